What follows belongs to an exercise in optimizing a design on an open flow for small area; a production flow would make more cautious choices.
Where RTL was checked, it was by simulation tests only, not by an equivalence proof against the original.
The runs stand in the order in which they began. Some may have run side by side, so a run need not build on the results above it, and the first need not be the original design.
Some runs may be left out. An edit can pass the tests and still lose a function that they never use.
No functional check of the RTL was part of runs 1 and 2.
No activity file was given, so power comes from the tool's default toggle rates.

===== flow/design.v =====
package pic_alu_pkg;
    typedef struct packed {
        logic [5:0]              op;
        logic                    d;      
        logic [7-1:0] f;
    } byte_fmt_t;
    typedef struct packed {
        logic [3:0]              op;
        logic [3-1:0]   b;
        logic [7-1:0] f;
    } bit_fmt_t;
    typedef struct packed {
        logic [5:0]             op;
        logic [8-1:0] k;
    } lit_fmt_t;
    typedef union packed {
        byte_fmt_t bytef;
        bit_fmt_t  bitf;
        lit_fmt_t  litf;
    } instr_t;
    typedef enum logic [4:0] {
        ALU_NOP,
        ALU_ADDWF,
        ALU_ANDWF,
        ALU_CLRF,
        ALU_CLRW,
        ALU_COMF,
        ALU_DECF,
        ALU_INCF,
        ALU_IORWF,
        ALU_MOVF,
        ALU_MOVWF,
        ALU_RLF,
        ALU_RRF,
        ALU_SUBWF,
        ALU_SWAPF,
        ALU_XORWF,
        ALU_BCF,
        ALU_BSF,
        ALU_MOVLW,
        ALU_ADDLW,
        ALU_SUBLW,
        ALU_ANDLW,
        ALU_IORLW,
        ALU_XORLW
    } alu_op_e;
    typedef struct packed {
        alu_op_e                 op;
        logic                    dest_f;   
        logic [7-1:0] addr;
        logic [8-1:0]  lit;      
        logic                    valid;
    } uop_t;
    typedef struct packed {
        uop_t                   uop;
        logic [8-1:0] operand;   
    } exec_t;
    typedef struct packed {
        logic z;
        logic dc;
        logic c;
    } status_t;
    typedef struct packed {
        logic                    en;
        logic [7-1:0] addr;
        logic [8-1:0]  data;
    } file_wr_t;
endpackage
`timescale 1ns/1ps
module file_regs (
    input  logic                     clk,
    input  logic                     rst_n,
    input  logic [7-1:0]  rd_addr,
    output logic [8-1:0]   rd_data,
    input  pic_alu_pkg::file_wr_t    wr
);
    logic [8-1:0] mem [128];
    always_ff @(posedge clk or negedge rst_n) begin
        if (!rst_n) begin
            for (int i = 0; i < 128; i++) begin
                mem[i] <= '0;
            end
        end else if (wr.en) begin
            mem[wr.addr] <= wr.data;
        end
    end
    assign rd_data = mem[rd_addr];
endmodule
`timescale 1ns/1ps
module instr_decode (
    input  logic                clk,
    input  logic                rst_n,
    input  pic_alu_pkg::instr_t instr,
    input  logic                instr_valid,
    output pic_alu_pkg::uop_t   uop
);
    pic_alu_pkg::instr_t instr_q;
    logic   instr_vq;
    pic_alu_pkg::uop_t   uop_d;
    always_ff @(posedge clk) begin
        instr_q <= instr;   
    end
    always_ff @(posedge clk or negedge rst_n) begin
        if (!rst_n) begin
            instr_vq <= 1'b0;
        end else begin
            instr_vq <= instr_valid;
        end
    end
    always_comb begin
        uop_d.valid  = instr_vq;
        uop_d.op     = pic_alu_pkg::ALU_NOP;
        uop_d.addr   = instr_q.bytef.f;
        uop_d.dest_f = instr_q.bytef.d;
        uop_d.lit    = instr_q.litf.k;
        case (instr_q.bytef.op)
            6'b000111: uop_d.op = pic_alu_pkg::ALU_ADDWF;
            6'b000101: uop_d.op = pic_alu_pkg::ALU_ANDWF;
            6'b000001:   uop_d.op = instr_q.bytef.d ? pic_alu_pkg::ALU_CLRF : pic_alu_pkg::ALU_CLRW;
            6'b001001:  uop_d.op = pic_alu_pkg::ALU_COMF;
            6'b000011:  uop_d.op = pic_alu_pkg::ALU_DECF;
            6'b001010:  uop_d.op = pic_alu_pkg::ALU_INCF;
            6'b000100: uop_d.op = pic_alu_pkg::ALU_IORWF;
            6'b001000:  uop_d.op = pic_alu_pkg::ALU_MOVF;
            6'b000000: uop_d.op = instr_q.bytef.d ? pic_alu_pkg::ALU_MOVWF : pic_alu_pkg::ALU_NOP;
            6'b001101:   uop_d.op = pic_alu_pkg::ALU_RLF;
            6'b001100:   uop_d.op = pic_alu_pkg::ALU_RRF;
            6'b000010: uop_d.op = pic_alu_pkg::ALU_SUBWF;
            6'b001110: uop_d.op = pic_alu_pkg::ALU_SWAPF;
            6'b000110: uop_d.op = pic_alu_pkg::ALU_XORWF;
            6'b111010: uop_d.op = pic_alu_pkg::ALU_XORLW;
            6'b111001: uop_d.op = pic_alu_pkg::ALU_ANDLW;
            6'b111000: uop_d.op = pic_alu_pkg::ALU_IORLW;
            default: ;
        endcase
        case (instr_q.litf.op[5:1])
            5'b11111: uop_d.op = pic_alu_pkg::ALU_ADDLW;
            5'b11110: uop_d.op = pic_alu_pkg::ALU_SUBLW;
            default: ;
        endcase
        case (instr_q.bitf.op)
            4'b1100: uop_d.op = pic_alu_pkg::ALU_MOVLW;
            4'b0100:   uop_d.op = pic_alu_pkg::ALU_BCF;
            4'b0101:   uop_d.op = pic_alu_pkg::ALU_BSF;
            default: ;
        endcase
        if (instr_q.litf.op[5:4] == 2'b11) begin
            uop_d.dest_f = 1'b0;
        end
        if (uop_d.op == pic_alu_pkg::ALU_BCF || uop_d.op == pic_alu_pkg::ALU_BSF) begin
            uop_d.dest_f = 1'b1;
            uop_d.lit    = {{(8-3){1'b0}}, instr_q.bitf.b};
        end
    end
    always_ff @(posedge clk or negedge rst_n) begin
        if (!rst_n) begin
            uop <= '0;
        end else begin
            uop <= uop_d;
        end
    end
endmodule
`timescale 1ns/1ps
module operand_fetch (
    input  logic                     clk,
    input  logic                     rst_n,
    input  pic_alu_pkg::uop_t        uop,
    output logic [7-1:0]  rd_addr,
    input  logic [8-1:0]   rd_data,
    input  pic_alu_pkg::file_wr_t    wb,
    output pic_alu_pkg::exec_t       ex
);
    logic                   hit;
    logic [8-1:0] operand;
    assign rd_addr = uop.addr;
    assign hit     = wb.en && (wb.addr == uop.addr);
    assign operand = hit ? wb.data : rd_data;
    always_ff @(posedge clk or negedge rst_n) begin
        if (!rst_n) begin
            ex <= '0;
        end else begin
            ex.uop     <= uop;
            ex.operand <= operand;
        end
    end
endmodule
`timescale 1ns/1ps
module alu_execute (
    input  logic                    clk,
    input  logic                    rst_n,
    input  pic_alu_pkg::exec_t      ex,
    output pic_alu_pkg::file_wr_t   wr,
    output logic [8-1:0]  w,
    output pic_alu_pkg::status_t    status,
    output logic                    retired
);
    logic                   use_lit;
    logic                   is_sub;
    logic [8-1:0] add_a;
    logic [8-1:0] add_b;
    logic [8:0]   sum;
    logic [4:0]             nib;
    logic [8-1:0] bit_mask;
    logic [8-1:0] result;
    logic                   upd_z;
    logic                   active;
    logic                   wr_w;
    pic_alu_pkg::status_t                flags_nx;
    assign use_lit = (ex.uop.op == pic_alu_pkg::ALU_ADDLW) || (ex.uop.op == pic_alu_pkg::ALU_SUBLW);
    assign is_sub  = (ex.uop.op == pic_alu_pkg::ALU_SUBWF) || (ex.uop.op == pic_alu_pkg::ALU_SUBLW);
    assign add_a   = use_lit ? ex.uop.lit : ex.operand;
    assign add_b   = is_sub ? ~w : w;
    assign sum     = {1'b0, add_a} + {1'b0, add_b} + {{8{1'b0}}, is_sub};
    assign nib     = {1'b0, add_a[3:0]} + {1'b0, add_b[3:0]} + {4'd0, is_sub};   
    always_comb begin
        bit_mask = '0;
        bit_mask[ex.uop.lit[3-1:0]] = 1'b1;
    end
    always_comb begin
        result   = ex.operand;
        flags_nx = status;
        upd_z    = 1'b0;
        case (ex.uop.op)
            pic_alu_pkg::ALU_ADDWF, pic_alu_pkg::ALU_SUBWF, pic_alu_pkg::ALU_ADDLW, pic_alu_pkg::ALU_SUBLW: begin
                result      = sum[8-1:0];
                flags_nx.c  = sum[8];
                flags_nx.dc = nib[4];
                upd_z       = 1'b1;
            end
            pic_alu_pkg::ALU_ANDWF: begin
                result = w & ex.operand;
                upd_z  = 1'b1;
            end
            pic_alu_pkg::ALU_IORWF: begin
                result = w | ex.operand;
                upd_z  = 1'b1;
            end
            pic_alu_pkg::ALU_XORWF: begin
                result = w ^ ex.operand;
                upd_z  = 1'b1;
            end
            pic_alu_pkg::ALU_ANDLW: begin
                result = w & ex.uop.lit;
                upd_z  = 1'b1;
            end
            pic_alu_pkg::ALU_IORLW: begin
                result = w | ex.uop.lit;
                upd_z  = 1'b1;
            end
            pic_alu_pkg::ALU_XORLW: begin
                result = w ^ ex.uop.lit;
                upd_z  = 1'b1;
            end
            pic_alu_pkg::ALU_CLRF, pic_alu_pkg::ALU_CLRW: begin
                result = '0;
                upd_z  = 1'b1;
            end
            pic_alu_pkg::ALU_COMF: begin
                result = ~ex.operand;
                upd_z  = 1'b1;
            end
            pic_alu_pkg::ALU_DECF: begin
                result = ex.operand - 1'b1;
                upd_z  = 1'b1;
            end
            pic_alu_pkg::ALU_INCF: begin
                result = ex.operand + 1'b1;
                upd_z  = 1'b1;
            end
            pic_alu_pkg::ALU_MOVF: upd_z = 1'b1;              
            pic_alu_pkg::ALU_MOVWF: result = w;
            pic_alu_pkg::ALU_RLF: begin
                result     = {ex.operand[8-2:0], status.c};
                flags_nx.c = ex.operand[8-1];
            end
            pic_alu_pkg::ALU_RRF: begin
                result     = {status.c, ex.operand[8-1:1]};
                flags_nx.c = ex.operand[0];
            end
            pic_alu_pkg::ALU_SWAPF: result = {ex.operand[3:0], ex.operand[7:4]};
            pic_alu_pkg::ALU_BCF:   result = ex.operand & ~bit_mask;
            pic_alu_pkg::ALU_BSF:   result = ex.operand | bit_mask;
            pic_alu_pkg::ALU_MOVLW: result = ex.uop.lit;
            default: ;                           
        endcase
        if (upd_z) begin
            flags_nx.z = (result == '0);
        end
    end
    assign active = ex.uop.valid && (ex.uop.op != pic_alu_pkg::ALU_NOP);
    assign wr_w   = active && !ex.uop.dest_f;
    assign wr.en   = active && ex.uop.dest_f;
    assign wr.addr = ex.uop.addr;
    assign wr.data = result;
    always_ff @(posedge clk or negedge rst_n) begin
        if (!rst_n) begin
            w       <= '0;
            status  <= '0;
            retired <= 1'b0;
        end else begin
            retired <= ex.uop.valid;     
            if (active) begin
                status <= flags_nx;
            end
            if (wr_w) begin
                w <= result;
            end
        end
    end
endmodule
`timescale 1ns/1ps
module pic_alu_top (
    input  logic                    clk,
    input  logic                    rst_n,
    input  pic_alu_pkg::instr_t     instr,
    input  logic                    instr_valid,
    output logic [8-1:0]  w,
    output pic_alu_pkg::status_t    status,
    output logic                    retired
);
    pic_alu_pkg::uop_t                    uop;
    pic_alu_pkg::exec_t                   ex;
    pic_alu_pkg::file_wr_t                wr;       
    logic [7-1:0] rd_addr;
    logic [8-1:0]  rd_data;
    instr_decode u_decode (
        .clk         (clk),
        .rst_n       (rst_n),
        .instr       (instr),
        .instr_valid (instr_valid),
        .uop         (uop)
    );
    operand_fetch u_fetch (
        .clk     (clk),
        .rst_n   (rst_n),
        .uop     (uop),
        .rd_addr (rd_addr),
        .rd_data (rd_data),
        .wb      (wr),
        .ex      (ex)
    );
    file_regs u_file (
        .clk     (clk),
        .rst_n   (rst_n),
        .rd_addr (rd_addr),
        .rd_data (rd_data),
        .wr      (wr)
    );
    alu_execute u_exec (
        .clk     (clk),
        .rst_n   (rst_n),
        .ex      (ex),
        .wr      (wr),
        .w       (w),
        .status  (status),
        .retired (retired)
    );
endmodule

===== flow/run.sh =====
#!/bin/bash
# synth_recipe.tcl (not shown) runs the flow's synth.tcl, then flattens the netlist and writes it again
# the make line also repeats each setting of config.mk as NAME=value (left out here)
make -C /OpenROAD-flow-scripts/flow DESIGN_CONFIG=/design/flow/config.mk WORK_HOME=/design/flow/orfs CLKGATE_MAP_FILE= SYNTH_SCRIPT=/design/flow/synth_recipe.tcl finish

===== flow/config.mk =====
export PLATFORM = sky130hd
export DESIGN_NAME = pic_alu_top
export DESIGN_NICKNAME = pic_alu_top
export VERILOG_FILES = /design/flow/design.v
export SDC_FILE = /design/flow/constraint.sdc
export NUM_CORES = 4
export LEC_CHECK = 0
export CAP_MARGIN = 20
export CORE_MARGIN = 2
export CORE_UTILIZATION = 40
export SLEW_MARGIN = 20

===== flow/constraint.sdc =====
create_clock -name core_clock -period 5.0 [get_ports {clk}]
set_input_delay 1.0000 -clock core_clock [delete_from_list [all_inputs] [get_ports {clk}]]
set_output_delay 1.0000 -clock core_clock [all_outputs]
set_load 0.01 [all_outputs]

==> results of run 1 <==
==> cell usage after synthesis, drive strengths merged, types with 7 or more instances <==
master	count	share of area, %
nor2b	24	0.29
a222oi	44	0.86
nor3b	10	0.15
nand3	288	2.8
o22ai	79	0.97
nor4	41	0.50
nand2b	17	0.21
and3b	7	0.12
a31oi	23	0.28
o21ai	105	1.0
a21oi	182	1.8
mux2	877	19
mux2i	17	0.33
and2	9	0.11
ha	16	0.39
or4	15	0.22
nand2	175	1.3
a22o	31	0.53
clkbuf	291	2.1
xnor2	18	0.31
dfrtp	1089	53
or3	9	0.11
inv	23	0.17
buf	84	0.77
o31ai	28	0.41
dfxtp	14	0.55
o211ai	14	0.21
a22oi	252	3.7
nor3	35	0.34
and3	21	0.26
a32oi	17	0.29
or3b	8	0.14
a221oi	27	0.50
a21o	7	0.10
nand3b	15	0.24
nor2	283	2.1
nand4	85	1.0
or2	11	0.13
==> cells by family (layout without fill, tap and decap cells) <==
group                    Yosys count  count (layout)
flip-flops                      1103            1103
AND/OR/NAND/NOR                 1083            1083
multiplexers                     894             894
AO/OA/AOI/OAI                    882             882
buffers and inverters            399             595
XOR/XNOR                          22              22
adder cells (fa/ha/maj)           18              18
other                              0               8
==> layer usage <==
| layer | part of all wire [%] | wire length, um | up-vias | GRT usage, % |
|---|---|---|---|---|
| li1 | - | - | 16600 | - |
| met1 | 38 | 87400 | 21500 | 44.2 |
| met2 | 42 | 95400 | 2887 | 49.1 |
| met3 | 12 | 28700 | 782 | 12.7 |
| met4 | 7.8 | 17800 | 22 | 22.1 |
| met5 | 0.069 | 158 | - | 0 |
==> power groups by stage <==
stage,registers (mW),logic (mW),clock network (mW)
after floorplan,9.67,1.49,0
after global placement,9.83,2.83,0
after detailed placement,9.83,2.84,0
after CTS,9.67,2.85,9.33
after global routing,9.72,3.05,9.70
final,9.69,2.91,9.28
==> area by class of cell <==
class	instances	area, sq um	area share (%)
flip-flops and latches	1103	27500	46.3
multi-input cells	2899	22400	37.6
clock buffers	174	3420	5.75
repair buffers	347	3310	5.57
well taps	1662	2080	3.49
clock inverters	51	674	1.13
inverters	23	86.3	0.145
diodes	8	20.0	0.0336
==> per-stage QoR <==
| stage | utilization (%) | total power [mW] | setup slack, ns | cells | hold slack (ns) |
|---|---|---|---|---|---|
| after global placement | 43.5 | 12.7 | 0.692 | 6031 | 0.332 |
| final | 46.8 | 21.9 | 0.336 | 6267 | 0.216 |
| after floorplan | - | 11.2 | 0.957 | 4401 | 0.328 |
| after detailed placement | 43.5 | 12.7 | 0.570 | 6033 | 0.335 |
| after global routing | 46.8 | 22.5 | 0.266 | 6259 | 0.234 |
| after CTS | 46.7 | 21.9 | 0.564 | 6258 | 0.225 |
==> placed cells by master, fill, tap and decap left out, drive strengths merged, types with 24 or more instances in the layout <==
master,n
inv,26
mux2,877
a222oi,44
a221oi,27
nor4,41
buf,319
nand3,288
a22o,31
nor2b,24
dfrtp,1089
o22ai,79
nor2,283
o21ai,105
a22oi,252
clkinv,31
a21oi,182
clkbuf,175
nand2,175
clkdlybuf4s50,27
nor3,35
nand4,85
o31ai,28
==> sequential cells by signal, indices dropped and copies added (netlist names) <==
name,cells
u_file.mem,1024
u_fetch.ex,30
u_decode.uop,22
u_decode.instr_q,14
u_exec.w,8
u_exec.status,3
u_decode.instr_vq,1
u_exec.retired,1
==> critical path, stage by stage, from the launching register on <==
cell and delay (ns):
dfrtp_1 0.90, nor4bb_4 1.13, buf_4 0.54, a222oi_1 0.20, nand3_1 0.23, o21ai_0 0.40
o31ai_1 0.44, or3_1 0.29, mux2i_1 0.13, o21ai_0 0.18
==> worst paths after layout <==
path                                           from                  to  slack (ns)  cells past startpoint
worst min register to register  u_decode.instr_q[3]    u_decode.uop[12]        0.31                      0
worst min-delay path                          rst_n  u_file.mem[105][5]        0.22                      1
worst max register to register     u_decode.uop[11]       u_fetch.ex[7]        0.34                      9
min in group core_clock         u_decode.instr_q[3]    u_decode.uop[12]        0.31                      0
max in group asynchronous                     rst_n   u_file.mem[62][0]        3.49                      2
worst max-delay path               u_decode.uop[11]       u_fetch.ex[7]        0.34                      9
==> run summary, run 1 <==
Area growth, synth to finish=16.4%; clock network fraction of total power=42.4%; synthesized area per cell=11.6 sq um; Avg WL per Cell=36.6 um; Routed WL=229000 um; Hold Crit Class=input port to async pin; root buffer cell=clkbuf_16; logic gate share of total power=13.3%; # rows=131; Starting DRT DRC Count=6530; sequential share of the synthesized area=53.8%; Cell Int Power=15.6 mW; sequential power share=44.3%; peak supply drop=0.000334 V; Min Clock Period, post-route=4.66 ns; antenna violations before repair=17; portion of netlist area occupied by mux cells=19.6%; Vias=41800; Die H=362 um; Core ar.=127000 sq um; Horiz. Die Dim=362 um; ANT nets after route=0; compound-cell area share of the yosys netlist=11.9%; drt first pass iters=6; fmax=0.214 GHz; Starting Density=40.2%; Worst Setup End Kind=flip-flop; Worst EP arrival=5.30 ns; period utilisation layout=93.3%; gp weighted congestion=1.06; CTS hold repair buffers=0; outcome=finished clean; routed vias/inst=6.67; cell count after synthesis=4401; Fin. Hold Viols=0; count of flip-flops with a built-in enable after synthesis=0; Worst-Margin Slew=1.26 ns; share of cells above drive strength 1=32.2%; Cell variety after synth=86; leakage power total=27.0 nW; synthesized flop and latch total=1103; number of buffers added for setup after CTS=0; total number of yosys warnings=5; clock tree buffer depth=3; worst path required time=5.64 ns; Final Setup Violations=0; Die ar.=131000 sq um; CTS Sinks=1103; adder-cell share of the synthesized area=0.470%; XOR/XNOR Fraction of Synth Area=0.377%; GRT Util Overall=34.5%; Detailed Place HPWL=152000 um; ys flop type=dfrtp_1; CTS tree=built; htree depth=3; Nets=4527; Net Switching=6.32 mW; Fill cells=11600; RSZ-0062 raised after global routing=false; CTS buffer count=118; Net Sw Frac=28.9%; worst-skew pair later-pin latency=0.81 ns; post-CTS sizing=0; TNS Setup=0 ns; critical path launch point type=flip-flop; input/output buffers=28; syn nets=4436; critical path class=flip-flop to flip-flop; Max FO, Critical Path=20; Max Clock Skew=0.0906 ns; drt drc=0; Finished Cell Area=59500 sq um; max_slew headroom=16.1%; I/O pin cnt=29; maxcap violations=0; largest family of logic cells by synthesized area=multiplexers; asr flop ratio synth=98.7%; Max Slew Vio Count=0; Pwr Density=368 nW/um^2; Reg clk slew, reported paths=0.06 ns; Post-Syn Area=51100 sq um; first-pass GRT wire length=318000 um; dpl cell area=55400 sq um; total congestion overflow=0; vias in the first global route=39700; pin count of the biggest net entering global routing=144; post-synthesis simple-gate area fraction=10.6%
==> inputs of run 2 (changes only) <==
==> flow/design.v (replaced) <==
package pic_alu_pkg;
    typedef struct packed {
        logic [5:0]              op;
        logic                    d;      
        logic [7-1:0] f;
    } byte_fmt_t;
    typedef struct packed {
        logic [3:0]              op;
        logic [3-1:0]   b;
        logic [7-1:0] f;
    } bit_fmt_t;
    typedef struct packed {
        logic [5:0]             op;
        logic [8-1:0] k;
    } lit_fmt_t;
    typedef union packed {
        byte_fmt_t bytef;
        bit_fmt_t  bitf;
        lit_fmt_t  litf;
    } instr_t;
    typedef enum logic [4:0] {
        ALU_NOP,
        ALU_ADDWF,
        ALU_ANDWF,
        ALU_CLRF,
        ALU_CLRW,
        ALU_COMF,
        ALU_DECF,
        ALU_INCF,
        ALU_IORWF,
        ALU_MOVF,
        ALU_MOVWF,
        ALU_RLF,
        ALU_RRF,
        ALU_SUBWF,
        ALU_SWAPF,
        ALU_XORWF,
        ALU_BCF,
        ALU_BSF,
        ALU_MOVLW,
        ALU_ADDLW,
        ALU_SUBLW,
        ALU_ANDLW,
        ALU_IORLW,
        ALU_XORLW
    } alu_op_e;
    typedef struct packed {
        alu_op_e                 op;
        logic                    dest_f;   
        logic [7-1:0] addr;
        logic [8-1:0]  lit;      
        logic                    valid;
    } uop_t;
    typedef struct packed {
        uop_t                   uop;
        logic [8-1:0] operand;   
    } exec_t;
    typedef struct packed {
        logic z;
        logic dc;
        logic c;
    } status_t;
    typedef struct packed {
        logic                    en;
        logic [7-1:0] addr;
        logic [8-1:0]  data;
    } file_wr_t;
endpackage
`timescale 1ns/1ps
module file_regs (
    input  logic                     clk,
    input  logic                     rst_n,
    input  logic [7-1:0]  rd_addr,
    output logic [8-1:0]   rd_data,
    input  logic                     we,
    input  logic [7-1:0]  wr_addr,
    input  logic [8-1:0]   wr_data
);
    localparam int NG = 16;    
    localparam int NC = 8;     
    localparam int NT = (128 + 2) / 3;
    logic [8-1:0] s [128];
    logic [NG-1:0]          valid;
    logic                   phase;
    logic [NG-1:0]          wg;        
    logic [NC-1:0]          wc;        
    logic                   wvalid;    
    logic [NG-1:0]          b_g;       
    logic [8-1:0] c_b [NC];  
    logic [128-1:0] a_r;   
    logic [NG-1:0]          rg;
    logic [NC-1:0]          rc;
    logic [128-1:0] rsel;  
    logic [8-1:0] rn [NT];
    logic [8-1:0] raw;
    always_comb begin
        wg = '0;
        wg[wr_addr[6:3]] = 1'b1;
        wc = '0;
        wc[wr_addr[2:0]] = 1'b1;
        rg = '0;
        rg[rd_addr[6:3]] = 1'b1;
        rc = '0;
        rc[rd_addr[2:0]] = 1'b1;
    end
    assign wvalid = valid[wr_addr[6:3]];
    always_comb begin
        for (int g = 0; g < NG; g++) begin
            b_g[g] = !(we && wg[g]);
        end
        for (int c = 0; c < NC; c++) begin
            c_b[c] = wc[c] ? (wr_data ^ {8{phase}}) : {8{wvalid | phase}};
        end
        for (int i = 0; i < 128; i++) begin
            a_r[i] = we && wg[i / NC] && (wc[i % NC] || !valid[i / NC]);
            rsel[i] = rg[i / NC] && rc[i % NC];
        end
    end
    for (genvar i = 0; i < 128; i++) begin : g_row
        file_row u_row (
            .clk (clk),
            .a   (a_r[i]),
            .b   (b_g[i / NC]),
            .c   (c_b[i % NC]),
            .q   (s[i])
        );
    end
    always_ff @(posedge clk or negedge rst_n) begin
        if (!rst_n) begin
            phase <= 1'b0;
            valid <= '0;
        end else begin
            phase <= ~phase;
            if (we) begin
                valid <= valid | wg;
            end
        end
    end
    for (genvar t = 0; t < NT - 1; t++) begin : g_rd
        file_rd3 u_rd (
            .r  (rsel[3*t+2:3*t]),
            .q0 (s[3*t]),
            .q1 (s[3*t+1]),
            .q2 (s[3*t+2]),
            .n  (rn[t])
        );
    end
    assign rn[NT-1] = ~((s[128-2] & {8{rsel[128-2]}})
                      | (s[128-1] & {8{rsel[128-1]}}));
    always_comb begin
        raw = '1;
        for (int t = 0; t < NT; t++) begin
            raw = raw & rn[t];
        end
        raw = ~raw;
    end
    assign rd_data = valid[rd_addr[6:3]] ? (raw ^ {8{phase}}) : '0;
endmodule
module file_row (
    input  logic                    clk,
    input  logic                    a,
    input  logic                    b,
    input  logic [8-1:0]  c,
    output logic [8-1:0]  q
);
    always_ff @(posedge clk) begin
        q <= ~((q | {8{a}}) & ({8{b}} | c));
    end
endmodule
module file_rd3 (
    input  logic [2:0]              r,
    input  logic [8-1:0]  q0,
    input  logic [8-1:0]  q1,
    input  logic [8-1:0]  q2,
    output logic [8-1:0]  n
);
    assign n = ~((q0 & {8{r[0]}}) | (q1 & {8{r[1]}}) | (q2 & {8{r[2]}}));
endmodule
`timescale 1ns/1ps
module pic_alu_top (
    input  logic                    clk,
    input  logic                    rst_n,
    input  pic_alu_pkg::instr_t     instr,
    input  logic                    instr_valid,
    output logic [8-1:0]  w,
    output pic_alu_pkg::status_t    status,
    output logic                    retired
);
    logic [13:0]            iq;            
    logic                   iv;
    logic [13:0]            xq;            
    logic                   xv;
    logic [8-1:0] oq;            
    logic [8-1:0] w_e;
    logic [2:0]             st_e;          
    logic                   r_e;
    logic [8-1:0] rd_data;
    logic                   wr_en;
    logic [5:0]             op;
    logic                   d;
    logic [8-1:0] k;
    logic [8-1:0] fv;
    logic [8-1:0] x;
    logic [8-1:0] bm;
    logic                   is_lit, is_add, is_sub, is_inc, is_dec;
    logic                   use_w, inv_b, cin;
    logic [8-1:0] add_b;
    logic [8:0]   sum;
    logic [4:0]             nib;
    logic [8-1:0] result;
    logic                   act, dest_f, upd_z, upd_c, upd_dc;
    logic                   new_c;
    always_ff @(posedge clk) begin
        iq <= instr;   
        xq <= iq;
        oq <= (wr_en && (xq[6:0] == iq[6:0])) ? result : rd_data;
    end
    assign op = xq[13:8];
    assign d  = xq[7];
    assign k  = xq[7:0];
    assign fv = oq;
    assign wr_en = xv && act && dest_f;
    file_regs u_file (
        .clk     (clk),
        .rst_n   (rst_n),
        .rd_addr (iq[6:0]),
        .rd_data (rd_data),
        .we      (wr_en),
        .wr_addr (xq[6:0]),
        .wr_data (result)
    );
    assign is_lit = (op[5:4] == 2'b11);
    assign x      = is_lit ? k : fv;
    assign is_add = (op == 6'b000111) || (op[5:1] == 5'b11111);
    assign is_sub = (op == 6'b000010) || (op[5:1] == 5'b11110);
    assign is_inc = (op == 6'b001010);
    assign is_dec = (op == 6'b000011);
    assign use_w  = is_add || is_sub;
    assign inv_b  = is_sub || is_dec;
    assign cin    = is_sub || is_inc;
    assign add_b  = (use_w ? w_e : '0) ^ {8{inv_b}};
    assign sum    = {1'b0, x} + {1'b0, add_b} + {{8{1'b0}}, cin};
    assign nib    = {1'b0, x[3:0]} + {1'b0, add_b[3:0]} + {4'd0, cin};
    always_comb begin
        bm = '0;
        bm[xq[9:7]] = 1'b1;
    end
    always_comb begin
        result = fv;
        act    = 1'b1;
        dest_f = d;
        upd_z  = 1'b0;
        upd_c  = 1'b0;
        upd_dc = 1'b0;
        new_c  = sum[8];
        casez (op)
            6'b000000: begin act = d; result = w_e; end                  
            6'b000001: begin result = '0; upd_z = 1'b1; end             
            6'b000010, 6'b000111, 6'b000011, 6'b001010: begin           
                result = sum[8-1:0];
                upd_z  = 1'b1;
                upd_c  = use_w;
                upd_dc = use_w;
            end
            6'b000100: begin result = w_e | fv; upd_z = 1'b1; end       
            6'b000101: begin result = w_e & fv; upd_z = 1'b1; end       
            6'b000110: begin result = w_e ^ fv; upd_z = 1'b1; end       
            6'b001000: begin result = fv; upd_z = 1'b1; end             
            6'b001001: begin result = ~fv; upd_z = 1'b1; end            
            6'b001100: begin                                            
                result = {st_e[0], fv[7:1]};
                upd_c  = 1'b1;
                new_c  = fv[0];
            end
            6'b001101: begin                                            
                result = {fv[6:0], st_e[0]};
                upd_c  = 1'b1;
                new_c  = fv[7];
            end
            6'b001110: result = {fv[3:0], fv[7:4]};                     
            6'b0100??: begin result = fv & ~bm; dest_f = 1'b1; end      
            6'b0101??: begin result = fv | bm;  dest_f = 1'b1; end      
            6'b1100??: begin result = k; dest_f = 1'b0; end             
            6'b11111?, 6'b11110?: begin                                 
                result = sum[8-1:0];
                dest_f = 1'b0;
                upd_z  = 1'b1;
                upd_c  = 1'b1;
                upd_dc = 1'b1;
            end
            6'b111000: begin result = w_e | k; dest_f = 1'b0; upd_z = 1'b1; end   
            6'b111001: begin result = w_e & k; dest_f = 1'b0; upd_z = 1'b1; end   
            6'b111010: begin result = w_e ^ k; dest_f = 1'b0; upd_z = 1'b1; end   
            default: act = 1'b0;                                        
        endcase
    end
    always_ff @(posedge clk or negedge rst_n) begin
        if (!rst_n) begin
            iv      <= 1'b0;
            xv      <= 1'b0;
            w_e     <= '0;
            st_e    <= '0;
            r_e     <= 1'b0;
            w       <= '0;
            status  <= '0;
            retired <= 1'b0;
        end else begin
            iv <= instr_valid;
            xv <= iv;
            if (xv && act) begin
                if (!dest_f) w_e <= result;
                if (upd_z)  st_e[2] <= (result == '0);
                if (upd_dc) st_e[1] <= nib[4];
                if (upd_c)  st_e[0] <= new_c;
            end
            r_e     <= xv;
            w       <= w_e;
            status  <= st_e;
            retired <= r_e;
        end
    end
endmodule
==> flow/flow/run.sh (new file) <==
#!/bin/bash
# Layout flow: the standard flow, except that synthesis maps with ABC's
# speed script minus its final buffering and gate sizing steps. In a
# hierarchical synthesis those steps size every small module as if its own
# paths were critical; the placement and CTS repair steps size gates instead.
set -euo pipefail
W=$PWD

# ABC script: abc_speed.script without "buffer -c; topo; stime -c; upsize -c; dnsize -c"
grep -v -E '^(buffer|topo|stime|upsize|dnsize)' "$FLOW_HOME/scripts/abc_speed.script" > "$W/abc_nosize.script"

# ORFS synth.tcl calling ABC with that script, all other arguments kept
sed 's|log_cmd abc {\*}\$abc_args|log_cmd abc -script $::env(MY_ABC_SCRIPT) {*}[lrange $abc_args 2 end]|' \
    "$FLOW_HOME/scripts/synth.tcl" > "$W/synth_nosize.tcl"
grep -q 'MY_ABC_SCRIPT' "$W/synth_nosize.tcl"

# The standard flow's synthesis wrapper (nofsm, noshare, flatten, rename) around it
sed "s|source \$::env(SCRIPTS_DIR)/synth.tcl|source $W/synth_nosize.tcl|" synth_recipe.tcl > "$W/synth_recipe_nosize.tcl"
grep -q 'synth_nosize.tcl' "$W/synth_recipe_nosize.tcl"

# standard.sh with that synthesis script
sed "s|SYNTH_SCRIPT=[^ ]*|SYNTH_SCRIPT=$W/synth_recipe_nosize.tcl|" standard.sh > "$W/standard_nosize.sh"
grep -q 'synth_recipe_nosize.tcl' "$W/standard_nosize.sh"

export MY_ABC_SCRIPT="$W/abc_nosize.script"
bash "$W/standard_nosize.sh" finish > "$W/flow_make.log" 2>&1
==> flow/standard.sh (new file) <==
#!/bin/bash
# synth_recipe.tcl (not shown) runs the flow's synth.tcl, then flattens the netlist and writes it again
# the make line also repeats each setting of config.mk as NAME=value (left out here)
make -C /OpenROAD-flow-scripts/flow DESIGN_CONFIG=/design/flow/config.mk WORK_HOME=/design/flow/orfs CLKGATE_MAP_FILE= SYNTH_SCRIPT=/design/flow/synth_recipe.tcl "${@:-finish}"
--- a/flow/config.mk
+++ b/flow/config.mk
@@ -9,3 +9,4 @@
 export CORE_MARGIN = 2
 export CORE_UTILIZATION = 40
 export SLEW_MARGIN = 20
+export SYNTH_HIERARCHICAL = 1
removed: flow/run.sh
==> run summary, run 2 <==
Post-Syn Area=38200 sq um; ANT nets after route=0; I/O pin cnt=29; met2 GRT Util=51.2%; commonest cells after routing, fill and taps aside=dfxtp_1, o22ai_1, a222oi_1; Top reg by flops=u_file.g_row.u_row.q; Hold Path Depth=0; Detailed Place HPWL=122000 um; Worst Setup End Kind=flip-flop; most frequent cells after synthesis=dfxtp_1, o22ai_1, a222oi_1; Final Setup Violations=1; sequential share of the synthesized area=58.3%; critical path launch point type=flip-flop; CTS tree=built; Die H=313 um; total number of yosys warnings=14; syn nets=3532; Net Switching=5.91 mW; Max Slew Vio Count=0; Final Power=22.1 mW; clock tree buffer depth=3; # rows=113; Core ar.=94900 sq um; count of flip-flops with a built-in enable after synthesis=0; GRT Util Overall=35.7%; portion of netlist area occupied by mux cells=1.55%; gp weighted congestion=1.04; first-pass GRT wire length=257000 um; synthesized area per cell=11.0 sq um; top flop regs=u_file.g_row.u_row.q (1024), u_file.valid (16); clock network fraction of total power=38.4%; Horiz. Die Dim=313 um; Die ar.=98100 sq um; Reg2Reg Setup Slack=-0.08 ns; worst path required time=5.60 ns; htree depth=3; final worst setup slack=-0.0774 ns; Vias=38200; FF-to-FF path depth=12; routed vias/inst=7.27; leakage power total=17.5 nW; adder-cell share of the synthesized area=0.923%; Fill cells=8620; dpl ws=0.195 ns; outcome=failed layout checks; Worst EP arrival=5.67 ns; compound-cell area share of the yosys netlist=31.4%; drt drc=0; Area growth, synth to finish=23.3%; pin count of the biggest net entering global routing=44; Avg WL per Cell=34.6 um; Starting DRT DRC Count=8382; share of cells above drive strength 1=13.8%; Nets=3945; Max Clock Skew=0.0442 ns; drt first pass iters=11; Min Clock Period, post-route=5.08 ns; ys flop type=dfxtp_1; worst-skew pair later-pin latency=0.72 ns; XOR/XNOR Fraction of Synth Area=0.871%; number of buffers added for setup after CTS=0; post-synth top area cell=dfxtp_1; maxcap violations=0; Largest register FFs=1024; CTS Sinks=1103; asr flop ratio synth=3.90%; synthesized flop and latch total=1103; critical path class=flip-flop to flip-flop; Pwr Density=469 nW/um^2; GR Layer Usage met3=11.4%; total congestion overflow=0; cell count after synthesis=3488; post-synthesis simple-gate area fraction=6.66%; Routed WL=182000 um; peak supply drop=0.000283 V; CTS hold repair buffers=0; count leader, synth=dfxtp_1; most common cell after layout, fill and taps aside=dfxtp_1; Failed Checks=negative setup slack; Max FO, Critical Path=9; sequential power share=51.0%; largest family of logic cells by synthesized area=compound AO/OA/AOI/OAI gates; Net Sw Frac=26.7%; logic gate share of total power=10.5%; Cell variety after synth=61; vias in the first global route=35300; Synth top area share=55.5%; Area contributors post-synth=dfxtp_1, o22ai_1, a222oi_1; period utilisation layout=102%; Starting Density=40.3%; GR Util met1=47.5%; gr busiest metal=met2; Reg clk slew, reported paths=0.07 ns; fmax=0.197 GHz; input/output buffers=28; RSZ-0062 raised after global routing=false; max_slew headroom=22.6%; CTS buffer count=109; antenna violations before repair=4; Cell Int Power=16.2 mW; Hold Crit Class=flip-flop to flip-flop; post-CTS sizing=0; Fin. Hold Viols=0; Worst-Margin Slew=1.16 ns; root buffer cell=clkbuf_16
-- run 2: cell types whose count changed after synthesis, moves of 237 or more --
| cell | change |
|---|---|
| nand3_1 | -247 |
| o22ai_1 | +953 |
| a222oi_1 | +293 |
| clkbuf_1 | -291 |
| a22oi_1 | -237 |
| mux2_2 | -877 |
| dfrtp_1 | -1046 |
| dfxtp_1 | +1046 |
-- run 2: modules after synthesis, one instance, submodules excluded --
| module | cell area [sq um] | times used |
|---|---|---|
| file_regs | 4170 | 1 |
| pic_alu_top | 3790 | 1 |
| file_row | 210 | 128 |
| file_rd3 | 80.1 | 42 |
-- run 2: area by class of cell --
cell class / count / area [sq um] / share of cell area [%]
Sequential cell: 1103 / 22300 / 47.3
Multi-Input combinational cell: 2359 / 16600 / 35.3
Clock buffer: 164 / 3260 / 6.91
Timing Repair Buffer: 302 / 2820 / 5.99
Tap cell: 1265 / 1580 / 3.36
Clock inverter: 37 / 433 / 0.919
Inverter: 26 / 97.6 / 0.207
Antenna cell: 1 / 2.50 / 0.00531
-- run 2: kinds of logic (layout without fill, tap and decap cells) --
family / Yosys count / after routing
AOI/OAI and AO/OA: 1730 / 1730
xor gates and xnor gates: 38 / 38
adders and majority gates: 27 / 27
buffers and inverters: 26 / 529
DFF: 1103 / 1103
muxes: 47 / 47
other: 0 / 1
and+or+nand+nor: 517 / 517
-- run 2: worst paths after layout --
kind	to	from
max	oq[6]	iq[3]
max reg2reg	oq[6]	iq[3]
min in group asynchronous	r_e	rst_n
min reg2reg	xq[8]	iq[8]
min	xq[8]	iq[8]
max in group asynchronous	u_file.valid[12]	rst_n
-- run 2: power by group through the flow --
| stage | Combinational [mW] | Clock, mW | Sequential, mW |
|---|---|---|---|
| after floorplan | 1.30 | 0 | 11.1 |
| after global placement | 2.18 | 0 | 11.4 |
| after detailed placement | 2.25 | 0 | 11.4 |
| after CTS | 2.25 | 8.52 | 11.2 |
| after global routing | 2.45 | 8.91 | 11.4 |
| final | 2.33 | 8.50 | 11.3 |
-- run 2: critical path: stages, from the launching register on --
cell and delay (ns):
dfxtp_1 0.47, clkinv_1 0.19, ha_1 0.34, nand2b_1 0.23, o32ai_1 0.11, nand2_1 0.45, nor2_1 0.30, a222oi_1 0.96
nand4_1 0.32, or4_1 0.71, a2111o_1 0.43, o211a_1 0.13, mux2_1 0.28
-- run 2: stage by stage --
stage	setup TNS [ns]	hold slack [ns]	cells	utilization, %	instance area (sq um)
2_1_floorplan	0	0.310	3488	-	38300
3_3_place_gp	0	0.324	5055	45.8	43400
3_5_place_dp	0	0.312	5055	45.8	43400
4_1_cts	0	0.338	5256	49.7	47100
5_1_grt	0	0.345	5256	49.7	47100
6_report	-0.0774	0.336	5257	49.7	47100
-- run 2: layer usage --
metal / wire length (um) / vias up
li1: - / 15900
met1: 69700 / 18700
met2: 75200 / 3045
met3: 25400 / 611
met4: 11400 / 4
met5: 23 / -
==> inputs of run 3 (changes only) <==
--- a/flow/design.v
+++ b/flow/design.v
@@ -86,42 +86,64 @@
     logic [NC-1:0]          wc;        
     logic                   wvalid;    
     logic [NG-1:0]          b_g;       
-    logic [8-1:0] c_b [NC];  
-    logic [128-1:0] a_r;   
-    logic [NG-1:0]          rg;
+    localparam int NH = 2;     
+    logic [NH-1:0]          wh;        
+    logic [8-1:0] c_b [NH][NC];  
+    logic [NG-1:0]          rg;        
+    logic                   rvalid;
     logic [NC-1:0]          rc;
     logic [128-1:0] rsel;  
     logic [8-1:0] rn [NT];
     logic [8-1:0] raw;
     always_comb begin
-        wg = '0;
-        wg[wr_addr[6:3]] = 1'b1;
-        wc = '0;
-        wc[wr_addr[2:0]] = 1'b1;
-        rg = '0;
-        rg[rd_addr[6:3]] = 1'b1;
-        rc = '0;
-        rc[rd_addr[2:0]] = 1'b1;
+        for (int g = 0; g < NG; g++) begin
+            wg[g] = (wr_addr[6:3] == 4'(g));
+            rg[g] = (rd_addr[6:3] == 4'(g)) && valid[g];   
+        end
+        for (int c = 0; c < NC; c++) begin
+            wc[c] = (wr_addr[2:0] == 3'(c));
+            rc[c] = (rd_addr[2:0] == 3'(c));
+        end
     end
-    assign wvalid = valid[wr_addr[6:3]];
+    assign wvalid = |(wg & valid);
+    assign rvalid = |rg;
+    logic [8-1:0] pn;
+    logic [NH*NC-1:0]       sel_b, t_b;
+    assign pn = ~(wr_data ^ {8{phase}});
     always_comb begin
         for (int g = 0; g < NG; g++) begin
             b_g[g] = !(we && wg[g]);
         end
-        for (int c = 0; c < NC; c++) begin
-            c_b[c] = wc[c] ? (wr_data ^ {8{phase}}) : {8{wvalid | phase}};
+        for (int h = 0; h < NH; h++) begin
+            wh[h] = (wr_addr[6] == 1'(h));
+            for (int c = 0; c < NC; c++) begin
+                sel_b[h*NC+c] = wh[h] && wc[c];
+                t_b[h*NC+c]   = !(wh[h] && wc[c]) && !(wvalid || phase);
+            end
         end
+    end
+    always_comb begin
         for (int i = 0; i < 128; i++) begin
-            a_r[i] = we && wg[i / NC] && (wc[i % NC] || !valid[i / NC]);
             rsel[i] = rg[i / NC] && rc[i % NC];
         end
     end
+    for (genvar h = 0; h < NH; h++) begin : g_half
+        for (genvar c = 0; c < NC; c++) begin : g_cls
+            file_cbus u_cbus (
+                .sel (sel_b[h*NC+c]),
+                .t   (t_b[h*NC+c]),
+                .pn  (pn),
+                .c   (c_b[h][c])
+            );
+        end
+    end
     for (genvar i = 0; i < 128; i++) begin : g_row
         file_row u_row (
             .clk (clk),
-            .a   (a_r[i]),
-            .b   (b_g[i / NC]),
-            .c   (c_b[i % NC]),
+            .bn  (b_g[i / NC]),
+            .cn  (!wc[i % NC]),
+            .gv  (valid[i / NC]),
+            .c   (c_b[i / (128 / NH)][i % NC]),
             .q   (s[i])
         );
     end
@@ -154,19 +176,30 @@
         end
         raw = ~raw;
     end
-    assign rd_data = valid[rd_addr[6:3]] ? (raw ^ {8{phase}}) : '0;
+    assign rd_data = raw ^ {8{phase && rvalid}};
 endmodule
 module file_row (
     input  logic                    clk,
-    input  logic                    a,
-    input  logic                    b,
+    input  logic                    bn,
+    input  logic                    cn,
+    input  logic                    gv,
     input  logic [8-1:0]  c,
     output logic [8-1:0]  q
 );
+    logic a;
+    assign a = !(bn || (cn && gv));
     always_ff @(posedge clk) begin
-        q <= ~((q | {8{a}}) & ({8{b}} | c));
+        q <= ~((q | {8{a}}) & ({8{bn}} | c));
     end
 endmodule
+module file_cbus (
+    input  logic                    sel,
+    input  logic                    t,
+    input  logic [8-1:0]  pn,
+    output logic [8-1:0]  c
+);
+    assign c = ~((pn & {8{sel}}) | {8{t}});
+endmodule
 module file_rd3 (
     input  logic [2:0]              r,
     input  logic [8-1:0]  q0,
@@ -196,6 +229,9 @@
     logic                   r_e;
     logic [8-1:0] rd_data;
     logic                   wr_en;
+    logic                   wb_en;         
+    logic [7-1:0] wb_addr;
+    logic [8-1:0] wb_data;
     logic [5:0]             op;
     logic                   d;
     logic [8-1:0] k;
@@ -213,7 +249,15 @@
     always_ff @(posedge clk) begin
         iq <= instr;   
         xq <= iq;
-        oq <= (wr_en && (xq[6:0] == iq[6:0])) ? result : rd_data;
+        if (wr_en && (xq[6:0] == iq[6:0])) begin
+            oq <= result;
+        end else if (wb_en && (wb_addr == iq[6:0])) begin
+            oq <= wb_data;
+        end else begin
+            oq <= rd_data;
+        end
+        wb_addr <= xq[6:0];
+        wb_data <= result;
     end
     assign op = xq[13:8];
     assign d  = xq[7];
@@ -225,9 +269,9 @@
         .rst_n   (rst_n),
         .rd_addr (iq[6:0]),
         .rd_data (rd_data),
-        .we      (wr_en),
-        .wr_addr (xq[6:0]),
-        .wr_data (result)
+        .we      (wb_en),
+        .wr_addr (wb_addr),
+        .wr_data (wb_data)
     );
     assign is_lit = (op[5:4] == 2'b11);
     assign x      = is_lit ? k : fv;
@@ -245,59 +289,63 @@
         bm = '0;
         bm[xq[9:7]] = 1'b1;
     end
-    always_comb begin
-        result = fv;
-        act    = 1'b1;
-        dest_f = d;
-        upd_z  = 1'b0;
-        upd_c  = 1'b0;
-        upd_dc = 1'b0;
-        new_c  = sum[8];
-        casez (op)
-            6'b000000: begin act = d; result = w_e; end                  
-            6'b000001: begin result = '0; upd_z = 1'b1; end             
-            6'b000010, 6'b000111, 6'b000011, 6'b001010: begin           
-                result = sum[8-1:0];
-                upd_z  = 1'b1;
-                upd_c  = use_w;
-                upd_dc = use_w;
-            end
-            6'b000100: begin result = w_e | fv; upd_z = 1'b1; end       
-            6'b000101: begin result = w_e & fv; upd_z = 1'b1; end       
-            6'b000110: begin result = w_e ^ fv; upd_z = 1'b1; end       
-            6'b001000: begin result = fv; upd_z = 1'b1; end             
-            6'b001001: begin result = ~fv; upd_z = 1'b1; end            
-            6'b001100: begin                                            
-                result = {st_e[0], fv[7:1]};
-                upd_c  = 1'b1;
-                new_c  = fv[0];
-            end
-            6'b001101: begin                                            
-                result = {fv[6:0], st_e[0]};
-                upd_c  = 1'b1;
-                new_c  = fv[7];
-            end
-            6'b001110: result = {fv[3:0], fv[7:4]};                     
-            6'b0100??: begin result = fv & ~bm; dest_f = 1'b1; end      
-            6'b0101??: begin result = fv | bm;  dest_f = 1'b1; end      
-            6'b1100??: begin result = k; dest_f = 1'b0; end             
-            6'b11111?, 6'b11110?: begin                                 
-                result = sum[8-1:0];
-                dest_f = 1'b0;
-                upd_z  = 1'b1;
-                upd_c  = 1'b1;
-                upd_dc = 1'b1;
-            end
-            6'b111000: begin result = w_e | k; dest_f = 1'b0; upd_z = 1'b1; end   
-            6'b111001: begin result = w_e & k; dest_f = 1'b0; upd_z = 1'b1; end   
-            6'b111010: begin result = w_e ^ k; dest_f = 1'b0; upd_z = 1'b1; end   
-            default: act = 1'b0;                                        
-        endcase
-    end
+    logic byte_op;
+    logic f_movwf, f_clr, f_sub, f_dec, f_ior, f_and, f_xor, f_add;
+    logic f_movf, f_comf, f_inc, f_rrf, f_rlf, f_swap, f_bcf, f_bsf;
+    logic l_mov, l_ior, l_and, l_xor, l_sub, l_add;
+    logic g_and, g_ior, g_xor, g_pass, g_arith, g_flag, g_rot;
+    logic [8-1:0] lp, lq, lv, rv;
+    assign byte_op = (op[5:4] == 2'b00);
+    assign f_movwf = byte_op && (op[3:0] == 4'b0000) && d;
+    assign f_clr   = byte_op && (op[3:0] == 4'b0001);
+    assign f_sub   = byte_op && (op[3:0] == 4'b0010);
+    assign f_dec   = byte_op && (op[3:0] == 4'b0011);
+    assign f_ior   = byte_op && (op[3:0] == 4'b0100);
+    assign f_and   = byte_op && (op[3:0] == 4'b0101);
+    assign f_xor   = byte_op && (op[3:0] == 4'b0110);
+    assign f_add   = byte_op && (op[3:0] == 4'b0111);
+    assign f_movf  = byte_op && (op[3:0] == 4'b1000);
+    assign f_comf  = byte_op && (op[3:0] == 4'b1001);
+    assign f_inc   = byte_op && (op[3:0] == 4'b1010);
+    assign f_rrf   = byte_op && (op[3:0] == 4'b1100);
+    assign f_rlf   = byte_op && (op[3:0] == 4'b1101);
+    assign f_swap  = byte_op && (op[3:0] == 4'b1110);
+    assign f_bcf   = (op[5:2] == 4'b0100);
+    assign f_bsf   = (op[5:2] == 4'b0101);
+    assign l_mov   = (op[5:2] == 4'b1100);
+    assign l_ior   = (op == 6'b111000);
+    assign l_and   = (op == 6'b111001);
+    assign l_xor   = (op == 6'b111010);
+    assign l_sub   = (op[5:1] == 5'b11110);
+    assign l_add   = (op[5:1] == 5'b11111);
+    assign g_and   = f_and || l_and;
+    assign g_ior   = f_ior || l_ior;
+    assign g_xor   = f_xor || l_xor;
+    assign g_pass  = f_movf || l_mov;
+    assign g_arith = f_add || f_sub || f_inc || f_dec || l_add || l_sub;
+    assign g_flag  = f_add || f_sub || l_add || l_sub;    
+    assign g_rot   = f_rrf || f_rlf || f_swap;
+    assign lp = (w_e & {8{g_and || f_movwf}}) | (~w_e & {8{g_xor}})
+              | {8{g_ior || g_pass || f_bsf}} | (~bm & {8{f_bcf}});
+    assign lq = (w_e & {8{g_ior || g_xor || f_movwf}}) | {8{f_comf}}
+              | (bm & {8{f_bsf}});
+    assign lv = (x & lp) | (~x & lq);
+    assign rv = ({st_e[0], x[7:1]} & {8{f_rrf}})
+              | ({x[6:0], st_e[0]} & {8{f_rlf}})
+              | ({x[3:0], x[7:4]} & {8{f_swap}});
+    assign result = g_arith ? sum[8-1:0] : (g_rot ? rv : lv);
+    assign act    = f_movwf || f_clr || g_arith || g_and || g_ior || g_xor || g_pass
+                 || f_comf || g_rot || f_bcf || f_bsf;
+    assign dest_f = (byte_op && d) || f_bcf || f_bsf;
+    assign upd_z  = g_arith || g_and || g_ior || g_xor || f_movf || f_comf || f_clr;
+    assign upd_c  = g_flag || f_rrf || f_rlf;
+    assign upd_dc = g_flag;
+    assign new_c  = f_rrf ? x[0] : (f_rlf ? x[7] : sum[8]);
     always_ff @(posedge clk or negedge rst_n) begin
         if (!rst_n) begin
             iv      <= 1'b0;
             xv      <= 1'b0;
+            wb_en   <= 1'b0;
             w_e     <= '0;
             st_e    <= '0;
             r_e     <= 1'b0;
@@ -307,6 +355,7 @@
         end else begin
             iv <= instr_valid;
             xv <= iv;
+            wb_en <= wr_en;
             if (xv && act) begin
                 if (!dest_f) w_e <= result;
                 if (upd_z)  st_e[2] <= (result == '0);
--- a/flow/flow/run.sh
+++ b/flow/flow/run.sh
@@ -1,8 +1,4 @@
 #!/bin/bash
-# Layout flow: the standard flow, except that synthesis maps with ABC's
-# speed script minus its final buffering and gate sizing steps. In a
-# hierarchical synthesis those steps size every small module as if its own
-# paths were critical; the placement and CTS repair steps size gates instead.
 set -euo pipefail
 W=$PWD
 
@@ -23,4 +19,9 @@
 grep -q 'synth_recipe_nosize.tcl' "$W/standard_nosize.sh"
 
 export MY_ABC_SCRIPT="$W/abc_nosize.script"
-bash "$W/standard_nosize.sh" finish > "$W/flow_make.log" 2>&1
+cfg() { sed -n "s/^export $1 *= *//p" config.mk; }
+CTS="-sink_clustering_enable -repair_clock_nets -dont_use_dummy_load -buf_list {$(cfg CTS_BUF_LIST)}"
+[[ -n "$(cfg CTS_CLUSTER_SIZE)" ]] && CTS="$CTS -sink_clustering_size $(cfg CTS_CLUSTER_SIZE)"
+[[ -n "$(cfg CTS_CLUSTER_DIAMETER)" ]] && CTS="$CTS -sink_clustering_max_diameter $(cfg CTS_CLUSTER_DIAMETER)"
+echo "CTS_ARGS: $CTS" > "$W/flow_make.log"
+bash "$W/standard_nosize.sh" finish "ADDER_MAP_FILE=" "CTS_ARGS=$CTS" >> "$W/flow_make.log" 2>&1
==> flow/config.mk (replaced) <==
export PLATFORM = sky130hd
export DESIGN_NAME = pic_alu_top
export DESIGN_NICKNAME = pic_alu_top
export VERILOG_FILES = /design/flow/design.v
export SDC_FILE = /design/flow/constraint.sdc
export NUM_CORES = 4
export LEC_CHECK = 0
export CAP_MARGIN = 10
export CORE_MARGIN = 2
export CORE_UTILIZATION = 45
export CTS_BUF_LIST = sky130_fd_sc_hd__clkbuf_4
export CTS_CLUSTER_DIAMETER = 40
export CTS_CLUSTER_SIZE = 10
export SLEW_MARGIN = 10
export SYNTH_HIERARCHICAL = 1
==> run summary, run 3 <==
input/output buffers=28; routed vias/inst=7.37; Hold Crit Class=input port to async pin; final worst setup slack=-0.0141 ns; drt drc=0; Synth top area share=56.4%; synthesized flop and latch total=1119; Max Clock Skew=0.117 ns; Worst-Margin Slew=1.23 ns; Post-Syn Area=38200 sq um; Cell Int Power=11.6 mW; Fin. Hold Viols=0; ANT nets after route=0; total congestion overflow=0; Die ar.=87200 sq um; logic gate share of total power=9.9%; Final Setup Violations=1; CTS hold repair buffers=0; Worst path slowest cell=nor3_1; syn nets=3537; pin count of the biggest net entering global routing=74; RSZ-0062 raised after global routing=false; commonest cells after routing, fill and taps aside=dfxtp_1, o22ai_1, a222oi_1; count leader, synth=dfxtp_1; Starting DRT DRC Count=8448; Min Clock Period, post-route=5.01 ns; Core ar.=83800 sq um; largest family of logic cells by synthesized area=compound AO/OA/AOI/OAI gates; first-pass GRT wire length=242000 um; count of flip-flops with a built-in enable after synthesis=0; vias in the first global route=33900; htree depth=4; Net Switching=4.57 mW; GR Layer Usage met3=10.2%; Worst Setup End Kind=flip-flop; CTS Sinks=1119; gp weighted congestion=1.01; dpl ws=0.500 ns; maxcap violations=0; Vias=37400; worst-skew pair later-pin latency=1.13 ns; share of cells above drive strength 1=10.9%; fmax=0.199 GHz; critical path class=flip-flop to flip-flop; Max FO, Critical Path=14; dpl cell area=41900 sq um; critical path launch point type=flip-flop; antenna violations before repair=4; most common cell after layout, fill and taps aside=dfxtp_1; Pwr Density=375 nW/um^2; sequential power share=63.2%; Cell variety after synth=60; compound-cell area share of the yosys netlist=31.8%; Horiz. Die Dim=295 um; Routed WL=172000 um; Worst EP arrival=5.99 ns; Final Non-Filler Cells=5081; GR Util met1=50.4%; ys flop type=dfxtp_1; # rows=106; most frequent CP cell=nand3_1; Reg clk slew, reported paths=0.11 ns; Avg WL per Cell=33.9 um; outcome=failed layout checks; gr busiest metal=met2; sequential share of the synthesized area=59.3%; XOR/XNOR Fraction of Synth Area=1.01%; Starting Density=45.5%; CTS buffer count=151; root buffer cell=clkbuf_4; asr flop ratio synth=3.93%; period utilisation layout=100%; met2 GRT Util=55.4%; Top reg by flops=u_file.g_row.u_row.q; Final Power=16.2 mW; clock tree buffer depth=3; Nets=3954; post-synthesis simple-gate area fraction=6.89%; Failed Checks=negative setup slack; leakage power total=15.8 nW; Max Slew Vio Count=0; Detailed Place HPWL=118000 um; Die H=295 um; I/O pin cnt=29; clock network fraction of total power=26.9%; max_slew headroom=17.4%; post-synth top area cell=dfxtp_1; GRT Util Overall=38.3%; Net Sw Frac=28.3%; number of buffers added for setup after CTS=0; drt first pass iters=14; Largest register FFs=1024; Area contributors post-synth=dfxtp_1, o22ai_1, a222oi_1; synthesized area per cell=10.8 sq um; cell count after synthesis=3520; portion of netlist area occupied by mux cells=0.911%; adder-cell share of the synthesized area=0.0262%; critical path cell sequence=nor2b_1 > nand3_1 > nor2_1 > a222oi_1 > nand4_1 > nor3_1 > nand3_1 > a221oi_1 > xnor2_1 > mux2_1 > nand2_1 > o21ai_0; slowest stage delay, CP=0.89 ns; worst path required time=5.98 ns; Fill cells=7759; total number of yosys warnings=13; peak supply drop=0.000249 V; Finished Cell Area=43100 sq um; most frequent cells after synthesis=dfxtp_1, o22ai_1, a222oi_1; CTS tree=built; placed instance count=4918; post-CTS sizing=0; top flop regs=u_file.g_row.u_row.q (1024), u_file.valid (16); Area growth, synth to finish=12.8%
## run 3: area by class of cell
type / instances / area [sq um] / area share, %
Sequential cell: 1119 / 22600 / 52.5
Multi-Input combinational cell: 2389 / 15700 / 36.6
Tap cell: 1134 / 1420 / 3.29
Clock buffer: 151 / 1130 / 2.63
Antenna cell: 12 / 30.0 / 0.0697
Inverter: 12 / 45.0 / 0.105
Timing Repair Buffer: 264 / 2070 / 4.81
## run 3: critical path, delay by kind of cell, from the launching register on
| kind | cells | cell delay (ns) |
|---|---|---|
| AOI/OAI and AO/OA | 3 | 1.05 |
| xor gates and xnor gates | 1 | 0.13 |
| DFF | 1 | 0.65 |
| muxes | 1 | 0.30 |
| and+or+nand+nor | 7 | 2.74 |
## run 3: worst paths after layout
kind                       start  endpoint  slack [ns]  cells after the start
setup / recovery           iq[3]     oq[3]       -0.01                     12
hold / removal             rst_n        xv        0.03                      2
setup reg to reg           iq[3]     oq[3]       -0.01                     12
hold reg to reg               iv        xv        0.31                      0
max in group asynchronous  rst_n    w_e[3]        4.43                      2
min in group core_clock       iv        xv        0.31                      0
## run 3: layer usage
| metal | routed length [um] | vias up | share of wire [%] |
|---|---|---|---|
| li1 | - | 16000 | - |
| met1 | 65900 | 17800 | 38 |
| met2 | 71400 | 2945 | 42 |
| met3 | 21700 | 717 | 13 |
| met4 | 13000 | 0 | 7.5 |
| met5 | 0 | - | 0 |
## run 3: through the flow
stage	util (%)	hold slack (ns)	setup TNS (ns)
after floorplan	-	0.310	0
after global routing	51.4	0.101	0
after CTS	51.3	0.00304	0
after detailed placement	50.0	0.312	0
after global placement	50.0	0.310	0
final	51.4	0.0273	-0.0141
## run 3: cell families (layout without fill, tap and decap cells)
family,after synthesis,after routing
buf+inv,12,427
simple gates,536,536
compound gates,1775,1775
flops,1119,1119
other cells,0,12
xor+xnor,44,44
mux,33,33
fa+ha+maj,1,1
## run 3: power groups by stage
stage | sequential [mW] | clock, mW | combinational [mW]
floorplan | 10.2 | 0 | 0.722
global placement | 10.4 | 0 | 1.50
detailed placement | 10.4 | 0 | 1.53
CTS | 10.2 | 4.37 | 1.53
global route | 10.3 | 4.72 | 1.65
finish | 10.2 | 4.34 | 1.61
## run 3: per-module statistics from Yosys (local to each module, per instance)
module       times used  flip-flops and latches  cells
file_cbus            16                       0      8
file_rd3             42                       0      8
file_regs             1                      17    444
file_row            128                       8     17
pic_alu_top           1                      78    436
==> inputs of run 4 (changes only) <==
--- a/flow/design.v
+++ b/flow/design.v
@@ -71,6 +71,8 @@
     input  logic                     clk,
     input  logic                     rst_n,
     input  logic [7-1:0]  rd_addr,
+    input  logic                     byp_en,    
+    input  logic [8-1:0]   byp_data,
     output logic [8-1:0]   rd_data,
     input  logic                     we,
     input  logic [7-1:0]  wr_addr,
@@ -176,7 +178,7 @@
         end
         raw = ~raw;
     end
-    assign rd_data = raw ^ {8{phase && rvalid}};
+    assign rd_data = byp_en ? byp_data : (raw ^ {8{phase && rvalid}});
 endmodule
 module file_row (
     input  logic                    clk,
@@ -229,9 +231,8 @@
     logic                   r_e;
     logic [8-1:0] rd_data;
     logic                   wr_en;
-    logic                   wb_en;         
-    logic [7-1:0] wb_addr;
-    logic [8-1:0] wb_data;
+    logic                   iq_wf;         
+    logic                   xw;            
     logic [5:0]             op;
     logic                   d;
     logic [8-1:0] k;
@@ -249,29 +250,26 @@
     always_ff @(posedge clk) begin
         iq <= instr;   
         xq <= iq;
-        if (wr_en && (xq[6:0] == iq[6:0])) begin
-            oq <= result;
-        end else if (wb_en && (wb_addr == iq[6:0])) begin
-            oq <= wb_data;
-        end else begin
-            oq <= rd_data;
-        end
-        wb_addr <= xq[6:0];
-        wb_data <= result;
+        oq <= rd_data;
     end
     assign op = xq[13:8];
     assign d  = xq[7];
     assign k  = xq[7:0];
     assign fv = oq;
-    assign wr_en = xv && act && dest_f;
+    assign iq_wf = ((iq[13:12] == 2'b00) && iq[7]
+                    && (iq[11:8] != 4'b1011) && (iq[11:8] != 4'b1111))
+                || (iq[13:11] == 3'b010);
+    assign wr_en = xw;
     file_regs u_file (
         .clk     (clk),
         .rst_n   (rst_n),
         .rd_addr (iq[6:0]),
+        .byp_en  (wr_en && (xq[6:0] == iq[6:0])),
+        .byp_data(result),
         .rd_data (rd_data),
-        .we      (wb_en),
-        .wr_addr (wb_addr),
-        .wr_data (wb_data)
+        .we      (wr_en),
+        .wr_addr (xq[6:0]),
+        .wr_data (result)
     );
     assign is_lit = (op[5:4] == 2'b11);
     assign x      = is_lit ? k : fv;
@@ -345,7 +343,7 @@
         if (!rst_n) begin
             iv      <= 1'b0;
             xv      <= 1'b0;
-            wb_en   <= 1'b0;
+            xw      <= 1'b0;
             w_e     <= '0;
             st_e    <= '0;
             r_e     <= 1'b0;
@@ -355,7 +353,7 @@
         end else begin
             iv <= instr_valid;
             xv <= iv;
-            wb_en <= wr_en;
+            xw <= iv && iq_wf;
             if (xv && act) begin
                 if (!dest_f) w_e <= result;
                 if (upd_z)  st_e[2] <= (result == '0);
--- a/flow/flow/run.sh
+++ b/flow/flow/run.sh
@@ -24,4 +24,5 @@
 [[ -n "$(cfg CTS_CLUSTER_SIZE)" ]] && CTS="$CTS -sink_clustering_size $(cfg CTS_CLUSTER_SIZE)"
 [[ -n "$(cfg CTS_CLUSTER_DIAMETER)" ]] && CTS="$CTS -sink_clustering_max_diameter $(cfg CTS_CLUSTER_DIAMETER)"
 echo "CTS_ARGS: $CTS" > "$W/flow_make.log"
-bash "$W/standard_nosize.sh" finish "ADDER_MAP_FILE=" "CTS_ARGS=$CTS" >> "$W/flow_make.log" 2>&1
+bash "$W/standard_nosize.sh" finish "ADDER_MAP_FILE=" "CTS_ARGS=$CTS" \
+    "BUFFER_PORTS_ARGS=-buffer_cell sky130_fd_sc_hd__buf_1" >> "$W/flow_make.log" 2>&1
==> flow/config.mk (replaced) <==
export PLATFORM = sky130hd
export DESIGN_NAME = pic_alu_top
export DESIGN_NICKNAME = pic_alu_top
export VERILOG_FILES = /design/flow/design.v
export SDC_FILE = /design/flow/constraint.sdc
export NUM_CORES = 4
export LEC_CHECK = 0
export CAP_MARGIN = 5
export CORE_MARGIN = 2
export CORE_UTILIZATION = 55
export CTS_BUF_LIST = sky130_fd_sc_hd__clkbuf_4
export CTS_CLUSTER_DIAMETER = 35
export CTS_CLUSTER_SIZE = 8
export SETUP_SLACK_MARGIN = 0.5
export SLEW_MARGIN = 5
export SYNTH_HIERARCHICAL = 1
==> run summary, run 4 <==
period utilisation layout=92.2%; sequential power share=63.4%; top flop regs=u_file.g_row.u_row.q (1024), u_file.valid (16); clock tree buffer depth=3; Pwr Density=401 nW/um^2; Top reg by flops=u_file.g_row.u_row.q; Cell Int Power=12.3 mW; count leader, synth=dfxtp_1; vias in the first global route=36500; leakage power total=16.0 nW; syn nets=3515; RSZ-0062 raised after global routing=false; Area growth, synth to finish=13.8%; Fill cells=5611; # rows=96; most frequent cells after synthesis=dfxtp_1, o22ai_1, a222oi_1; sequential share of the synthesized area=58.9%; Detailed Place HPWL=124000 um; placed instance count=4720; Cell variety after synth=65; Max Clock Skew=0.178 ns; Min Clock Period, post-route=4.61 ns; Max Slew Vio Count=0; Core ar.=68500 sq um; I/O pin cnt=29; Worst Setup End Kind=flip-flop; Starting DRT DRC Count=11000; pin count of the biggest net entering global routing=64; Worst EP arrival=5.54 ns; CTS tree=built; Synth top area share=56.0%; synthesized area per cell=10.8 sq um; Net Sw Frac=28.7%; post-synth top area cell=dfxtp_1; max_slew headroom=7.80%; Die ar.=71100 sq um; critical path class=flip-flop to flip-flop; CTS Sinks=1104; synthesized flop and latch total=1104; GRT Util Overall=47.6%; Hold Crit Class=input port to async pin; critical path launch point type=flip-flop; clock network fraction of total power=25.8%; gp weighted congestion=1.06; htree depth=4; total number of yosys warnings=13; Routed WL=175000 um; antenna violations before repair=6; Largest register FFs=1024; Final Power=17.3 mW; Reg2Reg Setup Slack=0.39 ns; drt first pass iters=13; Die H=267 um; Nets=4036; asr flop ratio synth=3.99%; cell count after synthesis=3498; ys flop type=dfxtp_1; drt drc=0; worst-skew pair later-pin latency=1.11 ns; worst path required time=5.93 ns; Final Non-Filler Cells=4903; Max FO, Critical Path=12; Starting Density=55.4%; Final Setup Violations=0; ANT nets after route=0; total congestion overflow=0; most common cell after layout, fill and taps aside=dfxtp_1; Reg clk slew, reported paths=0.08 ns; outcome=finished clean; Net Switching=4.96 mW; TNS Setup=0 ns; Horiz. Die Dim=267 um; logic gate share of total power=10.8%; fmax=0.217 GHz; Vias=39600; Post-Syn Area=37900 sq um; root buffer cell=clkbuf_4; count of flip-flops with a built-in enable after synthesis=0; commonest cells after routing, fill and taps aside=dfxtp_1, o22ai_1, a222oi_1; first-pass GRT wire length=247000 um; Area contributors post-synth=dfxtp_1, o22ai_1, a222oi_1; Worst-Margin Slew=1.38 ns; Avg WL per Cell=35.6 um; maxcap violations=0; input/output buffers=28; routed vias/inst=8.09; share of cells above drive strength 1=13.4%; CTS buffer count=171; peak supply drop=0.000253 V; Fin. Hold Viols=0
## run 4: cell types whose count changed after synthesis, sizes merged, moves of 11 or more
cell,previous run,this run
a221oi,12,1
a22oi,4,17
dfxtp,1075,1060
nand3,47,22
nor2,209,197
## run 4: power groups by stage
stage | logic (mW) | clock network, mW | registers [mW]
2_1_floorplan | 0.957 | 0 | 10.8
3_3_place_gp | 1.67 | 0 | 11.0
3_5_place_dp | 1.75 | 0 | 11.1
4_1_cts | 1.75 | 4.46 | 10.9
5_1_grt | 1.96 | 4.85 | 11.0
6_report | 1.86 | 4.47 | 11.0
## run 4: worst paths after layout
| path | from | to | depth (start not counted) |
|---|---|---|---|
| worst max-delay path | iq[1] | oq[2] | 11 |
| worst min-delay path | rst_n | u_file.valid[6] | 2 |
| worst max register to register | iq[1] | oq[2] | 11 |
| worst min register to register | xv | r_e | 0 |
| max in group asynchronous | rst_n | xv | 2 |
| min in group core_clock | instr[9] | iq[9] | 1 |
## run 4: logic make-up after synthesis
logic type,synth area share [%]
fa+ha+maj,0.0528
mux,0.868
xor+xnor,0.739
simple gates,7.04
buf+inv,0.109
compound gates,32.3
flops,58.9
## run 4: layout make-up
| cell class | count | area, sq um | share of cell area (%) |
|---|---|---|---|
| Antenna cell | 4 | 10.0 | 0.0232 |
| Clock buffer | 171 | 1280 | 2.97 |
| Inverter | 11 | 41.3 | 0.0957 |
| Multi-Input combinational cell | 2383 | 15800 | 36.6 |
| Sequential cell | 1104 | 22300 | 51.7 |
| Tap cell | 882 | 1100 | 2.56 |
| Timing Repair Buffer | 348 | 2600 | 6.02 |
## run 4: per-module statistics from Yosys (local to each module, per instance)
module	area [sq um]	copies in the design
pic_alu_top	3430	1
file_row	215	128
file_cbus	40.0	16
file_regs	2940	1
file_rd3	80.1	42
## run 4: per-stage QoR
stage,utilization (%),worst slack (ns),hold WS (ns),instance area [sq um]
after floorplan,-,0.637,0.310,37900
after global placement,60.8,0.467,0.333,41600
after detailed placement,60.8,0.308,0.325,41600
after CTS,62.8,0.499,0.0305,43000
after global routing,63.0,0.494,0.0608,43200
final,63.0,0.388,0.0574,43200
## run 4: layer usage
metal,share of wire (%),GRT usage [%],up-vias
li1,-,-,16100
met4,7.1,27.1,8
met1,36,61.9,18800
met5,0.087,1.18,-
met2,39,64.3,3850
met3,18,22.2,838
## run 4: timing repair
| action | 4_1_cts | 5_1_grt |
|---|---|---|
| pin swaps | 0 | 7 |
| hold buffers | 5 | 0 |
| gates resized for setup | 1 | 30 |
| setup buffers | 0 | 3 |
| endpoints found under the setup margin | 8 | 399 |
| endpoints found under the hold margin | 5 | 0 |
## run 4: critical path, cell delays in order (launching register included)
cell and delay (ns):
dfxtp_1 0.64, nand3b_1 0.72, buf_4 0.25, nor2_1 0.13
a222oi_1 0.72, nand4_1 0.42, nor4_1 0.38, buf_4 0.22
o2111ai_1 0.20, o211a_1 0.19, nor3_1 0.42, buf_4 0.19
==> inputs of run 5 (changes only) <==
--- a/flow/design.v
+++ b/flow/design.v
@@ -109,9 +109,9 @@
     end
     assign wvalid = |(wg & valid);
     assign rvalid = |rg;
-    logic [8-1:0] pn;
-    logic [NH*NC-1:0]       sel_b, t_b;
-    assign pn = ~(wr_data ^ {8{phase}});
+    logic [8-1:0] pd;
+    logic [NH*NC-1:0]       sel_b, u_b;
+    assign pd = wr_data ^ {8{phase}};
     always_comb begin
         for (int g = 0; g < NG; g++) begin
             b_g[g] = !(we && wg[g]);
@@ -120,7 +120,7 @@
             wh[h] = (wr_addr[6] == 1'(h));
             for (int c = 0; c < NC; c++) begin
                 sel_b[h*NC+c] = wh[h] && wc[c];
-                t_b[h*NC+c]   = !(wh[h] && wc[c]) && !(wvalid || phase);
+                u_b[h*NC+c]   = !(wh[h] && wc[c]) && (wvalid || phase);
             end
         end
     end
@@ -133,8 +133,8 @@
         for (genvar c = 0; c < NC; c++) begin : g_cls
             file_cbus u_cbus (
                 .sel (sel_b[h*NC+c]),
-                .t   (t_b[h*NC+c]),
-                .pn  (pn),
+                .u   (u_b[h*NC+c]),
+                .p   (pd),
                 .c   (c_b[h][c])
             );
         end
@@ -196,11 +196,11 @@
 endmodule
 module file_cbus (
     input  logic                    sel,
-    input  logic                    t,
-    input  logic [8-1:0]  pn,
+    input  logic                    u,
+    input  logic [8-1:0]  p,
     output logic [8-1:0]  c
 );
-    assign c = ~((pn & {8{sel}}) | {8{t}});
+    assign c = (p & {8{sel}}) | {8{u}};
 endmodule
 module file_rd3 (
     input  logic [2:0]              r,
--- a/flow/config.mk
+++ b/flow/config.mk
@@ -11,6 +11,6 @@
 export CTS_BUF_LIST = sky130_fd_sc_hd__clkbuf_4
 export CTS_CLUSTER_DIAMETER = 35
 export CTS_CLUSTER_SIZE = 8
-export SETUP_SLACK_MARGIN = 0.5
+export SETUP_SLACK_MARGIN = 0.6
 export SLEW_MARGIN = 5
 export SYNTH_HIERARCHICAL = 1
==> run summary, run 5 <==
I/O pin cnt=29; Pwr Density=413 nW/um^2; drt drc=0; count of flip-flops with a built-in enable after synthesis=0; count leader, synth=dfxtp_1; Reg clk slew, reported paths=0.09 ns; input/output buffers=28; post-synth top area cell=dfxtp_1; routed vias/inst=8.10; Worst path slowest cell=a222oi_1; commonest cells after routing, fill and taps aside=dfxtp_1, o22ai_1, a222oi_1; Critical Path Start=u_file.valid[7]; GRT Util Overall=46.8%; Detailed Place HPWL=120000 um; Routed WL=173000 um; Fin. Hold Viols=0; max_slew headroom=6.36%; Max FO, Critical Path=12; most common cell after layout, fill and taps aside=dfxtp_1; CTS buffer count=174; Vias=38900; Worst-Margin Slew=1.40 ns; drt first pass iters=13; critical path cell sequence=nand4_1 > nor2_1 > a222oi_1 > nand4_1 > nor4_1 > buf_4 > o2111ai_1 > buf_4 > o211a_1 > nor3_1; CTS Sinks=1104; synthesized area per cell=10.9 sq um; RSZ-0062 raised after global routing=false; leakage power total=15.8 nW; Max Clock Skew=0.147 ns; placed instance count=4620; ANT nets after route=0; period utilisation layout=94.3%; root buffer cell=clkbuf_4; outcome=finished clean; maxcap violations=0; Min Clock Period, post-route=4.71 ns; GR Util met1=61.6%; syn nets=3510; Reg2Reg Setup Slack=0.29 ns; Die ar.=71600 sq um; Horiz. Die Dim=268 um; CP bufs+invs=2; FF-to-FF path depth=10; Finished Cell Area=42500 sq um; worst reg2reg startpoint=u_file.valid[7]; Avg WL per Cell=36.0 um; gp weighted congestion=1.04; GR Layer Usage met3=23.9%; Area contributors post-synth=dfxtp_1, o22ai_1, a222oi_1; worst path required time=5.89 ns; pin count of the biggest net entering global routing=74; critical path class=flip-flop to flip-flop; Final Non-Filler Cells=4804; Die H=268 um; top flop regs=u_file.g_row.u_row.q (1024), u_file.valid (16); peak supply drop=0.000295 V; Multi-input gate area=16000 sq um; htree depth=4; Hold Crit Class=input port to async pin; FF-to-FF End=oq[1]; total congestion overflow=0; TNS Setup=0 ns; Top reg by flops=u_file.g_row.u_row.q; antenna violations before repair=7; Min Hold Slack=0.0553 ns; CP Capture Point=oq[1]; first-pass GRT wire length=244000 um; Worst EP arrival=5.60 ns; total number of yosys warnings=13; share of cells above drive strength 1=10.5%; gr busiest metal=met2; dpl cell area=41100 sq um; slowest stage delay, CP=0.98 ns; Largest register FFs=1024; most frequent cells after synthesis=dfxtp_1, o22ai_1, a222oi_1; Max Slew Vio Count=0; synthesized flop and latch total=1104; Cell variety after synth=65; critical path launch point type=flip-flop; ys flop type=dfxtp_1; asr flop ratio synth=3.99%; register area=22300 sq um; sequential share of the synthesized area=58.4%; Worst Setup End Kind=flip-flop; # rows=96; cell count after synthesis=3493; met2 GRT Util=62.1%; fmax=0.212 GHz; Synth top area share=55.5%; Starting DRT DRC Count=9754; crit-path leading delay family=simple AND/OR/NAND/NOR gates; clock tree buffer depth=3; Critical Path Stages=10; Core ar.=68700 sq um; worst-skew pair later-pin latency=1.12 ns; Post-Syn Area=38200 sq um; Final Setup Violations=0; Starting Density=55.6%; Fill cells=5766; vias in the first global route=35800; CTS tree=built; Area growth, synth to finish=11.2%; Nets=3885
==> run 5: cell types whose count changed after synthesis, moves of 3 or more <==
cell,previous run,this run
a21oi_1,286,156
xor2_1,4,12
xnor2_1,28,20
a21o_1,1,129
nand3b_1,15,10
nor3b_1,1,4
nand2_1,71,68
nor2_1,197,192
==> run 5: worst min path at each step <==
stage / startpoint / to / slack (ns) / cells past startpoint
after floorplan: iq[10] / xq[10] / 0.31 / 0
after global placement: iq[10] / xq[10] / 0.32 / 0
after detailed placement: iq[10] / xq[10] / 0.32 / 0
after CTS: instr[7] / iq[7] / 0.0006 / 1
after global routing: instr[7] / iq[7] / 0.03 / 1
final: rst_n / u_file.valid[5] / 0.06 / 2
==> run 5: area by class of cell <==
cell class,instances,area share [%]
Inverter,12,0.106
Tap cell,931,2.74
Multi-Input combinational cell,2377,37.7
Timing Repair Buffer,199,3.75
Sequential cell,1104,52.5
Antenna cell,7,0.0412
Clock buffer,174,3.07
==> run 5: through the flow <==
step	util (%)	setup WS, ns	power, mW
5_1_grt	61.8	0.587	18.1
4_1_cts	61.7	0.614	17.3
3_3_place_gp	59.8	0.609	12.9
2_1_floorplan	-	0.702	11.9
3_5_place_dp	59.8	0.544	13.0
6_report	61.9	0.287	17.6
==> run 5: cell families after synthesis <==
family,Yosys count,synth area share [%]
xor gates and xnor gates,32,0.733
adders and majority gates,2,0.0524
buffers and inverters,12,0.118
and+or+nand+nor,527,6.94
DFF,1104,58.4
AOI/OAI and AO/OA,1784,32.9
muxes,32,0.890
==> run 5: per-layer routing <==
metal  vias to the layer above  part of all wire [%]
li1                      15800                     -
met1                     18700                    37
met2                      3690                    39
met3                       699                    18
met4                         4                   5.7
met5                         -                 0.067
==> run 5: timing repair <==
action                                 4_1_cts  5_1_grt
endpoints found under the hold margin        1        0
pin swaps                                    3        6
hold buffers                                 1        0
setup buffers                                2        0
setup endpoints to repair                   47      632
gates resized for setup                      1       33
==> run 5: per-module statistics from Yosys (local to each module, per instance) <==
module / copies in the design / cells / cell area, sq um
file_cbus: 16 / 8 / 60.1
file_rd3: 42 / 8 / 80.1
file_regs: 1 / 479 / 2930
file_row: 128 / 17 / 215
pic_alu_top: 1 / 374 / 3430
==> run 5: power by group <==
part | total (mW) | leakage (nW) | switching [mW] | internal, mW
Combinational | 1.94 | 5.56 | 1.20 | 0.740
Sequential | 11.1 | 9.42 | 0.968 | 10.1
Clock | 4.55 | 0.801 | 2.97 | 1.59
Total | 17.6 | 15.8 | 5.13 | 12.4
==> inputs of run 6 (changes only) <==
--- a/flow/config.mk
+++ b/flow/config.mk
@@ -11,6 +11,6 @@
 export CTS_BUF_LIST = sky130_fd_sc_hd__clkbuf_4
 export CTS_CLUSTER_DIAMETER = 35
 export CTS_CLUSTER_SIZE = 8
-export SETUP_SLACK_MARGIN = 0.6
+export SETUP_SLACK_MARGIN = 0.3
 export SLEW_MARGIN = 5
 export SYNTH_HIERARCHICAL = 1
==> run summary, run 6 <==
worst path required time=5.94 ns; Max Clock Skew=0.155 ns; Largest register FFs=1024; period utilisation layout=102%; Cell variety after synth=65; Routed WL=177000 um; adder-cell share of the synthesized area=0.0524%; dpl ws=0.441 ns; XOR/XNOR Fraction of Synth Area=0.733%; antenna violations before repair=10; final worst setup slack=-0.0839 ns; Max Slew Vio Count=0; drt first pass iters=15; ys flop type=dfxtp_1; htree depth=4; Worst-Margin Slew=1.22 ns; Reg2Reg Setup Slack=-0.08 ns; Failed Checks=negative setup slack; Min Hold Slack=0.0474 ns; Final Non-Filler Cells=4813; Area growth, synth to finish=10.7%; max_slew headroom=18.1%; pin count of the biggest net entering global routing=74; Max FO, Critical Path=12; critical path launch point type=flip-flop; maxcap violations=0; Detailed Place HPWL=121000 um; Horiz. Die Dim=268 um; CTS buffer count=172; Core ar.=68700 sq um; drt drc=0; Net Switching=5.10 mW; Avg WL per Cell=36.8 um; Hold Crit Class=input port to async pin; Cell Int Power=12.4 mW; synthesized area per cell=10.9 sq um; total congestion overflow=0; Die H=268 um; critical path class=flip-flop to flip-flop; most frequent cells after synthesis=dfxtp_1, o22ai_1, a222oi_1; post-CTS sizing=0; first-pass GRT wire length=249000 um; count leader, synth=dfxtp_1; Fin. Hold Viols=0; Worst Setup End Kind=flip-flop; Reg clk slew, reported paths=0.08 ns; most common cell after layout, fill and taps aside=dfxtp_1; fmax=0.197 GHz; portion of netlist area occupied by mux cells=0.890%; Post-Syn Area=38200 sq um; I/O pin cnt=29; input/output buffers=28; RSZ-0062 raised after global routing=true; CTS tree=built; number of buffers added for setup after CTS=0; commonest cells after routing, fill and taps aside=dfxtp_1, o22ai_1, a222oi_1; largest family of logic cells by synthesized area=compound AO/OA/AOI/OAI gates; compound-cell area share of the yosys netlist=32.9%; Net Sw Frac=29.2%; vias in the first global route=35600; Min Clock Period, post-route=5.08 ns; sequential power share=63.5%; GRT Util Overall=48.0%; top flop regs=u_file.g_row.u_row.q (1024), u_file.valid (16); ANT nets after route=0; routed vias/inst=8.15; synthesized flop and latch total=1104; Fill cells=5800; cell count after synthesis=3493; leakage power total=15.7 nW; Worst EP arrival=6.03 ns; Vias=39200; peak supply drop=0.000252 V; total number of yosys warnings=13; post-synthesis simple-gate area fraction=6.94%; post-synth top area cell=dfxtp_1; CTS Sinks=1104; root buffer cell=clkbuf_4; Area contributors post-synth=dfxtp_1, o22ai_1, a222oi_1; # rows=96; Starting Density=55.6%; Nets=3893; clock network fraction of total power=25.7%; Final Setup Violations=1; register area=22300 sq um; clock tree buffer depth=3; placed instance count=4633; TNS Setup=-0.0839 ns; Synth top area share=55.5%; syn nets=3510; Pwr Density=413 nW/um^2; worst-skew pair later-pin latency=1.10 ns; Multi-input gate area=16000 sq um; Top reg by flops=u_file.g_row.u_row.q; asr flop ratio synth=3.99%; logic gate share of total power=10.8%; Die ar.=71600 sq um; CTS hold repair buffers=0; count of flip-flops with a built-in enable after synthesis=0; sequential share of the synthesized area=58.4%; outcome=failed layout checks; Starting DRT DRC Count=9692; Final Power=17.5 mW; gp weighted congestion=1.10; share of cells above drive strength 1=9.96%
[run 6: Yosys stat by module (local to each module, per instance)]
| module | flip-flops and latches | times used | area, sq um | cells |
|---|---|---|---|---|
| file_cbus | 0 | 16 | 60.1 | 8 |
| file_regs | 17 | 1 | 2930 | 479 |
| file_row | 8 | 128 | 215 | 17 |
| pic_alu_top | 63 | 1 | 3430 | 374 |
| file_rd3 | 0 | 42 | 80.1 | 8 |
[run 6: logic make-up (layout without fill, tap and decap cells)]
kind of cell | Yosys count | count (layout)
compound gates | 1784 | 1784
simple gates | 527 | 527
buf+inv | 12 | 393
flops | 1104 | 1104
mux | 32 | 32
other cells | 0 | 8
xor+xnor | 32 | 32
fa+ha+maj | 2 | 2
[run 6: area by class of cell]
type / count / area share, %
antenna: 8 / 0.0473
multi-input combinational: 2377 / 37.8
timing repair buffer: 209 / 3.52
clock buffer: 172 / 3.05
inverter: 12 / 0.106
tap: 931 / 2.75
sequential: 1104 / 52.7
[run 6: critical path, stage by stage, from the launching register on]
cell,delay [ns]
dfxtp_1,0.63
or3b_1,0.87
buf_4,0.36
nor2_1,0.19
a222oi_1,0.93
nand4_1,0.22
nor3_1,0.54
o2111ai_1,0.40
buf_4,0.26
o211a_1,0.10
nor3_1,0.37
buf_4,0.18
[run 6: metrics by stage]
| step | utilization (%) | cell area (sq um) |
|---|---|---|
| floorplan | - | 38200 |
| global placement | 59.7 | 41000 |
| detailed placement | 59.7 | 41000 |
| CTS | 61.6 | 42300 |
| global route | 61.6 | 42300 |
| finish | 61.6 | 42300 |
[run 6: final timing paths]
| kind | to | cells after the start | from |
|---|---|---|---|
| setup / recovery | oq[2] | 11 | iq[2] |
| hold / removal | w[5] | 2 | rst_n |
| setup reg to reg | oq[2] | 11 | iq[2] |
| hold reg to reg | xq[9] | 0 | iq[9] |
| max in group asynchronous | w[0] | 2 | rst_n |
| min in group core_clock | iq[4] | 1 | instr[4] |
[run 6: power groups by stage]
stage	logic, mW	registers [mW]	clock network, mW
floorplan	1.02	10.9	0
global placement	1.70	11.2	0
detailed placement	1.78	11.2	0
CTS	1.78	11.0	4.48
global route	1.97	11.2	4.85
finish	1.89	11.1	4.50
[run 6: per-layer routing]
layer	up-vias	global-route usage (%)	routed length, um
li1	15900	-	-
met1	18800	63.6	65600
met2	3852	60.4	65200
met3	736	27.4	34800
met4	14	25.7	11300
met5	-	1.04	189
==> inputs of run 7 (changes only) <==
--- a/flow/config.mk
+++ b/flow/config.mk
@@ -9,8 +9,8 @@
 export CORE_MARGIN = 2
 export CORE_UTILIZATION = 55
 export CTS_BUF_LIST = sky130_fd_sc_hd__clkbuf_4
-export CTS_CLUSTER_DIAMETER = 35
-export CTS_CLUSTER_SIZE = 8
-export SETUP_SLACK_MARGIN = 0.3
+export CTS_CLUSTER_DIAMETER = 40
+export CTS_CLUSTER_SIZE = 10
+export SETUP_SLACK_MARGIN = 0.45
 export SLEW_MARGIN = 5
 export SYNTH_HIERARCHICAL = 1
==> run summary, run 7 <==
GR Layer Usage met3=26.2%; Routed WL=177000 um; sequential share of the synthesized area=58.4%; asr flop ratio synth=3.99%; CP bufs+invs=3; post-synthesis simple-gate area fraction=6.94%; RSZ-0062 raised after global routing=false; critical path launch point type=flip-flop; gp weighted congestion=1.10; post-synth top area cell=dfxtp_1; Worst-Margin Slew=1.24 ns; Max Slew Vio Count=0; pin count of the biggest net entering global routing=74; ys flop type=dfxtp_1; most frequent cells after synthesis=dfxtp_1, o22ai_1, a222oi_1; leakage power total=15.6 nW; Final Setup Violations=0; clock network fraction of total power=24.4%; critical path cell sequence=nor2_1 > nand2_1 > buf_4 > nor2_1 > a222oi_1 > nand4_1 > nor3_1 > o2111ai_1 > buf_4 > o211a_1 > nor3_1 > buf_4; max_slew headroom=17.2%; Synth top area share=55.5%; most frequent CP cell=buf_4; synthesized flop and latch total=1104; Multi-input gate area=16000 sq um; Fill cells=5817; root buffer cell=clkbuf_4; fmax=0.210 GHz; cell count after synthesis=3493; Vias=39200; count of flip-flops with a built-in enable after synthesis=0; input/output buffers=28; Worst path slowest cell=a222oi_1; Net Sw Frac=29.4%; Final Power=17.2 mW; antenna violations before repair=6; I/O pin cnt=29; htree depth=4; Cell Int Power=12.1 mW; Fin. Hold Viols=0; drt first pass iters=22; Starting DRT DRC Count=10300; outcome=finished clean; Min Clock Period, post-route=4.77 ns; sequential power share=64.6%; Starting Density=55.6%; GRT Util Overall=48.0%; syn nets=3510; compound-cell area share of the yosys netlist=32.9%; Worst EP arrival=5.72 ns; Area growth, synth to finish=10.4%; first-pass GRT wire length=248000 um; Area contributors post-synth=dfxtp_1, o22ai_1, a222oi_1; synthesized area per cell=10.9 sq um; Detailed Place HPWL=121000 um; commonest cells after routing, fill and taps aside=dfxtp_1, o22ai_1, a222oi_1; clock tree buffer depth=3; peak supply drop=0.000267 V; Post-Syn Area=38200 sq um; worst-skew pair later-pin latency=1.07 ns; Reg clk slew, reported paths=0.11 ns; drt drc=0; share of cells above drive strength 1=9.71%; met2 GRT Util=59.8%; Core ar.=68700 sq um; Cell variety after synth=65; gr busiest metal=met1; Avg WL per Cell=37.0 um; slowest stage delay, CP=0.82 ns; count leader, synth=dfxtp_1; crit-path leading delay family=simple AND/OR/NAND/NOR gates; Largest register FFs=1024; vias in the first global route=35300; critical path class=flip-flop to flip-flop; register area=22300 sq um; top flop regs=u_file.g_row.u_row.q (1024), u_file.valid (16); Pwr Density=407 nW/um^2; period utilisation layout=95.3%; CTS tree=built; logic gate share of total power=11.0%; Nets=3869; portion of netlist area occupied by mux cells=0.890%; worst path required time=5.96 ns; largest family of logic cells by synthesized area=compound AO/OA/AOI/OAI gates; TNS Setup=0 ns; Max Clock Skew=0.104 ns; total congestion overflow=0; Horiz. Die Dim=268 um; Net Switching=5.05 mW; maxcap violations=0; CTS hold repair buffers=0; adder-cell share of the synthesized area=0.0524%; Worst Setup End Kind=flip-flop; Die H=268 um; Top reg by flops=u_file.g_row.u_row.q; # rows=96; ANT nets after route=0; GR Util met1=64.3%; routed vias/inst=8.18; CTS Sinks=1104; most common cell after layout, fill and taps aside=dfxtp_1; total number of yosys warnings=13; Hold Crit Class=input port to async pin; Die ar.=71600 sq um; Max FO, Critical Path=12; CTS buffer count=144; XOR/XNOR Fraction of Synth Area=0.733%
==> run 7: cell count changes in the layout (fill, tap and decap cells not counted), sizes merged <==
cell	previous run	this run
buf	208	212
diode	8	11
clkbuf	173	145
==> run 7: kinds of logic after synthesis <==
| logic type | count (synthesis) |
|---|---|
| AOI/OAI and AO/OA | 1784 |
| xor gates and xnor gates | 32 |
| adders and majority gates | 2 |
| buffers and inverters | 12 |
| DFF | 1104 |
| muxes | 32 |
| and+or+nand+nor | 527 |
==> run 7: modules after synthesis (local to each module, per instance) <==
| module | copies in the design | area, sq um |
|---|---|---|
| file_row | 128 | 215 |
| file_regs | 1 | 2930 |
| file_rd3 | 42 | 80.1 |
| file_cbus | 16 | 60.1 |
| pic_alu_top | 1 | 3430 |
==> run 7: routing by layer <==
layer	part of all wire (%)	vias up	wire [um]
met4	6.4	16	11400
met1	37	18900	65900
li1	-	15800	-
met5	0.29	-	522
met2	37	3799	65700
met3	19	739	33700
==> run 7: power groups by stage <==
stage / Clock, mW / Sequential, mW / Combinational [mW]
after floorplan: 0 / 10.9 / 1.02
after global placement: 0 / 11.2 / 1.70
after detailed placement: 0 / 11.2 / 1.78
after CTS: 4.17 / 11.0 / 1.78
after global routing: 4.52 / 11.2 / 1.98
final: 4.20 / 11.1 / 1.89
==> run 7: layout make-up <==
type | count | share of cell area (%)
Inverter | 12 | 0.107
Antenna cell | 11 | 0.0652
Timing Repair Buffer | 213 | 3.60
Multi-Input combinational cell | 2377 | 38.0
Tap cell | 931 | 2.76
Clock buffer | 144 | 2.56
Sequential cell | 1104 | 52.9
==> run 7: through the flow <==
stage	setup WS [ns]	instance area [sq um]	instances	hold slack [ns]	utilization, %
final	0.234	42200	4792	0.0762	61.4
after detailed placement	0.441	41000	4633	0.324	59.7
after floorplan	0.531	38200	3493	0.310	-
after global placement	0.407	41000	4633	0.316	59.7
after CTS	0.463	42100	4777	0.0142	61.3
after global routing	0.454	42200	4782	0.0498	61.4
==> run 7: path summary, 6_finish.rpt <==
check | endpoint | slack, ns | cells past startpoint | startpoint
max | oq[2] | 0.23 | 12 | iq[0]
min | u_file.valid[5] | 0.08 | 2 | rst_n
max reg2reg | oq[2] | 0.23 | 12 | iq[0]
min reg2reg | xq[10] | 0.33 | 0 | iq[10]
max in group asynchronous | u_file.valid[9] | 4.42 | 2 | rst_n
min in group core_clock | iq[4] | 0.08 | 1 | instr[4]
==> run 7: timing repair <==
item	4_1_cts	5_1_grt
setup buffers	0	4
endpoints found under the setup margin	1	445
gates cloned	0	0
gates resized for setup	2	19
pin swaps	0	6
hold endpoints to repair	0	0
==> inputs of run 8 (changes only) <==
--- a/flow/config.mk
+++ b/flow/config.mk
@@ -7,7 +7,7 @@
 export LEC_CHECK = 0
 export CAP_MARGIN = 5
 export CORE_MARGIN = 2
-export CORE_UTILIZATION = 55
+export CORE_UTILIZATION = 60
 export CTS_BUF_LIST = sky130_fd_sc_hd__clkbuf_4
 export CTS_CLUSTER_DIAMETER = 40
 export CTS_CLUSTER_SIZE = 10
==> run summary, run 8 <==
outcome=finished clean; clock tree buffer depth=3; Max FO, Critical Path=12; routed vias/inst=8.47; Min Clock Period, post-route=4.80 ns; Fin. Hold Viols=0; Pwr Density=410 nW/um^2; post-synth top area cell=dfxtp_1; fmax=0.209 GHz; GR Util met1=66.2%; # rows=92; TNS Setup=0 ns; count of flip-flops with a built-in enable after synthesis=0; maxcap violations=0; drt first pass iters=15; Synth top area share=55.5%; Reg clk slew, reported paths=0.11 ns; critical path cell sequence=nand2_1 > nor2_1 > a222oi_1 > nand4_1 > nor4_1 > buf_4 > o2111ai_1 > buf_4 > o211a_1 > nor3_1; Area growth, synth to finish=10.2%; cell count after synthesis=3493; first-pass GRT wire length=247000 um; Core ar.=63100 sq um; Max Slew Vio Count=0; root buffer cell=clkbuf_4; Post-Syn Area=38200 sq um; gr busiest metal=met1; total number of yosys warnings=13; Area contributors post-synth=dfxtp_1, o22ai_1, a222oi_1; critical path launch point type=flip-flop; max_slew headroom=8.22%; synthesized flop and latch total=1104; Largest register FFs=1024; Routed WL=174000 um; Starting DRT DRC Count=10600; count leader, synth=dfxtp_1; Nets=3871; synthesized area per cell=10.9 sq um; leakage power total=15.6 nW; Hold Crit Class=input port to async pin; Worst path slowest cell=a222oi_1; input/output buffers=28; CTS tree=built; share of cells above drive strength 1=9.66%; ys flop type=dfxtp_1; crit-path leading delay family=simple AND/OR/NAND/NOR gates; commonest cells after routing, fill and taps aside=dfxtp_1, o22ai_1, a222oi_1; most frequent cells after synthesis=dfxtp_1, o22ai_1, a222oi_1; CP bufs+invs=2; antenna violations before repair=6; asr flop ratio synth=3.99%; total congestion overflow=0; top flop regs=u_file.g_row.u_row.q (1024), u_file.valid (16); vias in the first global route=36300; CTS Sinks=1104; syn nets=3510; critical path class=flip-flop to flip-flop; most common cell after layout, fill and taps aside=dfxtp_1; I/O pin cnt=29; Horiz. Die Dim=256 um; Avg WL per Cell=36.9 um; peak supply drop=0.000265 V; Final Setup Violations=0; slowest stage delay, CP=1.02 ns; Detailed Place HPWL=121000 um; pin count of the biggest net entering global routing=55; sequential share of the synthesized area=58.4%; Die ar.=65800 sq um; worst path required time=5.96 ns; CTS buffer count=143; period utilisation layout=95.9%; GRT Util Overall=50.5%; Die H=256 um; RSZ-0062 raised after global routing=true; htree depth=4; Cell variety after synth=65; Starting Density=60.6%; ANT nets after route=0; Worst EP arrival=5.76 ns; Worst-Margin Slew=1.37 ns; most frequent CP cell=buf_4; Top reg by flops=u_file.g_row.u_row.q; Fill cells=5032; Max Clock Skew=0.120 ns; GR Layer Usage met3=25.7%; worst-skew pair later-pin latency=1.07 ns; met2 GRT Util=65.7%; Worst Setup End Kind=flip-flop; Final Power=17.3 mW; Vias=39900; drt drc=0; gp weighted congestion=1.09
-- run 8: changes by cell type in the layout (fill, tap and decap cells not counted), sizes merged --
| cell | change |
|---|---|
| buf | +3 |
| clkbuf | -1 |
| diode | +1 |
-- run 8: cell type report --
class | count | area [sq um] | share of cell area [%]
sequential | 1104 | 22300 | 53.0
multi-input combinational | 2377 | 16000 | 38.0
timing repair buffer | 216 | 1580 | 3.75
clock buffer | 143 | 1070 | 2.55
tap | 846 | 1060 | 2.51
inverter | 12 | 45.0 | 0.107
antenna | 12 | 30.0 | 0.0713
-- run 8: worst paths after layout --
path                           end  slack [ns]             from  depth (start not counted)
min reg2reg                 xq[10]        0.34           iq[10]                          0
min in group core_clock      iq[7]        0.04         instr[7]                          1
max in group asynchronous  st_e[1]        4.45            rst_n                          2
min                         w_e[2]        0.04            rst_n                          2
max                          oq[1]        0.20  u_file.valid[5]                         10
max reg2reg                  oq[1]        0.20  u_file.valid[5]                         10
-- run 8: what timing repair did --
| action | CTS | global route |
|---|---|---|
| setup buffers | 0 | 2 |
| hold buffers | 0 | 0 |
| gates resized for setup | 0 | 17 |
| endpoints found under the setup margin | 0 | 488 |
-- run 8: power breakdown --
group	internal, mW	switching (mW)
Clock	1.32	2.85
Sequential	10.1	1.07
Combinational	0.725	1.18
-- run 8: through the flow --
stage | utilization [%] | cell area, sq um | hold slack (ns) | std cells | setup slack, ns
after detailed placement | 64.9 | 41000 | 0.320 | 4553 | 0.493
final | 66.8 | 42100 | 0.0358 | 4710 | 0.205
after CTS | 66.6 | 42000 | 0.0176 | 4696 | 0.476
after floorplan | - | 38200 | 0.310 | 3493 | 0.531
after global placement | 64.9 | 41000 | 0.321 | 4553 | 0.554
after global routing | 66.8 | 42100 | 0.0373 | 4703 | 0.365
-- run 8: logic make-up after synthesis --
| kind of cell | after synthesis | synth area share, % |
|---|---|---|
| AND/OR/NAND/NOR | 527 | 6.94 |
| XOR/XNOR | 32 | 0.733 |
| AO/OA/AOI/OAI | 1784 | 32.9 |
| buffers and inverters | 12 | 0.118 |
| adder cells (fa/ha/maj) | 2 | 0.0524 |
| multiplexers | 32 | 0.890 |
| flip-flops | 1104 | 58.4 |
-- run 8: per-layer routing --
layer | vias up | share of wire [%]
li1 | 15800 | -
met1 | 18800 | 35
met2 | 4271 | 38
met3 | 1008 | 20
met4 | 4 | 7.7
met5 | - | 0.034
-- run 8: per-module statistics from Yosys, one instance, submodules excluded --
| module | cells | times used |
|---|---|---|
| file_row | 17 | 128 |
| file_rd3 | 8 | 42 |
| file_cbus | 8 | 16 |
| pic_alu_top | 374 | 1 |
| file_regs | 479 | 1 |

[port drivers added, routing unchanged]
Ports are ideal in the flow. The routed layouts listed here were re-timed in OpenROAD. Step 1 sets driving cells, clkbuf_16 on the clock port and buf_2 on the other inputs (assumed; they add their load-dependent delay and slew). Step 2 also shifts input and output timing later by t, the mid clock arrival at the registers, as if the neighbouring blocks saw the same clock. Slacks: ideal / step 1 / step 2; pairs: ideal / step 1.
| run | t (ns) | slack for setup (ns) | hold WS [ns] | latest minus earliest clock arrival (ns) |
|---|---|---|---|---|
| run 1 | 0.852 | 0.336 / 0.336 / 0.336 | 0.216 / 0.185 / 0.307 | 0.090 / 0.091 |
| run 2 | 0.770 | -0.077 / -0.077 / -0.077 | 0.336 / 0.336 / 0.336 | 0.046 / 0.046 |
| run 3 | 1.143 | -0.014 / -0.014 / -0.014 | 0.027 / -0.018 / 0.312 | 0.125 / 0.125 |
| run 4 | 1.084 | 0.388 / 0.388 / 0.388 | 0.057 / 0.023 / 0.344 | 0.178 / 0.178 |
| run 5 | 1.103 | 0.287 / 0.287 / 0.287 | 0.055 / 0.024 / 0.333 | 0.147 / 0.147 |
| run 6 | 1.076 | -0.084 / -0.084 / -0.084 | 0.047 / 0.016 / 0.317 | 0.164 / 0.164 |
| run 7 | 1.072 | 0.234 / 0.234 / 0.234 | 0.076 / 0.046 / 0.330 | 0.112 / 0.111 |
| run 8 | 1.068 | 0.205 / 0.205 / 0.205 | 0.036 / 0.022 / 0.344 | 0.120 / 0.120 |
